Background: an optimization exercise with open tools, aiming at small area, a short achievable clock period and few clock cycles per item. Do not read the settings as production practice.
At most, simulation tests tie the RTL to the original design; equivalence was not proved.
The runs stand in the order in which they began. Some may have run side by side, so a run need not build on the results above it, and the first need not be the original design.
The series may have gaps, and a smaller design here may also do less where the tests do not look.
For runs 2 to 10, 12 and 14, only the layout was checked, not whether the RTL still works.

==> flow/design.v <==
module ex_muldiv_hilo #(
   parameter int WIDTH      = 32,
   parameter int MUL_CYCLES = 1
) (
   input  logic             clk,
   input  logic             reset,
   input  logic             pipe2_valid_in,
   input  logic [2:0]       md_op,
   input  logic [WIDTH-1:0] vsrc1,
   input  logic [WIDTH-1:0] vsrc2,
   input  logic             pipe2_flush,
   input  logic             pipe3_allow_in,
   output logic             pipe2_allow_in,
   output logic             md_busy,
   output logic [WIDTH-1:0] hi,
   output logic [WIDTH-1:0] lo
);
   localparam logic [1:0] S_IDLE = 2'd0, S_MUL = 2'd1, S_DIV = 2'd2, S_DONE = 2'd3;
   localparam logic [2:0] OP_MULT = 3'b001, OP_MULTU = 3'b010, OP_DIV = 3'b011,
                          OP_DIVU = 3'b100, OP_MTHI = 3'b101, OP_MTLO = 3'b110;
   logic [1:0]       state_q, state_d;
   logic [4:0]       count_q, count_d;
   logic [WIDTH-1:0] hi_q, hi_d, lo_q, lo_d;
   logic [WIDTH-1:0] opa_q, opa_d, opb_q, opb_d;       
   logic [WIDTH-1:0] quo_q, quo_d, rem_q, rem_d, dvs_q, dvs_d;
   logic             sgn_q, sgn_d, negq_q, negq_d, negr_q, negr_d, dvz_q, dvz_d;
   logic             long_op, is_mul, op_signed;
   logic [WIDTH-1:0] a_abs, b_abs;
   logic [2*WIDTH-1:0] ext_a, ext_b, prod;
   logic [WIDTH:0]   rem_sh, diff;
   logic [WIDTH-1:0] rem_n, quo_n, q_fix, r_fix;
   assign long_op   = pipe2_valid_in & ((md_op == OP_MULT) | (md_op == OP_MULTU) | (md_op == OP_DIV) | (md_op == OP_DIVU));
   assign is_mul    = (md_op == OP_MULT) | (md_op == OP_MULTU);
   assign op_signed = (md_op == OP_MULT) | (md_op == OP_DIV);
   assign a_abs     = (op_signed & vsrc1[WIDTH-1]) ? -vsrc1 : vsrc1;
   assign b_abs     = (op_signed & vsrc2[WIDTH-1]) ? -vsrc2 : vsrc2;
   assign ext_a = {{WIDTH{sgn_q & opa_q[WIDTH-1]}}, opa_q};
   assign ext_b = {{WIDTH{sgn_q & opb_q[WIDTH-1]}}, opb_q};
   assign prod  = ext_a * ext_b;
   assign rem_sh = {rem_q, quo_q[WIDTH-1]};
   assign diff   = rem_sh - {1'b0, dvs_q};
   assign rem_n  = diff[WIDTH] ? rem_sh[WIDTH-1:0] : diff[WIDTH-1:0];
   assign quo_n  = {quo_q[WIDTH-2:0], ~diff[WIDTH]};
   assign q_fix  = negq_q ? -quo_n : quo_n;
   assign r_fix  = negr_q ? -rem_n : rem_n;
   always_comb begin
      pipe2_allow_in = 1'b0;
      case (state_q)
         S_IDLE:  pipe2_allow_in = pipe2_flush | (pipe3_allow_in & ~long_op);
         S_MUL,
         S_DIV:   pipe2_allow_in = pipe2_flush;
         default: pipe2_allow_in = pipe2_flush | pipe3_allow_in;
      endcase
   end
   always_comb begin
      state_d = state_q;  count_d = count_q;
      hi_d    = hi_q;     lo_d    = lo_q;
      opa_d   = opa_q;    opb_d   = opb_q;   sgn_d  = sgn_q;
      quo_d   = quo_q;    rem_d   = rem_q;   dvs_d  = dvs_q;
      negq_d  = negq_q;   negr_d  = negr_q;  dvz_d  = dvz_q;
      case (state_q)
         S_IDLE: begin
            if (pipe2_flush) begin
               state_d = S_IDLE;
            end else if (long_op) begin
               state_d = is_mul ? S_MUL : S_DIV;
               count_d = '0;
               opa_d   = vsrc1;
               opb_d   = vsrc2;
               sgn_d   = op_signed;
               quo_d   = a_abs;
               rem_d   = '0;
               dvs_d   = b_abs;
               negq_d  = op_signed & (vsrc1[WIDTH-1] ^ vsrc2[WIDTH-1]);
               negr_d  = op_signed & vsrc1[WIDTH-1];
               dvz_d   = (vsrc2 == '0);
            end else if (pipe2_valid_in & pipe3_allow_in) begin
               if (md_op == OP_MTHI) hi_d = vsrc1;
               if (md_op == OP_MTLO) lo_d = vsrc1;
            end
         end
         S_MUL: begin
            if (pipe2_flush) begin
               state_d = S_IDLE;
            end else if (count_q == 5'(MUL_CYCLES-1)) begin
               hi_d    = prod[2*WIDTH-1:WIDTH];
               lo_d    = prod[WIDTH-1:0];
               state_d = S_DONE;
            end else begin
               count_d = count_q + 5'd1;
            end
         end
         S_DIV: begin
            if (pipe2_flush) begin
               state_d = S_IDLE;
            end else begin
               quo_d = quo_n;
               rem_d = rem_n;
               if (count_q == 5'(WIDTH-1)) begin
                  hi_d    = dvz_q ? opa_q : r_fix;
                  lo_d    = dvz_q ? '1 : q_fix;
                  state_d = S_DONE;
               end else begin
                  count_d = count_q + 5'd1;
               end
            end
         end
         default: begin
            if (pipe2_flush | pipe3_allow_in) state_d = S_IDLE;
         end
      endcase
   end
   always_ff @(posedge clk) begin
      if (reset) begin
         state_q <= S_IDLE;  count_q <= '0;
         hi_q    <= '0;      lo_q    <= '0;
         opa_q   <= '0;      opb_q   <= '0;  sgn_q  <= 1'b0;
         quo_q   <= '0;      rem_q   <= '0;  dvs_q  <= '0;
         negq_q  <= 1'b0;    negr_q  <= 1'b0; dvz_q <= 1'b0;
      end else begin
         state_q <= state_d; count_q <= count_d;
         hi_q    <= hi_d;    lo_q    <= lo_d;
         opa_q   <= opa_d;   opb_q   <= opb_d;  sgn_q  <= sgn_d;
         quo_q   <= quo_d;   rem_q   <= rem_d;  dvs_q  <= dvs_d;
         negq_q  <= negq_d;  negr_q  <= negr_d; dvz_q  <= dvz_d;
      end
   end
   assign md_busy = (state_q != S_IDLE);
   assign hi      = hi_q;
   assign lo      = lo_q;
endmodule
==> flow/run.sh <==
#!/bin/bash
# synth_recipe.tcl (not shown) runs the flow's synth.tcl, then flattens the netlist and writes it again
# the make line also repeats each setting of config.mk as NAME=value (left out here)
make -C /OpenROAD-flow-scripts/flow DESIGN_CONFIG=/design/flow/config.mk WORK_HOME=/design/flow/orfs CLKGATE_MAP_FILE= SYNTH_SCRIPT=/design/flow/synth_recipe.tcl finish
==> flow/config.mk <==
export PLATFORM = sky130hd
export DESIGN_NAME = ex_muldiv_hilo
export DESIGN_NICKNAME = ex_muldiv_hilo
export VERILOG_FILES = /design/flow/design.v
export SDC_FILE = /design/flow/constraint.sdc
export NUM_CORES = 4
export LEC_CHECK = 0
export CAP_MARGIN = 20
export CORE_MARGIN = 2
export CORE_UTILIZATION = 40
export SLEW_MARGIN = 20
==> flow/constraint.sdc <==
create_clock -name core_clock -period 8.5 [get_ports {clk}]
set_input_delay 1.7000 -clock core_clock [delete_from_list [all_inputs] [get_ports {clk}]]
set_output_delay 1.7000 -clock core_clock [all_outputs]
set_load 0.01 [all_outputs]
==> impl_metrics.tcl, run 1 <==
set metrics [dict create \
    synthArstFlopShare_pct 0 \
    endpoint_kind "register" \
    synth-seq-cells 234 \
    rows 134 \
    drc 0 \
    r2r_cells 28 \
    fin_nets 7811 \
    die_y_um 369.9 \
    clock.fmax_ghz 0.1216 \
    fin_crit_sh_pct 96.77 \
    avgSynthCellArea_um2 8.426 \
    gr-total-overflow 0 \
    cp_common_cell "fa_1" \
    clock-root-buffer "clkbuf_16" \
    slew_viol_final 0 \
    dp.cells 8091 \
    syn_inst 6357 \
    slew_headroom_pct 28.91 \
    tightest_slew_ns 1.053 \
    cp_slowest_cell "fa_2" \
    grt_start_max_net_pins 115 \
    cts_buffers 27 \
    drtIter0Drc 3338 \
    firstDrtPassIters 7 \
    synthFlopType "dfxtp_1" \
    crit_fanout 21 \
    final_layout_size_suffix_gt1_share_pct 6.305 \
    drt_wl_total_mm 171.2 \
    synth.largest_area_cell "fa_1" \
    netlist_area_mm2 0.05356 \
    routed_via_density 5.371 \
    holdWs_ns 0.4563 \
    grt_usage_pct 25.29 \
    setup_viol 0 \
    cp.arrival_ns 8.66 \
    ant_nets 0 \
    grt_pass1_wl_mm 268.7 \
    hold_viol 0 \
    fin_tns_setup_ns 0 \
    outcome "timing/DRC/antenna clean" \
    critical_path_class "register to register" \
    wire_per_inst_um 21.02 \
    skew_ns 0.02256 \
    cts.hold.buffers_added 0 \
    synth-edff-count 0 \
    synth.area.top_cells "fa_1 (42%), dfxtp_1 (8.7%), inv_1 (8.4%)" \
    instances_no_fill 8145 \
    grt_pass1_vias 45260 \
    yosysWarnings 1 \
    portBuffers 137 \
    dp_hpwl_mm 140.2 \
    io-pin-count 138 \
    clk_latency_ns 0.60 \
    coreArea_mm2 0.1331 \
    final_common_cell "inv_1" \
    start_kind "register" \
    syn_nets 7810 \
    clkTransAtPathRegs_ns 0.07 \
    r2r_setup_slack_ns 0.27 \
    cts.sinks 234 \
    clockBufferDepth 3 \
    layout_min_cycle_time_ns 8.225 \
    ys_seq_area_share_pct 8.746 \
    cpPeakStageDelay_ns 0.64 \
    layout_common_cells "inv_1 (1196), fa_1 (1123), nand2_1 (1097)" \
    cts_tree "built" \
    whs_path_depth 2 \
    area_growth_pct 10.31 \
    rsz0062_at_grt "true" \
    hold_path.class "register to register" \
    required_ns 8.93 \
    synth_cell_types 84 \
    design_area_mm2 0.05909 \
    placed_area_mm2 0.05797 \
    route.vias.total 43750 \
    synth_top_cell_area_share_pct 42.08 \
    start_util_pct 40.24 \
    gp_congestion 0.9359 \
    die_w_um 369.9 \
    antenna_found_initial 7 \
    h-tree-depth 1 \
    die-area_mm2 0.1369 \
    maxCapViolations 0 \
]
## layout make-up
class | instances | area [µm²]
Tap cell | 1768 | 2212
Inverter | 1202 | 4523
Timing Repair Buffer | 370 | 3772
Antenna cell | 1 | 2.502
Fill cell | 13190 | 74030
Clock inverter | 11 | 62.56
Multi-Input combinational cell | 4523 | 43030
Sequential cell | 234 | 4712
Clock buffer | 36 | 769.5
## metrics by stage
step / setup slack (ns) / util (%)
2_1_floorplan: 0.3963 / -
3_3_place_gp: -0.1337 / 43.55
5_1_grt: -0.02751 / 44.38
3_5_place_dp: -0.1021 / 43.55
4_1_cts: 0.002854 / 44.18
6_report: 0.2749 / 44.39
## timing repair
item,in CTS,in global routing
gates cloned,0,1
gates resized for setup,4,59
setup buffers,0,5
setup endpoints to repair,4,22
pin swaps,0,10
## path summary, 6_finish.rpt
path / start / end
setup / recovery: sgn_q$_SDFFE_PP0P_ / hi_q[22]$_SDFFE_PP0P_
hold / removal: lo_q[21]$_SDFFE_PP0P_ / lo_q[21]$_SDFFE_PP0P_
setup reg to reg: sgn_q$_SDFFE_PP0P_ / hi_q[22]$_SDFFE_PP0P_
hold reg to reg: lo_q[21]$_SDFFE_PP0P_ / lo_q[21]$_SDFFE_PP0P_
## kinds of logic (layout without fill, tap and decap cells)
group | Yosys count | count (layout) | synth area share, %
AND/OR/NAND/NOR | 2054 | 2054 | 17.54
buffers and inverters | 1600 | 1619 | 11.25
adder cells (fa/ha/maj) | 1381 | 1381 | 48.04
AO/OA/AOI/OAI | 859 | 859 | 10.50
flip-flops | 234 | 234 | 8.746
XOR/XNOR | 184 | 184 | 3.023
multiplexers | 45 | 45 | 0.8923
other | 0 | 1 | 0
## synth_stat cells, types with 7 or more instances
| cell type | count |
|---|---|
| buf_1 | 8 |
| and2_1 | 364 |
| o21ai_0 | 151 |
| or4_1 | 9 |
| a31oi_1 | 17 |
| o31ai_1 | 34 |
| o21a_1 | 22 |
| nor4_1 | 17 |
| a311oi_1 | 18 |
| mux2i_1 | 23 |
| xor2_1 | 55 |
| a211oi_1 | 52 |
| and3_1 | 35 |
| a221oi_1 | 45 |
| inv_1 | 1199 |
| ha_1 | 255 |
| o41ai_1 | 31 |
| clkbuf_1 | 376 |
| nand3b_1 | 22 |
| fa_1 | 1126 |
| a22oi_1 | 23 |
| nor3_1 | 53 |
| o211ai_1 | 15 |
| o21bai_1 | 16 |
| mux2_2 | 22 |
| o2111ai_1 | 9 |
| a211o_1 | 10 |
| a2111oi_0 | 7 |
| a21o_1 | 40 |
| nor3b_1 | 7 |
| nand2b_1 | 16 |
| a21oi_1 | 285 |
| buf_2 | 12 |
| nand2_1 | 1100 |
| nand4_1 | 10 |
| nor2b_1 | 19 |
| or2_2 | 25 |
| nor2_1 | 272 |
| dfxtp_1 | 234 |
| nand3_1 | 51 |
| or3_1 | 33 |
| xnor2_1 | 128 |
| o31a_1 | 8 |
## per-layer routing
metal / part of all wire [%] / wire (µm) / vias up / GRT usage [%]
li1: - / - / 19550 / -
met1: 41 / 70730 / 22540 / 33.70
met2: 49 / 84530 / 1379 / 43.64
met3: 5.7 / 9840 / 277 / 2.349
met4: 3.6 / 6104 / 0 / 7.419
met5: 0 / 0 / - / 0
## sequential cells by signal, summed over array words and instances (netlist names)
name / flops
quo_q: 32
sgn_q: 1
dvs_q: 31
negq_q: 1
count_q: 5
rem_q: 32
opa_q: 32
lo_q: 32
negr_q: 1
state_q: 2
hi_q: 32
opb_q: 32
dvz_q: 1
## critical path, delay by kind of cell, from the launching register on
| family | cells | cell delay [ns] |
|---|---|---|
| simple gates | 3 | 0.69 |
| flops | 1 | 0.32 |
| buf+inv | 7 | 0.88 |
| fa+ha+maj | 9 | 4.44 |
| compound gates | 8 | 1.63 |
| xor+xnor | 1 | 0.10 |
Testbench counts, summed over its fixed seeds: cycles 15,043, items 3,200.
Power of run 1 is not shown: the default activity estimate is doubtful for this run.
==> run 2: changes to the inputs <==
==> flow/design.v (replaced) <==
module ex_muldiv_hilo #(
   parameter int WIDTH      = 32,
   parameter int MUL_CYCLES = 1
) (
   input  logic             clk,
   input  logic             reset,
   input  logic             pipe2_valid_in,
   input  logic [2:0]       md_op,
   input  logic [WIDTH-1:0] vsrc1,
   input  logic [WIDTH-1:0] vsrc2,
   input  logic             pipe2_flush,
   input  logic             pipe3_allow_in,
   output logic             pipe2_allow_in,
   output logic             md_busy,
   output logic [WIDTH-1:0] hi,
   output logic [WIDTH-1:0] lo
);
   localparam logic [2:0] S_IDLE = 3'd0, S_MUL = 3'd1, S_DIVN = 3'd2, S_DIV = 3'd3,
                          S_FIN  = 3'd4, S_DONE = 3'd5;
   localparam logic [2:0] OP_MULT = 3'b001, OP_MULTU = 3'b010, OP_DIV = 3'b011,
                          OP_DIVU = 3'b100, OP_MTHI = 3'b101, OP_MTLO = 3'b110;
   logic [2:0]  state_q, state_d;
   logic [4:0]  cnt_q, cnt_d;
   logic [31:0] hi_q, hi_d, lo_q, lo_d;
   logic [63:0] s_q, s_d, c_q, c_d;       
   logic [31:0] opa_q, opb_q;             
   logic        negq_q, negr_q, div_q;
   logic        is_mul, is_div, long_op, op_signed;
   logic [1:0]  ctop;
   assign is_mul    = (md_op == OP_MULT) | (md_op == OP_MULTU);
   assign is_div    = (md_op == OP_DIV)  | (md_op == OP_DIVU);
   assign long_op   = pipe2_valid_in & (is_mul | is_div);
   assign op_signed = (md_op == OP_MULT) | (md_op == OP_DIV);
   function automatic logic uniform(input logic [31:0] v, input int lsb, input logic sg);
      logic u0, u1;
      u0 = 1'b1; u1 = 1'b1;
      for (int i = 0; i < 32; i++) if (i >= lsb) begin
         u0 = u0 & ~v[i];
         u1 = u1 & v[i];
      end
      uniform = u0 | (sg & u1);
   endfunction
   always_comb begin
      if (!uniform(vsrc2, 23, op_signed))      ctop = 2'd3;
      else if (!uniform(vsrc2, 15, op_signed)) ctop = 2'd2;
      else if (!uniform(vsrc2, 7, op_signed))  ctop = 2'd1;
      else                                     ctop = 2'd0;
   end
   function automatic void csa(input logic [63:0] x, input logic [63:0] y, input logic [63:0] z,
                               output logic [63:0] s, output logic [63:0] c);
      s = x ^ y ^ z;
      c = {((x & y) | (x & z) | (y & z)), 1'b0};
   endfunction
   logic [7:0]  chunk;
   logic [63:0] pp [8];
   logic [63:0] s1, c1, s2, c2, s3, c3, s4, c4, s5, c5, s6, c6, s7, c7, ms, mc;
   always_comb begin
      case (cnt_q[1:0])
         2'd0: chunk = opb_q[7:0];
         2'd1: chunk = opb_q[15:8];
         2'd2: chunk = opb_q[23:16];
         default: chunk = opb_q[31:24];
      endcase
      for (int i = 0; i < 8; i++) pp[i] = {32'd0, opa_q & {32{chunk[i]}}} << i;
      csa(pp[0], pp[1], pp[2], s1, c1);
      csa(pp[3], pp[4], pp[5], s2, c2);
      csa(pp[6], pp[7], {s_q[55:0], 8'd0}, s3, c3);
      csa(s1, c1, s2, s4, c4);
      csa(c2, s3, c3, s5, c5);
      csa(s4, c4, s5, s6, c6);
      csa(s6, c6, c5, s7, c7);
      csa(s7, c7, {c_q[55:0], 8'd0}, ms, mc);
   end
   logic [63:0] k, fs, fc, fin;
   logic [64:0] fsum;
   assign k = div_q ? {{32{negr_q}}, {32{negq_q}}} : {64{negq_q}};
   always_comb csa(s_q, c_q, k, fs, fc);
   assign fsum = {fs[63:32], ~div_q, fs[31:0]} + {fc[63:32], 1'b0, fc[31:0]};
   assign fin  = {fsum[64:33], fsum[31:0]} ^ k;
   function automatic logic [5:0] lzc(input logic [31:0] v);
      logic [5:0] n;
      n = 6'd32;
      for (int i = 0; i < 32; i++) if (v[i]) n = 6'(31 - i);
      lzc = n;
   endfunction
   logic [5:0]  clza, clzb;
   logic [4:0]  sh;
   logic        bzero, qzero;
   logic [63:0] w_norm;
   assign clza   = lzc(opa_q);
   assign clzb   = lzc(opb_q);
   assign bzero  = (opb_q == 32'd0);
   assign qzero  = (clza > clzb);
   assign sh     = 5'(6'd31 - clzb + clza);
   assign w_norm = {32'd0, opa_q} << sh;
   logic [32:0] rs, d;
   logic [63:0] w_step;
   assign rs     = {s_q[63:32], s_q[31]};
   assign d      = rs - {1'b0, opb_q};
   assign w_step = {(d[32] ? rs[31:0] : d[31:0]), s_q[30:0], ~d[32]};
   always_comb begin
      case (state_q)
         S_IDLE:  pipe2_allow_in = pipe2_flush | (pipe3_allow_in & ~long_op);
         S_DONE:  pipe2_allow_in = pipe2_flush | pipe3_allow_in;
         default: pipe2_allow_in = pipe2_flush;
      endcase
   end
   always_comb begin
      state_d = state_q; cnt_d = cnt_q;
      hi_d = hi_q; lo_d = lo_q;
      s_d  = s_q;
      c_d  = 64'd0;
      case (state_q)
         S_IDLE: begin
            s_d = 64'd0;
            cnt_d = {3'd0, ctop};
            if (pipe2_flush) begin
               state_d = S_IDLE;
            end else if (long_op) begin
               state_d = is_mul ? S_MUL : S_DIVN;
            end else if (pipe2_valid_in & pipe3_allow_in) begin
               if (md_op == OP_MTHI) hi_d = vsrc1;
               if (md_op == OP_MTLO) lo_d = vsrc1;
            end
         end
         S_MUL: begin
            s_d = ms;
            c_d = mc;
            cnt_d = cnt_q - 5'd1;
            if (pipe2_flush) state_d = S_IDLE;
            else if (cnt_q[1:0] == 2'd0) state_d = S_FIN;
         end
         S_DIVN: begin
            s_d = w_norm;
            cnt_d = 5'(clzb - clza);
            if (pipe2_flush) state_d = S_IDLE;
            else if (bzero | qzero) begin
               hi_d = vsrc1;
               lo_d = {32{bzero}};
               state_d = S_DONE;
            end else state_d = S_DIV;
         end
         S_DIV: begin
            s_d = w_step;
            cnt_d = cnt_q - 5'd1;
            if (pipe2_flush) state_d = S_IDLE;
            else if (cnt_q == 5'd0) state_d = S_FIN;
         end
         S_FIN: begin
            if (pipe2_flush) state_d = S_IDLE;
            else begin
               hi_d = fin[63:32];
               lo_d = fin[31:0];
               state_d = S_DONE;
            end
         end
         default: begin
            if (pipe2_flush | pipe3_allow_in) state_d = S_IDLE;
         end
      endcase
   end
   always_ff @(posedge clk) begin
      if (reset) begin
         state_q <= S_IDLE;
         hi_q    <= '0;
         lo_q    <= '0;
      end else begin
         state_q <= state_d;
         hi_q    <= hi_d;
         lo_q    <= lo_d;
      end
   end
   always_ff @(posedge clk) begin
      cnt_q   <= cnt_d;
      s_q     <= s_d;
      c_q     <= c_d;
      opa_q   <= (op_signed & vsrc1[31]) ? -vsrc1 : vsrc1;
      opb_q   <= (op_signed & vsrc2[31]) ? -vsrc2 : vsrc2;
      negq_q  <= op_signed & (vsrc1[31] ^ vsrc2[31]);
      negr_q  <= op_signed & vsrc1[31];
      div_q   <= is_div;
   end
   assign md_busy = (state_q != S_IDLE);
   assign hi      = hi_q;
   assign lo      = lo_q;
endmodule
==> impl_metrics.tcl, run 2 <==
set metrics [dict create \
    outcome "timing/DRC/antenna clean" \
    synth_top_cell_area_share_pct 20.62 \
    wire_per_inst_um 22.44 \
    drt_wl_total_mm 99.55 \
    start_util_pct 40.54 \
    hold_path.class "register to register" \
    layout_common_cells "inv_1 (420), nand2_1 (342), fa_1 (299)" \
    drtIter0Drc 2267 \
    clock-root-buffer "clkbuf_16" \
    routed_via_density 5.683 \
    slew_headroom_pct 30.70 \
    gp_congestion 0.9765 \
    ant_nets 0 \
    grt_pass1_vias 25060 \
    rows 98 \
    ys_top_cells_by_count "inv_1 (420), nand2_1 (342), fa_1 (299)" \
    gr-total-overflow 0 \
    synth-edff-count 69 \
    syn_inst 3440 \
    area_growth_pct 11.95 \
    clkTransAtPathRegs_ns 0.06 \
    required_ns 8.99 \
    h-tree-depth 2 \
    fin_tns_setup_ns 0 \
    netlist_area_mm2 0.02903 \
    ys_seq_area_share_pct 20.38 \
    cts_buffers 35 \
    placed_area_mm2 0.03134 \
    crit_fanout 33 \
    setup_viol 0 \
    slew_viol_final 0 \
    postCtsSetupBuffers 0 \
    synth.largest_area_cell "fa_1" \
    route.vias.total 25210 \
    endpoint_kind "register" \
    portBuffers 137 \
    critical_path_class "register to register" \
    top_regs "s_q (64), c_q (58)" \
    tightest_slew_ns 1.023 \
    avgSynthCellArea_um2 8.438 \
    dp.cells 4372 \
    skew_ns 0.02077 \
    layout_min_cycle_time_ns 6.097 \
    io-pin-count 138 \
    drc 0 \
    die-area_mm2 0.07474 \
    fin_nets 3999 \
    yosysMostFrequentCell "inv_1" \
    synthFlopType "dfxtp_1" \
    cts_tree "built" \
    cts.hold.buffers_added 0 \
    hold_viol 0 \
    synth.area.top_cells "fa_1 (21%), dfxtp_1 (13%), ha_1 (7.3%)" \
    die_w_um 273.4 \
    coreArea_mm2 0.07161 \
    maxCapViolations 0 \
    grt_pass1_wl_mm 152.6 \
    final_common_cell "inv_1" \
    die_y_um 273.4 \
    holdWs_ns 0.4858 \
    synth-seq-cells 261 \
    instances_no_fill 4436 \
    start_kind "register" \
    dp_hpwl_mm 79.02 \
    clock.fmax_ghz 0.1640 \
    design_area_mm2 0.03249 \
    synth_cell_types 84 \
    largest_reg_flops 64 \
    yosysWarnings 2 \
    cts.sinks 261 \
    grt_start_max_net_pins 69 \
    fin_crit_sh_pct 71.73 \
    synthArstFlopShare_pct 0 \
    grt_usage_pct 26.50 \
    rsz0062_at_grt "false" \
    final_layout_size_suffix_gt1_share_pct 4.733 \
    firstDrtPassIters 8 \
    syn_nets 3980 \
    post_cts_resize_count 0 \
    clk_latency_ns 0.57 \
    antenna_found_initial 1 \
    cp.arrival_ns 6.59 \
    clockBufferDepth 3 \
    largest_register "s_q" \
    n_antenna_cell 0 \
]
-- run 2: cell count changes after synthesis, moves of 41 or more --
cell	previous run	this run
edfxtp_1	0	69
dfxtp_1	234	192
fa_1	1126	299
mux2i_1	23	64
clkbuf_1	376	179
ha_1	255	169
inv_1	1199	420
nand2_1	1100	342
a21oi_1	285	216
and2_1	364	142
-- run 2: final timing paths --
kind / end / start / slack, ns / cells past startpoint
setup / recovery: hi_q[30]$_SDFFE_PP0P_ / opa_q[4]$_DFF_P_ / 2.40 / 24
hold / removal: hi_q[4]$_SDFFE_PP0P_ / hi_q[4]$_SDFFE_PP0P_ / 0.49 / 2
hold reg to reg: hi_q[4]$_SDFFE_PP0P_ / hi_q[4]$_SDFFE_PP0P_ / 0.49 / 2
setup reg to reg: hi_q[30]$_SDFFE_PP0P_ / opa_q[4]$_DFF_P_ / 2.40 / 24
-- run 2: layout make-up --
cell class	count	area [µm²]
inverter	422	1584
fill	7192	39110
clock buffer	43	968.4
timing repair buffer	179	1722
tap	950	1189
multi-input combinational	2560	20930
clock inverter	21	185.2
sequential	261	5921
-- run 2: worst max-delay path, cell delays in order (launching register included) --
cell,delay [ns]
dfxtp_1,0.45
nor2_1,0.23
o31ai_1,0.10
a211oi_1,0.41
nor3_1,0.09
nor3_1,0.26
nor3_1,0.08
nor3_1,0.16
o31ai_1,0.09
a211oi_1,0.28
nor3_1,0.11
o31ai_1,0.47
ha_1,0.28
nor2b_1,0.15
o21a_1,0.12
o21a_1,0.11
o21a_1,0.10
o21ai_0,0.07
a32oi_1,0.54
o211ai_1,0.27
a21oi_4,0.74
buf_4,0.44
nor2_1,0.07
a211o_1,0.26
a31oi_1,0.12
-- run 2: kinds of logic (layout without fill, tap and decap cells) --
kind of cell             after synthesis  count (layout)  share of synthesized area [%]
XOR/XNOR                             217             217                          6.599
AND/OR/NAND/NOR                     1068            1068                          17.37
flip-flops                           261             261                          20.38
adder cells (fa/ha/maj)              468             468                          27.91
buffers and inverters                619             665                          8.061
multiplexers                          80              80                          3.138
AO/OA/AOI/OAI                        727             727                          16.55
-- run 2: per-layer routing --
metal | share of wire, % | track usage, % | up-vias | wire length [µm]
li1 | - | - | 11610 | -
met5 | 0.14 | 1.284 | - | 141
met2 | 48 | 44.23 | 972 | 47430
met1 | 42 | 35.47 | 12450 | 41770
met4 | 3.6 | 8.686 | 7 | 3570
met3 | 6.7 | 3.237 | 172 | 6635
-- run 2: stage by stage --
| step | util, % | worst slack, ns |
|---|---|---|
| after floorplan | - | 2.709 |
| after global placement | 43.68 | 2.609 |
| after detailed placement | 43.76 | 2.546 |
| after CTS | 45.37 | 2.494 |
| after global routing | 45.38 | 1.906 |
| final | 45.38 | 2.403 |
Power of run 2 is not shown: the default activity estimate is doubtful for this run.
==> run 3: changes to the inputs <==
--- a/flow/design.v
+++ b/flow/design.v
@@ -76,5 +76,7 @@
    assign k = div_q ? {{32{negr_q}}, {32{negq_q}}} : {64{negq_q}};
    always_comb csa(s_q, c_q, k, fs, fc);
-   assign fsum = {fs[63:32], ~div_q, fs[31:0]} + {fc[63:32], 1'b0, fc[31:0]};
+   ex_muldiv_hilo_add #(65) u_fadd (
+      .a({fs[63:32], ~div_q, fs[31:0]}), .b({fc[63:32], 1'b0, fc[31:0]}), .cin(1'b0),
+      .s(fsum), .cout());
    assign fin  = {fsum[64:33], fsum[31:0]} ^ k;
    function automatic logic [5:0] lzc(input logic [31:0] v);
@@ -95,8 +97,10 @@
    assign w_norm = {32'd0, opa_q} << sh;
    logic [32:0] rs, d;
+   logic        ge;
    logic [63:0] w_step;
    assign rs     = {s_q[63:32], s_q[31]};
-   assign d      = rs - {1'b0, opb_q};
-   assign w_step = {(d[32] ? rs[31:0] : d[31:0]), s_q[30:0], ~d[32]};
+   ex_muldiv_hilo_add #(33) u_dsub (
+      .a(rs), .b({1'b1, ~opb_q}), .cin(1'b1), .s(d), .cout(ge));
+   assign w_step = {(ge ? d[31:0] : rs[31:0]), s_q[30:0], ge};
    always_comb begin
       case (state_q)
@@ -148,4 +152,5 @@
          end
          S_FIN: begin
+            s_d = w_step;
             if (pipe2_flush) state_d = S_IDLE;
             else begin
@@ -156,4 +161,5 @@
          end
          default: begin
+            s_d = w_step;
             if (pipe2_flush | pipe3_allow_in) state_d = S_IDLE;
          end
@@ -185,2 +191,29 @@
    assign lo      = lo_q;
 endmodule
+module ex_muldiv_hilo_add #(parameter N = 33) (input [N-1:0] a, input [N-1:0] b, input cin, output [N-1:0] s, output cout);
+  localparam L = $clog2(N);
+  wire [N-1:0] g0 = a & b, p0 = a ^ b;
+  reg [N:0] c;
+  reg [N-1:0] G, P;
+  integer i, lvl;
+  always @* begin
+    G = g0; P = p0;
+    G[0] = g0[0] | (p0[0] & cin);
+    for (lvl = 0; lvl < L; lvl = lvl + 1)
+      for (i = 0; i < N; i = i + 1)
+        if (((i+1) % (2<<lvl)) == 0) begin
+          G[i] = G[i] | (P[i] & G[i-(1<<lvl)]);
+          P[i] = P[i] & P[i-(1<<lvl)];
+        end
+    for (lvl = L-2; lvl >= 0; lvl = lvl - 1)
+      for (i = 0; i < N; i = i + 1)
+        if (((i+1) % (2<<lvl)) == (1<<lvl) && (i+1) >= 3*(1<<lvl)) begin
+          G[i] = G[i] | (P[i] & G[i-(1<<lvl)]);
+          P[i] = P[i] & P[i-(1<<lvl)];
+        end
+    c[0] = cin;
+    for (i = 0; i < N; i = i + 1) c[i+1] = G[i];
+  end
+  assign s = p0 ^ c[N-1:0];
+  assign cout = c[N];
+endmodule
==> impl_metrics.tcl, run 3 <==
set metrics [dict create \
    outcome "timing/DRC/antenna clean" \
    tightest_slew_ns 1.100 \
    top_regs "s_q (64), c_q (58)" \
    cp_slowest_cell "a21oi_1" \
    syn_inst 3115 \
    synthFlopType "dfxtp_1" \
    gp_congestion 0.9732 \
    clk_latency_ns 0.54 \
    crit_family "compound AO/OA/AOI/OAI gates" \
    grt_pass1_vias 22910 \
    slew_viol_final 0 \
    endpoint_kind "register" \
    firstDrtPassIters 8 \
    layout_min_cycle_time_ns 5.961 \
    cp.arrival_ns 6.33 \
    io-pin-count 138 \
    hold_path.class "register to register" \
    synth.largest_area_cell "fa_1" \
    antenna_found_initial 0 \
    ys_top_cells_by_count "inv_1 (412), fa_1 (343), dfxtp_1 (256)" \
    route.vias.total 23100 \
    hold_viol 0 \
    layout_setup_ws_ns 2.539 \
    crit_fanout 33 \
    portBuffers 137 \
    fin_util_pct 45.31 \
    clockBufferDepth 3 \
    synth-seq-cells 261 \
    rr_startpoint "opa_q[5]$_DFF_P_" \
    synthArstFlopShare_pct 0 \
    postCtsSetupBuffers 0 \
    final_layout_size_suffix_gt1_share_pct 5.535 \
    largest_reg_flops 64 \
    gr-total-overflow 0 \
    layout_common_cells "inv_1 (412), fa_1 (342), dfxtp_1 (255)" \
    syn_nets 3698 \
    netlist_area_mm2 0.02766 \
    drc 0 \
    n_antenna_cell 0 \
    critical_path_class "register to register" \
    area_growth_pct 12.35 \
    cp_num_buf_inv 0 \
    cts.sinks 261 \
    maxCapViolations 0 \
    ys_seq_area_share_pct 19.07 \
    cts_tree "built" \
    dp_slack_ns 2.765 \
    rows 96 \
    post_cts_resize_count 0 \
    cts_buffers 34 \
    die-area_mm2 0.07127 \
    yosysWarnings 4 \
    grt_start_max_net_pins 74 \
    min-delay-start "hi_q[14]$_SDFFE_PP0P_" \
    synth-edff-count 5 \
    fin_crit_sh_pct 70.13 \
    crit_chain "nor2_1 > o31ai_1 > a211oi_1 > o31ai_1 > a211oi_1 > o31ai_1 > a211oi_1 > nor3_1 > o31ai_1 > ha_1 > nor2b_1 > o21a_1 > o21a_1 > o211ai_1 > a21oi_1 > o211a_4 > a21boi_4 > a211oi_1" \
    largest_register "s_q" \
    startpoint "opa_q[5]$_DFF_P_" \
    coreArea_mm2 0.06859 \
    start_kind "register" \
    ant_nets 0 \
    synth.area.top_cells "fa_1 (25%), dfxtp_1 (19%), ha_1 (7.6%)" \
    setup_viol 0 \
    synth_top_cell_area_share_pct 24.83 \
    grt_usage_pct 26.36 \
    die_w_um 267.0 \
    cpPeakStageDelay_ns 0.85 \
    synth_cell_types 83 \
    dp_hpwl_mm 73.63 \
    skew_ns 0.02614 \
    slew_headroom_pct 26.68 \
    required_ns 8.87 \
    fin_nets 3739 \
    yosysMostFrequentCell "inv_1" \
    die_y_um 267.0 \
    rsz0062_at_grt "false" \
    start_util_pct 40.33 \
    h-tree-depth 2 \
    grt_pass1_wl_mm 142.5 \
    routed_via_density 5.618 \
    avgSynthCellArea_um2 8.879 \
    drtIter0Drc 2272 \
    drt_wl_total_mm 93.62 \
    clock-root-buffer "clkbuf_16" \
    final_common_cell "inv_1" \
    cts.hold.buffers_added 0 \
    clkTransAtPathRegs_ns 0.06 \
    clock.fmax_ghz 0.1677 \
    wire_per_inst_um 22.77 \
    fin_tns_setup_ns 0 \
]
run 3: cell count changes in the layout (fill, tap and decap cells not counted), sizes merged, moves of 44 or more:
| cell | before | now |
|---|---|---|
| nor2 | 268 | 209 |
| xnor2 | 143 | 97 |
| dfxtp | 192 | 256 |
| nand2 | 342 | 247 |
| a21oi | 220 | 157 |
| edfxtp | 69 | 5 |
| fa | 299 | 343 |
run 3: path summary, 6_finish.rpt:
kind,end,slack [ns],cells past startpoint
worst max-delay path,lo_q[10]$_SDFFE_PP0P_,2.54,18
worst min register to register,hi_q[14]$_SDFFE_PP0P_,0.46,2
worst min-delay path,hi_q[14]$_SDFFE_PP0P_,0.46,2
worst max register to register,lo_q[10]$_SDFFE_PP0P_,2.54,18
run 3: area by class of cell:
class	instances	area, µm²
clock buffers	49	1008
clock inverters	11	96.34
fillers	6676	37510
inverters	414	1554
multi-input cells	2255	20170
flip-flops and latches	261	5279
well taps	931	1165
repair buffers	190	1797
run 3: worst register-to-register path, delay by kind of cell, from the launching register on:
family                   cells  cell delay (ns)
AO/OA/AOI/OAI               14             4.44
adder cells (fa/ha/maj)      1             0.27
flip-flops                   1             0.52
AND/OR/NAND/NOR              3             0.54
run 3: routing by layer:
layer / vias up / track usage (%) / routed length (µm)
met5: - / 0 / 0
met4: 0 / 8.867 / 3220
met3: 168 / 6.744 / 9701
met2: 1068 / 37.94 / 38510
met1: 11340 / 38.17 / 42180
li1: 10520 / - / -
run 3: kinds of logic (layout without fill, tap and decap cells):
family	count (synthesis)	in the layout	synth area share (%)
AND/OR/NAND/NOR	854	854	15.08
AO/OA/AOI/OAI	632	632	15.58
buffers and inverters	599	664	8.414
adder cells (fa/ha/maj)	511	511	32.43
flip-flops	261	261	19.07
XOR/XNOR	183	183	5.822
multiplexers	75	75	3.601
run 3: per-stage QoR:
stage | hold slack (ns) | instance area, µm² | instances
5_1_grt | 0.4816 | 31070 | 4111
2_1_floorplan | 0.4532 | 27660 | 3115
3_5_place_dp | 0.4519 | 29950 | 4050
3_3_place_gp | 0.4510 | 29910 | 4048
6_report | 0.4596 | 31070 | 4111
4_1_cts | 0.4626 | 31050 | 4110
Power of run 3 is not shown: the default activity estimate is doubtful for this run.
==> run 4: changes to the inputs <==
--- a/flow/config.mk
+++ b/flow/config.mk
@@ -9,3 +9,4 @@
 export CORE_MARGIN = 2
 export CORE_UTILIZATION = 40
+export SETUP_SLACK_MARGIN = 4
 export SLEW_MARGIN = 20
==> impl_metrics.tcl, run 4 <==
set metrics [dict create \
    outcome "failed layout checks" \
    so.violations "max-capacitance violations, max-slew violations" \
    regArea_mm2 0.005311 \
    hold_path.class "register to register" \
    drt_wl_total_mm 100.4 \
    area_growth_pct 24.90 \
    portBuffers 137 \
    top_regs "s_q (64), c_q (58)" \
    grt_start_max_net_pins 72 \
    coreArea_mm2 0.06859 \
    hold_viol 0 \
    route.vias.total 24290 \
    drtIter0Drc 2624 \
    use_met2_pct 39.47 \
    avgSynthCellArea_um2 8.879 \
    clkTransAtPathRegs_ns 0.07 \
    synth.area.top_cells "fa_1 (25%), dfxtp_1 (19%), ha_1 (7.6%)" \
    slew_viol_final 9 \
    crit_fanout 16 \
    syn_nets 3698 \
    drc 0 \
    fin_tns_setup_ns 0 \
    h-tree-depth 1 \
    wire_per_inst_um 23.62 \
    startpoint "cnt_q[0]$_DFFE_PP_" \
    routed_via_density 5.714 \
    cts_tree "built" \
    rr_startpoint "cnt_q[0]$_DFFE_PP_" \
    gr-total-overflow 0 \
    critical_path.endpoint "s_q[23]$_DFF_P_" \
    synthFlopType "dfxtp_1" \
    synth.largest_area_cell "fa_1" \
    timing.rr.end "s_q[23]$_DFF_P_" \
    netlist_area_mm2 0.02766 \
    final_layout_size_suffix_gt1_share_pct 19.12 \
    layout_common_cells "inv_1 (404), fa_1 (306), dfxtp_1 (239)" \
    multi_input_area_mm2 0.02198 \
    grtUsageMet1_pct 39.02 \
    antenna_found_initial 2 \
    die_y_um 267.0 \
    grt_use_met3_pct 7.002 \
    firstDrtPassIters 11 \
    whs_path_depth 2 \
    r2r_setup_slack_ns 3.48 \
    synth_top_cell_area_share_pct 24.83 \
    syn_inst 3115 \
    largest_reg_flops 64 \
    die_w_um 267.0 \
    required_ns 9.04 \
    clock-root-buffer "clkbuf_16" \
    gp_congestion 0.9728 \
    fin_util_pct 50.37 \
    dp_hpwl_mm 73.14 \
    critical_path_class "register to register" \
    synth_cell_types 83 \
    grt_pass1_wl_mm 145.9 \
    cts.hold.buffers_added 0 \
    clockBufferDepth 3 \
    yosysMostFrequentCell "inv_1" \
    clock.fmax_ghz 0.1991 \
    grt_pass1_vias 22980 \
    fin_nets 3876 \
    ant_nets 0 \
    setup_viol 0 \
    slew_headroom_pct -2.854 \
    rsz0062_at_grt "true" \
    maxCapViolations 1 \
    io-pin-count 138 \
    yosysWarnings 4 \
    ys_seq_area_share_pct 19.07 \
    rows 96 \
    cts_buffers 30 \
    fin_crit_sh_pct 59.10 \
    ys_top_cells_by_count "inv_1 (412), fa_1 (343), dfxtp_1 (256)" \
    cts.sinks 261 \
    busiest_layer "met2" \
    nFillCells 6312 \
    final_common_cell "inv_1" \
    grt_usage_pct 27.04 \
    start_kind "register" \
    layout_min_cycle_time_ns 5.023 \
    tightest_slew_ns 1.540 \
    cp.arrival_ns 5.57 \
    synth-seq-cells 261 \
    r2r_cells 16 \
    start_util_pct 40.33 \
    endpoint_kind "register" \
    skew_ns 0.04546 \
    largest_register "s_q" \
    min-delay-start "hi_q[14]$_SDFFE_PP0P_" \
    clk_latency_ns 0.63 \
    synthArstFlopShare_pct 0 \
    synth-edff-count 5 \
    die-area_mm2 0.07127 \
]
[run 4: cell counts after synthesis]
No cell type changed its count.
[run 4: final cells by class]
| type | instances | area share (%) |
|---|---|---|
| Multi-Input combinational cell | 2263 | 63.62 |
| Sequential cell | 261 | 15.37 |
| Timing Repair Buffer | 322 | 9.873 |
| Inverter | 414 | 4.520 |
| Tap cell | 931 | 3.372 |
| Clock buffer | 35 | 2.343 |
| Clock inverter | 20 | 0.8475 |
| Antenna cell | 4 | 0.02898 |
| Timing Repair inverter | 1 | 0.02173 |
[run 4: worst max-delay path, cell delays in order, from the launching register on]
cell	delay, ns
edfxtp_1	0.41
inv_2	0.08
ha_4	0.20
a222oi_1	0.54
mux2i_4	0.17
buf_12	0.20
nand2_1	0.10
fa_1	0.47
fa_1	0.51
inv_1	0.05
fa_1	0.52
inv_1	0.05
fa_1	0.49
fa_1	0.41
o21ai_0	0.44
a21oi_1	0.10
a22oi_1	0.20
[run 4: repair_timing]
action / CTS / global route
pin swaps: 82 / 111
setup buffers: 66 / 58
setup endpoints to repair: 158 / 158
gates resized for setup: 222 / 231
cloned: 12 / 13
[run 4: through the flow]
| step | cells | setup WS, ns | hold WS, ns | area, µm² |
|---|---|---|---|---|
| finish | 4251 | 3.477 | 0.4773 | 34550 |
| floorplan | 3115 | 3.233 | 0.4532 | 27970 |
| detailed placement | 4043 | 2.584 | 0.4508 | 30120 |
| CTS | 4176 | 3.530 | 0.4608 | 32840 |
| global route | 4247 | 3.275 | 0.4907 | 34540 |
| global placement | 4043 | 2.562 | 0.4454 | 30110 |
[run 4: worst min path at each step]
stage and endpoint:
6_report hi_q[14]$_SDFFE_PP0P_, 5_1_grt hi_q[30]$_SDFFE_PP0P_, 4_1_cts hi_q[22]$_SDFFE_PP0P_, 3_5_place_dp hi_q[22]$_SDFFE_PP0P_
3_3_place_gp hi_q[4]$_SDFFE_PP0P_, 2_1_floorplan s_q[6]$_DFF_P_
[run 4: logic make-up (layout without fill, tap and decap cells)]
kind of cell | count (synthesis) | count (layout) | synth area share [%]
AOI/OAI and AO/OA | 632 | 638 | 15.58
DFF | 261 | 261 | 19.07
other | 0 | 4 | 0
adders and majority gates | 511 | 511 | 32.43
buffers and inverters | 599 | 792 | 8.414
and+or+nand+nor | 854 | 854 | 15.08
xor gates and xnor gates | 183 | 185 | 5.822
muxes | 75 | 75 | 3.601
[run 4: per-layer routing]
metal  wire length, µm  vias to the layer above
li1                  -                    10820
met1             43360                    11960
met2             42060                     1265
met3             10840                      245
met4              4144                        2
met5                13                        -
Power of run 4 is not shown: the default activity estimate is doubtful for this run.
==> run 5: changes to the inputs <==
--- a/flow/design.v
+++ b/flow/design.v
@@ -86,14 +86,17 @@
       lzc = n;
    endfunction
-   logic [5:0]  clza, clzb;
-   logic [4:0]  sh;
-   logic        bzero, qzero;
+   logic        sga, sgb, bzero, qzero;
+   logic [5:0]  lza, lzb;
+   logic [6:0]  qe;                       
+   logic [4:0]  sh_q;
    logic [63:0] w_norm;
-   assign clza   = lzc(opa_q);
-   assign clzb   = lzc(opb_q);
-   assign bzero  = (opb_q == 32'd0);
-   assign qzero  = (clza > clzb);
-   assign sh     = 5'(6'd31 - clzb + clza);
-   assign w_norm = {32'd0, opa_q} << sh;
+   assign sga   = op_signed & vsrc1[31];
+   assign sgb   = op_signed & vsrc2[31];
+   assign lza   = lzc(vsrc1 ^ {32{sga}});
+   assign lzb   = (sgb & (vsrc2 == 32'hFFFFFFFF)) ? 6'd31 : lzc(vsrc2 ^ {32{sgb}});
+   assign bzero = (vsrc2 == 32'd0);
+   assign qe    = {1'b0, lzb} - {1'b0, lza} + {6'd0, sga};
+   assign qzero = qe[6];                  
+   assign w_norm = {32'd0, opa_q} << sh_q;
    logic [32:0] rs, d;
    logic        ge;
@@ -121,6 +124,13 @@
             if (pipe2_flush) begin
                state_d = S_IDLE;
+            end else if (long_op & is_mul) begin
+               state_d = S_MUL;
             end else if (long_op) begin
-               state_d = is_mul ? S_MUL : S_DIVN;
+               cnt_d = qe[4:0];
+               if (bzero | qzero) begin
+                  hi_d = vsrc1;
+                  lo_d = {32{bzero}};
+                  state_d = S_DONE;
+               end else state_d = S_DIVN;
             end else if (pipe2_valid_in & pipe3_allow_in) begin
                if (md_op == OP_MTHI) hi_d = vsrc1;
@@ -137,11 +147,6 @@
          S_DIVN: begin
             s_d = w_norm;
-            cnt_d = 5'(clzb - clza);
-            if (pipe2_flush) state_d = S_IDLE;
-            else if (bzero | qzero) begin
-               hi_d = vsrc1;
-               lo_d = {32{bzero}};
-               state_d = S_DONE;
-            end else state_d = S_DIV;
+            if (pipe2_flush) state_d = S_IDLE;
+            else state_d = S_DIV;
          end
          S_DIV: begin
@@ -186,4 +191,5 @@
       negr_q  <= op_signed & vsrc1[31];
       div_q   <= is_div;
+      sh_q    <= 5'd31 - qe[4:0];
    end
    assign md_busy = (state_q != S_IDLE);
==> impl_metrics.tcl, run 5 <==
set metrics [dict create \
    cts.hold.buffers_added 0 \
    die_y_um 270.9 \
    cts.sinks 266 \
    layout_min_cycle_time_ns 6.436 \
    yosysWarnings 4 \
    hold_path.class "register to register" \
    portBuffers 137 \
    outcome "timing/DRC/antenna clean" \
    multi_input_area_mm2 0.02232 \
    ant_nets 0 \
    ys_seq_area_share_pct 18.86 \
    r2r_setup_slack_ns 2.38 \
    critical_path_class "input pin to register" \
    maxCapViolations 0 \
    final_common_cell "inv_1" \
    largest_register "s_q" \
    route.vias.total 24770 \
    syn_nets 3957 \
    synth.area.top_cells "fa_1 (24%), dfxtp_1 (18%), ha_1 (7.5%)" \
    cp_num_buf_inv 4 \
    h-tree-depth 1 \
    gp_congestion 0.9659 \
    rr_startpoint "div_q$_DFF_P_" \
    cts_tree "built" \
    crit_fanout 7 \
    top_regs "s_q (64), c_q (58)" \
    clockBufferDepth 3 \
    yosysMostFrequentCell "inv_1" \
    antenna_found_initial 3 \
    startpoint "vsrc1[13]" \
    fin_crit_sh_pct 75.72 \
    layout_common_cells "inv_1 (359), fa_1 (295), nand2_1 (267)" \
    die_w_um 270.9 \
    grt_pass1_wl_mm 148.4 \
    placed_area_mm2 0.03076 \
    syn_inst 3371 \
    cp_slowest_cell "or4_1" \
    synth_cell_types 80 \
    clock.fmax_ghz 0.1554 \
    design_area_mm2 0.03461 \
    drtIter0Drc 2303 \
    slew_headroom_pct 27.69 \
    grt_start_max_net_pins 82 \
    rows 97 \
    area_growth_pct 21.43 \
    cpPeakStageDelay_ns 0.48 \
    tightest_slew_ns 1.080 \
    drc 0 \
    wire_per_inst_um 22.91 \
    timing.rr.end "hi_q[30]$_SDFFE_PP0P_" \
    synth.largest_area_cell "fa_1" \
    fin_tns_setup_ns 0 \
    gr-total-overflow 0 \
    start_kind "input pin" \
    final_layout_size_suffix_gt1_share_pct 18.13 \
    fin_nets 4022 \
    nFillCells 6659 \
    cp.arrival_ns 6.97 \
    ys_top_cells_by_count "inv_1 (418), fa_1 (343), nor2_1 (312)" \
    clkTransAtPathRegs_ns 0.06 \
    crit_family "compound AO/OA/AOI/OAI gates" \
    io-pin-count 138 \
    synth_top_cell_area_share_pct 24.09 \
    setup_viol 0 \
    die-area_mm2 0.07341 \
    r2r_cells 23 \
    slew_viol_final 0 \
    largest_reg_flops 64 \
    drt_wl_total_mm 100.8 \
    coreArea_mm2 0.07027 \
    avgSynthCellArea_um2 8.455 \
    start_util_pct 40.56 \
    grt_usage_pct 25.93 \
    cts_buffers 31 \
    synthArstFlopShare_pct 0 \
    grt_pass1_vias 24410 \
    netlist_area_mm2 0.02850 \
    instances_no_fill 4400 \
    rsz0062_at_grt "true" \
    clock-root-buffer "clkbuf_16" \
    firstDrtPassIters 6 \
    regArea_mm2 0.005381 \
    crit_cells 28 \
    skew_ns 0.02975 \
    hold_viol 0 \
    dp.cells 4248 \
    endpoint_kind "register" \
    synth-edff-count 5 \
    synth-seq-cells 266 \
    critical_path.endpoint "hi_q[31]$_SDFFE_PP0P_" \
    dp_hpwl_mm 74.67 \
    routed_via_density 5.629 \
    clk_latency_ns 0.61 \
    synthFlopType "dfxtp_1" \
    required_ns 9.03 \
]
run 5: worst min path at each step:
stage                                  endpoint  slack, ns  depth (start not counted)                   from
after floorplan                  s_q[1]$_DFF_P_       0.49                          2         s_q[0]$_DFF_P_
after global placement     hi_q[3]$_SDFFE_PP0P_       0.47                          2   hi_q[3]$_SDFFE_PP0P_
after detailed placement  hi_q[11]$_SDFFE_PP0P_       0.48                          2  hi_q[11]$_SDFFE_PP0P_
after CTS                 hi_q[11]$_SDFFE_PP0P_       0.49                          2  hi_q[11]$_SDFFE_PP0P_
after global routing       hi_q[1]$_SDFFE_PP0P_       0.52                          2   hi_q[1]$_SDFFE_PP0P_
final                      hi_q[7]$_SDFFE_PP0P_       0.50                          2   hi_q[7]$_SDFFE_PP0P_
run 5: per-layer routing:
| layer | share of wire (%) | routed length (µm) | vias to the layer above | track usage (%) |
|---|---|---|---|---|
| met1 | 42 | 42490 | 12450 | 34.88 |
| met2 | 48 | 48250 | 887 | 43.36 |
| met4 | 3.7 | 3766 | 0 | 8.607 |
| met3 | 6.2 | 6275 | 194 | 2.867 |
| met5 | 0 | 0 | - | 0 |
| li1 | - | - | 11230 | - |
run 5: timing repair:
item	CTS	global route
gates resized for setup	203	347
gates cloned	5	13
setup buffers	41	36
setup endpoints to repair	163	153
endpoints found under the hold margin	0	0
pin swaps	52	168
run 5: area by class of cell:
class | count | share of cell area (%)
clock inverter | 15 | 0.4736
sequential | 266 | 15.55
multi-input combinational | 2444 | 64.48
inverter | 420 | 4.609
tap | 940 | 3.398
timing repair buffer | 273 | 8.958
clock buffer | 41 | 2.527
antenna | 1 | 0.007230
run 5: worst register-to-register path, stage by stage (launching register included):
cell and delay, ns:
dfxtp_1 0.56, mux2i_4 0.34, clkinvlp_4 0.44, fa_1 0.59, ha_1 0.34, a21o_1 0.19, a21o_1 0.17, a21oi_1 0.14
o21ai_0 0.10, a21oi_1 0.16, o21ai_0 0.09, a21oi_1 0.23, o21ai_1 0.24, a21oi_2 0.37, o21bai_1 0.16, a221o_1 0.35
fa_1 0.44, xnor2_1 0.38, xnor2_1 0.19, nor2_1 0.06, a21oi_1 0.23, nor2_4 0.06, a21oi_2 0.10, nor2_1 0.04
run 5: per-stage QoR:
step / utilization [%] / setup slack, ns / hold WS [ns]
floorplan: - / 1.801 / 0.4890
global placement: 43.78 / 0.5247 / 0.4685
detailed placement: 43.78 / 0.4002 / 0.4773
CTS: 46.81 / 2.129 / 0.4926
global route: 49.25 / 1.786 / 0.5210
finish: 49.25 / 2.064 / 0.5007
run 5: logic make-up after synthesis:
logic type / after synthesis / share of synthesized area [%]
simple gates: 1018 / 17.07
xor+xnor: 179 / 5.500
mux: 71 / 3.270
compound gates: 660 / 14.93
buf+inv: 663 / 8.766
fa+ha+maj: 514 / 31.60
flops: 266 / 18.86
Power of run 5 is not shown: the default activity estimate is doubtful for this run.
==> run 6: changes to the inputs <==
--- a/flow/design.v
+++ b/flow/design.v
@@ -52,18 +52,12 @@
       c = {((x & y) | (x & z) | (y & z)), 1'b0};
    endfunction
-   logic [7:0]  chunk;
+   logic [7:0]  chunk_q, chunk_d;
    logic [63:0] pp [8];
    logic [63:0] s1, c1, s2, c2, s3, c3, s4, c4, s5, c5, s6, c6, s7, c7, ms, mc;
    always_comb begin
-      case (cnt_q[1:0])
-         2'd0: chunk = opb_q[7:0];
-         2'd1: chunk = opb_q[15:8];
-         2'd2: chunk = opb_q[23:16];
-         default: chunk = opb_q[31:24];
-      endcase
-      for (int i = 0; i < 8; i++) pp[i] = {32'd0, opa_q & {32{chunk[i]}}} << i;
+      for (int i = 0; i < 8; i++) pp[i] = {32'd0, opa_q & {32{chunk_q[i]}}} << i;
       csa(pp[0], pp[1], pp[2], s1, c1);
       csa(pp[3], pp[4], pp[5], s2, c2);
-      csa(pp[6], pp[7], {s_q[55:0], 8'd0}, s3, c3);
+      csa(pp[6], pp[7], {s_q[55:0], 8'hFF}, s3, c3);
       csa(s1, c1, s2, s4, c4);
       csa(c2, s3, c3, s5, c5);
@@ -72,12 +66,22 @@
       csa(s7, c7, {c_q[55:0], 8'd0}, ms, mc);
    end
-   logic [63:0] k, fs, fc, fin;
+   function automatic logic [7:0] pick(input logic [31:0] v, input logic [1:0] i);
+      case (i)
+         2'd0: pick = v[7:0];
+         2'd1: pick = v[15:8];
+         2'd2: pick = v[23:16];
+         default: pick = v[31:24];
+      endcase
+   endfunction
+   assign chunk_d = (state_q == S_IDLE) ? pick((op_signed & vsrc2[31]) ? -vsrc2 : vsrc2, ctop)
+                                        : pick(opb_q, cnt_q[1:0] - 2'd1);
+   logic [63:0] kdiv, fmask, fin;
    logic [64:0] fsum;
-   assign k = div_q ? {{32{negr_q}}, {32{negq_q}}} : {64{negq_q}};
-   always_comb csa(s_q, c_q, k, fs, fc);
+   assign kdiv  = {{32{negr_q}}, {32{negq_q}}};
+   assign fmask = div_q ? kdiv : {64{negq_q}};
    ex_muldiv_hilo_add #(65) u_fadd (
-      .a({fs[63:32], ~div_q, fs[31:0]}), .b({fc[63:32], 1'b0, fc[31:0]}), .cin(1'b0),
-      .s(fsum), .cout());
-   assign fin  = {fsum[64:33], fsum[31:0]} ^ k;
+      .a({s_q[63:32], ~div_q, s_q[31:0]}), .b({c_q[63:32], 1'b0, c_q[31:0]}),
+      .cin(~div_q & ~negq_q), .s(fsum), .cout());
+   assign fin = {fsum[64:33], fsum[31:0]} ^ fmask;
    function automatic logic [5:0] lzc(input logic [31:0] v);
       logic [5:0] n;
@@ -120,5 +124,5 @@
       case (state_q)
          S_IDLE: begin
-            s_d = 64'd0;
+            s_d = '1;
             cnt_d = {3'd0, ctop};
             if (pipe2_flush) begin
@@ -147,4 +151,5 @@
          S_DIVN: begin
             s_d = w_norm;
+            c_d = kdiv;
             if (pipe2_flush) state_d = S_IDLE;
             else state_d = S_DIV;
@@ -152,4 +157,5 @@
          S_DIV: begin
             s_d = w_step;
+            c_d = kdiv;
             cnt_d = cnt_q - 5'd1;
             if (pipe2_flush) state_d = S_IDLE;
@@ -184,4 +190,5 @@
    always_ff @(posedge clk) begin
       cnt_q   <= cnt_d;
+      chunk_q <= chunk_d;
       s_q     <= s_d;
       c_q     <= c_d;
==> impl_metrics.tcl, run 6 <==
set metrics [dict create \
    syn_nets 3905 \
    nFillCells 6907 \
    start_kind "input pin" \
    regArea_mm2 0.005642 \
    clock-root-buffer "clkbuf_16" \
    outcome "timing/DRC/antenna clean" \
    h-tree-depth 2 \
    slew_headroom_pct 23.50 \
    synth.largest_area_cell "fa_1" \
    multi_input_area_mm2 0.02072 \
    largest_reg_flops 64 \
    rr_startpoint "negq_q$_DFF_P_" \
    fin_nets 3947 \
    cpPeakStageDelay_ns 0.40 \
    wire_per_inst_um 22.38 \
    r2r_cells 22 \
    cp.arrival_ns 6.70 \
    crit_cells 27 \
    synth_adder_area_share_pct 27.07 \
    clkTransAtPathRegs_ns 0.06 \
    synth-xor-area-share_pct 5.590 \
    endpoint_kind "register" \
    layout_common_cells "inv_1 (460), nand2_1 (338), fa_1 (294)" \
    coreArea_mm2 0.07015 \
    largest_register "s_q" \
    gr-total-overflow 0 \
    drt_wl_total_mm 98.62 \
    skew_ns 0.01637 \
    cp_slowest_cell "fa_2" \
    hold_path.class "register to register" \
    synth.area.top_cells "fa_1 (21%), dfxtp_1 (19%), ha_1 (6.2%)" \
    required_ns 8.89 \
    muxShareOfSynthArea_pct 3.936 \
    synth_top_cell_area_share_pct 20.90 \
    min-delay-start "hi_q[8]$_SDFFE_PP0P_" \
    cts.sinks 278 \
    hold_viol 0 \
    final_layout_size_suffix_gt1_share_pct 12.07 \
    tightest_slew_ns 1.139 \
    rsz0062_at_grt "true" \
    crit_family "compound AO/OA/AOI/OAI gates" \
    layout_min_cycle_time_ns 6.306 \
    cts_buffers 35 \
    routed_via_density 5.667 \
    fin_crit_sh_pct 74.19 \
    synth_cell_types 84 \
    drc 0 \
    die_w_um 270.3 \
    top_regs "s_q (64), c_q (62)" \
    synthFlopType "dfxtp_1" \
    yosysWarnings 4 \
    synth-seq-cells 278 \
    start_util_pct 40.42 \
    netlist_area_mm2 0.02836 \
    dp_hpwl_mm 75.48 \
    whs_path_depth 2 \
    crit_fanout 8 \
    cts.hold.buffers_added 0 \
    antenna_found_initial 3 \
    maxCapViolations 0 \
    ys_seq_area_share_pct 19.80 \
    yosysMostFrequentCell "inv_1" \
    gp_congestion 0.9753 \
    firstDrtPassIters 6 \
    io-pin-count 138 \
    final_common_cell "inv_1" \
    synth_comb_area_leader "adder cells" \
    ys_top_cells_by_count "inv_1 (465), nand2_1 (352), fa_1 (296)" \
    clockBufferDepth 3 \
    clock.fmax_ghz 0.1586 \
    setup_viol 0 \
    cp_common_cell "o21ai_1" \
    route.vias.total 24970 \
    die-area_mm2 0.07304 \
    avgSynthCellArea_um2 8.348 \
    rows 97 \
    synthArstFlopShare_pct 0 \
    synth-edff-count 5 \
    die_y_um 270.3 \
    cts_tree "built" \
    critical_path_class "input pin to register" \
    drtIter0Drc 2120 \
    slew_viol_final 0 \
    grt_pass1_wl_mm 150.8 \
    grt_start_max_net_pins 81 \
    ant_nets 0 \
    synth_compound_area_share_pct 17.45 \
    fin_tns_setup_ns 0 \
    portBuffers 137 \
    cp_num_buf_inv 4 \
    yosys.area_share.simple_pct 16.50 \
    grt_pass1_vias 25170 \
    startpoint "md_op[2]" \
    syn_inst 3397 \
    area_growth_pct 17.29 \
    grt_usage_pct 26.59 \
    clk_latency_ns 0.55 \
]
## run 6: cell count changes after synthesis, moves of 18 or more
cell,before,now
a31oi_1,42,22
fa_1,343,296
and2_1,190,163
a21o_1,59,95
a211oi_1,51,33
a311oi_1,8,28
nor2_1,312,184
o221ai_1,9,28
nand2_1,272,352
nand3_1,36,70
inv_1,418,465
ha_1,171,140
## run 6: timing repair
action,4_1_cts,5_1_grt
pin swaps,58,56
cloned,10,4
setup buffers,43,14
setup endpoints to repair,85,82
gates resized for setup,273,97
## run 6: cells by family (layout without fill, tap and decap cells)
kind of cell	count (synthesis)	in the layout
simple gates	969	970
compound gates	731	731
buf+inv	712	778
fa+ha+maj	436	436
flops	278	278
xor+xnor	181	181
mux	90	90
other cells	0	2
## run 6: final timing paths
path | end | slack (ns)
setup / recovery | lo_q[30]$_SDFFE_PP0P_ | 2.19
hold reg to reg | hi_q[8]$_SDFFE_PP0P_ | 0.46
hold / removal | hi_q[8]$_SDFFE_PP0P_ | 0.46
setup reg to reg | hi_q[22]$_SDFFE_PP0P_ | 3.10
## run 6: worst min-delay path, stage by stage, from the launching register on
cell and delay [ns]:
dfxtp_1 0.32, nand2_2 0.06, a21oi_2 0.04
## run 6: area by class of cell
class | instances | share of cell area [%]
Antenna cell | 2 | 0.01505
Clock buffer | 49 | 3.194
Clock inverter | 13 | 0.7486
Inverter | 465 | 5.270
Multi-Input combinational cell | 2408 | 62.30
Sequential cell | 278 | 16.96
Tap cell | 940 | 3.536
Timing Repair Buffer | 251 | 7.972
## run 6: per-layer routing
metal | track usage, % | up-vias | part of all wire (%)
met5 | 0 | - | 0.014
met4 | 10.57 | 2 | 4.1
met3 | 5.201 | 209 | 7.6
met2 | 43.32 | 952 | 47
met1 | 34.65 | 12430 | 41
li1 | - | 11370 | -
## run 6: metrics by stage
stage          setup WS [ns]  hold slack [ns]  cells  util [%]  cell area [µm²]
2_1_floorplan          2.612           0.4762   3397         -            28470
3_3_place_gp          0.8663           0.4462   4271     43.24            30330
3_5_place_dp          0.7701           0.4525   4271     43.24            30330
4_1_cts                2.420           0.4620   4386     46.67            32740
5_1_grt                1.931           0.4794   4404     47.40            33250
6_report               2.194           0.4646   4406     47.41            33260
Power of run 6 is not shown: the default activity estimate is doubtful for this run.
==> run 7: changes to the inputs <==
--- a/flow/design.v
+++ b/flow/design.v
@@ -94,4 +94,5 @@
    logic [6:0]  qe;                       
    logic [4:0]  sh_q;
+   logic        qz_q, bz_q;
    logic [63:0] w_norm;
    assign sga   = op_signed & vsrc1[31];
@@ -132,9 +133,5 @@
             end else if (long_op) begin
                cnt_d = qe[4:0];
-               if (bzero | qzero) begin
-                  hi_d = vsrc1;
-                  lo_d = {32{bzero}};
-                  state_d = S_DONE;
-               end else state_d = S_DIVN;
+               state_d = S_DIVN;
             end else if (pipe2_valid_in & pipe3_allow_in) begin
                if (md_op == OP_MTHI) hi_d = vsrc1;
@@ -153,5 +150,9 @@
             c_d = kdiv;
             if (pipe2_flush) state_d = S_IDLE;
-            else state_d = S_DIV;
+            else if (qz_q) begin
+               hi_d = vsrc1;
+               lo_d = {32{bz_q}};
+               state_d = S_DONE;
+            end else state_d = S_DIV;
          end
          S_DIV: begin
@@ -199,4 +200,6 @@
       div_q   <= is_div;
       sh_q    <= 5'd31 - qe[4:0];
+      qz_q    <= bzero | qzero;
+      bz_q    <= bzero;
    end
    assign md_busy = (state_q != S_IDLE);
==> impl_metrics.tcl, run 7 <==
set metrics [dict create \
    outcome "timing/DRC/antenna clean" \
    coreArea_mm2 0.06871 \
    synth_top_cell_area_share_pct 21.31 \
    multi_input_area_mm2 0.02031 \
    largest_register "s_q" \
    route.vias.total 24140 \
    slew_viol_final 0 \
    required_ns 8.80 \
    top_regs "s_q (64), c_q (62)" \
    die-area_mm2 0.07166 \
    synth.largest_area_cell "fa_1" \
    fin_tns_setup_ns 0 \
    clock-root-buffer "clkbuf_16" \
    synth.area.top_cells "fa_1 (21%), dfxtp_1 (20%), ha_1 (6.3%)" \
    dp_hpwl_mm 74.99 \
    ys_top_cells_by_count "inv_1 (461), nand2_1 (313), fa_1 (296)" \
    fin_nets 3804 \
    grt_pass1_vias 23610 \
    avgSynthCellArea_um2 8.519 \
    synth-edff-count 5 \
    r2r_cells 22 \
    area_growth_pct 15.69 \
    n_antenna_cell 0 \
    drtIter0Drc 2371 \
    largest_reg_flops 64 \
    portBuffers 137 \
    layout_min_cycle_time_ns 5.199 \
    io-pin-count 138 \
    yosysMostFrequentCell "inv_1" \
    synthArstFlopShare_pct 0 \
    start_kind "input pin" \
    hold_viol 0 \
    slew_headroom_pct 25.08 \
    maxCapViolations 0 \
    final_layout_size_suffix_gt1_share_pct 11.78 \
    grt_usage_pct 27.33 \
    netlist_area_mm2 0.02781 \
    regArea_mm2 0.005672 \
    clk_latency_ns 0.57 \
    tightest_slew_ns 1.120 \
    h-tree-depth 2 \
    final_common_cell "inv_1" \
    holdWs_ns 0.4614 \
    yosysWarnings 4 \
    cp.arrival_ns 5.50 \
    firstDrtPassIters 7 \
    wire_per_inst_um 22.87 \
    cts.hold.buffers_added 0 \
    die_w_um 267.7 \
    gp_congestion 0.9576 \
    start_util_pct 40.48 \
    nFillCells 6764 \
    clkTransAtPathRegs_ns 0.06 \
    syn_inst 3265 \
    grt_pass1_wl_mm 148.8 \
    cts_tree "built" \
    skew_ns 0.03410 \
    cts.sinks 280 \
    r2r_setup_slack_ns 3.94 \
    placed_area_mm2 0.02984 \
    whs_path_depth 2 \
    setup_viol 0 \
    grt_start_max_net_pins 71 \
    ant_nets 0 \
    hold_path.class "register to register" \
    clockBufferDepth 3 \
    clock.fmax_ghz 0.1924 \
    rows 96 \
    endpoint_kind "register" \
    ys_seq_area_share_pct 20.33 \
    crit_fanout 12 \
    synthFlopType "dfxtp_1" \
    drc 0 \
    routed_via_density 5.679 \
    synth-seq-cells 280 \
    syn_nets 3773 \
    drt_wl_total_mm 97.24 \
    hold_end "hi_q[14]$_SDFFE_PP0P_" \
    layout_common_cells "inv_1 (454), nand2_1 (308), fa_1 (282)" \
    min-delay-start "hi_q[14]$_SDFFE_PP0P_" \
    timing.rr.end "hi_q[13]$_SDFFE_PP0P_" \
    fin_crit_sh_pct 61.16 \
    die_y_um 267.7 \
    gr-total-overflow 0 \
    cts_buffers 34 \
    antenna_found_initial 1 \
    fin_util_pct 46.83 \
    synth_cell_types 82 \
    critical_path_class "input pin to register" \
    rr_startpoint "div_q$_DFF_P_" \
    rsz0062_at_grt "true" \
    design_area_mm2 0.03218 \
]
-- run 7: changes by cell type in the layout (fill, tap and decap cells not counted), sizes merged, moves of 14 or more --
cell and delta:
a21o -14, a21oi -65, a221oi +45, a311oi -17, and2 -19, buf -16, nand2 -39, nand3 -36
nor3 +58, o21ai -26, o221ai -19
-- run 7: stage by stage --
step	setup slack, ns	instances
floorplan	3.128	3265
global placement	1.565	4131
detailed placement	1.553	4132
CTS	3.425	4230
global route	3.163	4251
finish	3.301	4251
-- run 7: final cells by class --
type                            count  area share [%]
Inverter                          464           5.456
Tap cell                          931           3.620
Sequential cell                   280           17.63
Timing Repair Buffer              231           6.545
Clock inverter                     15          0.6650
Clock buffer                       45           2.901
Multi-Input combinational cell   2283           63.13
Timing Repair inverter              2         0.05444
-- run 7: cells by family (layout without fill, tap and decap cells) --
logic type | after synthesis | count (layout) | synth area share, %
xor+xnor | 181 | 181 | 5.700
compound gates | 639 | 639 | 16.06
simple gates | 923 | 925 | 15.89
fa+ha+maj | 436 | 436 | 27.60
mux | 102 | 102 | 4.796
flops | 280 | 280 | 20.33
buf+inv | 704 | 757 | 9.609
-- run 7: layer usage --
metal	track usage, %	part of all wire (%)
met3	4.367	8.1
met5	0	0
met4	9.980	4.2
met1	37.43	42
met2	43.51	45
-- run 7: worst max path at each step --
stage          startpoint                 end  slack (ns)  depth (start not counted)
2_1_floorplan    md_op[0]  cnt_q[4]$_DFFE_PP_        3.13                         21
3_3_place_gp    vsrc1[31]        qz_q$_DFF_P_        1.57                         23
3_5_place_dp     md_op[0]  cnt_q[4]$_DFFE_PP_        1.55                         22
4_1_cts         vsrc1[31]        qz_q$_DFF_P_        3.43                         23
5_1_grt         vsrc1[31]  cnt_q[4]$_DFFE_PP_        3.16                         22
6_report        vsrc1[31]  cnt_q[4]$_DFFE_PP_        3.30                         22
-- run 7: timing repair --
item,4_1_cts,5_1_grt
cloned,4,0
endpoints found under the setup margin,80,57
resized for setup,201,109
setup buffers,34,21
pin swaps,56,65
-- run 7: worst max-delay path, cell delays in order --
cell	delay [ns]
buf_12	0.13
nand3b_4	0.17
inv_12	0.05
or4_4	0.40
a32o_2	0.32
a311oi_2	0.26
nor2_1	0.07
o211ai_1	0.24
a31oi_1	0.11
nand2b_1	0.17
a32o_2	0.29
a211oi_2	0.21
a21oi_1	0.07
ha_1	0.32
inv_2	0.04
fa_2	0.34
nor2b_2	0.12
o21ai_1	0.06
nand2b_1	0.09
buf_4	0.12
xnor2_2	0.11
o22ai_1	0.10
Power of run 7 is not shown: the default activity estimate is doubtful for this run.
==> run 8: changes to the inputs <==
--- a/flow/design.v
+++ b/flow/design.v
@@ -21,4 +21,5 @@
                           OP_DIVU = 3'b100, OP_MTHI = 3'b101, OP_MTLO = 3'b110;
    logic [2:0]  state_q, state_d;
+   logic        busy_q, done_q, dstep_q;
    logic [4:0]  cnt_q, cnt_d;
    logic [31:0] hi_q, hi_d, lo_q, lo_d;
@@ -78,9 +79,11 @@
    logic [63:0] kdiv, fmask, fin;
    logic [64:0] fsum;
+   logic        ge;
    assign kdiv  = {{32{negr_q}}, {32{negq_q}}};
    assign fmask = div_q ? kdiv : {64{negq_q}};
    ex_muldiv_hilo_add #(65) u_fadd (
-      .a({s_q[63:32], ~div_q, s_q[31:0]}), .b({c_q[63:32], 1'b0, c_q[31:0]}),
-      .cin(~div_q & ~negq_q), .s(fsum), .cout());
+      .a({s_q[63:32], dstep_q ? s_q[31] : ~div_q, s_q[31:0] | {32{dstep_q}}}),
+      .b({c_q[63:32], dstep_q & ~opb_q[0], c_q[31:0]}),
+      .cin(dstep_q | (~div_q & ~negq_q)), .s(fsum), .cout(ge));
    assign fin = {fsum[64:33], fsum[31:0]} ^ fmask;
    function automatic logic [5:0] lzc(input logic [31:0] v);
@@ -104,17 +107,9 @@
    assign qzero = qe[6];                  
    assign w_norm = {32'd0, opa_q} << sh_q;
-   logic [32:0] rs, d;
-   logic        ge;
-   logic [63:0] w_step;
-   assign rs     = {s_q[63:32], s_q[31]};
-   ex_muldiv_hilo_add #(33) u_dsub (
-      .a(rs), .b({1'b1, ~opb_q}), .cin(1'b1), .s(d), .cout(ge));
-   assign w_step = {(ge ? d[31:0] : rs[31:0]), s_q[30:0], ge};
-   always_comb begin
-      case (state_q)
-         S_IDLE:  pipe2_allow_in = pipe2_flush | (pipe3_allow_in & ~long_op);
-         S_DONE:  pipe2_allow_in = pipe2_flush | pipe3_allow_in;
-         default: pipe2_allow_in = pipe2_flush;
-      endcase
+   logic [63:0] w_step, c_div;
+   assign w_step = {(ge ? fsum[63:32] : s_q[62:31]), s_q[30:0], ge};
+   assign c_div  = {1'b1, ~opb_q[31:1], 32'd0};
+   always_comb begin
+      pipe2_allow_in = pipe2_flush | (pipe3_allow_in & (busy_q ? done_q : ~long_op));
    end
    always_comb begin
@@ -148,5 +143,5 @@
          S_DIVN: begin
             s_d = w_norm;
-            c_d = kdiv;
+            c_d = c_div;
             if (pipe2_flush) state_d = S_IDLE;
             else if (qz_q) begin
@@ -158,8 +153,11 @@
          S_DIV: begin
             s_d = w_step;
-            c_d = kdiv;
+            c_d = c_div;
             cnt_d = cnt_q - 5'd1;
             if (pipe2_flush) state_d = S_IDLE;
-            else if (cnt_q == 5'd0) state_d = S_FIN;
+            else if (cnt_q == 5'd0) begin
+               c_d = kdiv;
+               state_d = S_FIN;
+            end
          end
          S_FIN: begin
@@ -181,8 +179,14 @@
       if (reset) begin
          state_q <= S_IDLE;
+         busy_q  <= 1'b0;
+         done_q  <= 1'b0;
+         dstep_q <= 1'b0;
          hi_q    <= '0;
          lo_q    <= '0;
       end else begin
          state_q <= state_d;
+         busy_q  <= (state_d != S_IDLE);
+         done_q  <= (state_d == S_DONE);
+         dstep_q <= (state_d == S_DIV);
          hi_q    <= hi_d;
          lo_q    <= lo_d;
@@ -203,5 +207,5 @@
       bz_q    <= bzero;
    end
-   assign md_busy = (state_q != S_IDLE);
+   assign md_busy = busy_q;
    assign hi      = hi_q;
    assign lo      = lo_q;
==> impl_metrics.tcl, run 8 <==
set metrics [dict create \
    crit_fanout 10 \
    clock.fmax_ghz 0.1950 \
    synthArstFlopShare_pct 0 \
    fin_tns_setup_ns 0 \
    start_kind "input pin" \
    whs_path_depth 2 \
    skew_ns 0.01397 \
    clock-root-buffer "clkbuf_16" \
    critical_path_class "input pin to register" \
    die_y_um 265.2 \
    drt_wl_total_mm 95.61 \
    gr-total-overflow 0 \
    wire_per_inst_um 22.31 \
    start_util_pct 40.50 \
    regArea_mm2 0.005747 \
    clkTransAtPathRegs_ns 0.06 \
    layout_common_cells "inv_1 (470), nand2_1 (346), dfxtp_1 (265)" \
    setup_viol 0 \
    io-pin-count 138 \
    hold_path.class "register to register" \
    final_layout_size_suffix_gt1_share_pct 15.45 \
    slew_headroom_pct 14.35 \
    route.vias.total 24180 \
    fin_nets 3854 \
    synth.area.top_cells "fa_1 (21%), dfxtp_1 (20%), inv_1 (6.5%)" \
    cts.sinks 283 \
    layout_min_cycle_time_ns 5.127 \
    cts_buffers 31 \
    top_regs "s_q (64), c_q (62)" \
    coreArea_mm2 0.06740 \
    largest_reg_flops 64 \
    portBuffers 137 \
    synth_cell_types 93 \
    required_ns 8.84 \
    crit_family "compound AO/OA/AOI/OAI gates" \
    yosysWarnings 3 \
    cp_common_cell "o21ai_1" \
    cp.arrival_ns 5.46 \
    tightest_slew_ns 1.275 \
    die-area_mm2 0.07034 \
    yosysMostFrequentCell "inv_1" \
    clk_latency_ns 0.61 \
    multi_input_area_mm2 0.02029 \
    clockBufferDepth 3 \
    maxCapViolations 0 \
    grt_start_max_net_pins 69 \
    rsz0062_at_grt "true" \
    grt_pass1_wl_mm 145.3 \
    synth-edff-count 5 \
    r2r_cells 20 \
    antenna_found_initial 1 \
    ant_nets 0 \
    cpPeakStageDelay_ns 0.38 \
    h-tree-depth 1 \
    synth.largest_area_cell "fa_1" \
    syn_nets 3808 \
    cp_slowest_cell "fa_2" \
    grt_usage_pct 26.81 \
    final_common_cell "inv_1" \
    synth-seq-cells 283 \
    gp_congestion 0.9389 \
    slew_viol_final 0 \
    hold_viol 0 \
    drc 0 \
    ys_top_cells_by_count "inv_1 (475), nand2_1 (354), fa_1 (282)" \
    area_growth_pct 19.16 \
    cts_tree "built" \
    fin_crit_sh_pct 60.32 \
    dp_hpwl_mm 71.25 \
    netlist_area_mm2 0.02729 \
    drtIter0Drc 2074 \
    nFillCells 6502 \
    die_w_um 265.2 \
    crit_cells 22 \
    firstDrtPassIters 6 \
    ys_seq_area_share_pct 20.94 \
    largest_register "s_q" \
    outcome "timing/DRC/antenna clean" \
    routed_via_density 5.643 \
    rows 95 \
    n_antenna_cell 0 \
    synth_top_cell_area_share_pct 20.68 \
    syn_inst 3344 \
    synthFlopType "dfxtp_1" \
    crit_chain "dlygate4sd2_1 > nand2b_1 > and3_1 > a211oi_1 > o21ai_1 > a22oi_2 > o21ai_1 > and3_1 > a21oi_2 > o22ai_1 > o211ai_1 > ha_1 > inv_1 > ha_1 > inv_1 > fa_2 > nor2b_1 > o21ai_1 > nand2b_1 > xnor2_1 > nand3b_1 > o21ai_1" \
    endpoint_kind "register" \
    avgSynthCellArea_um2 8.162 \
    cp_num_buf_inv 3 \
    grt_pass1_vias 24170 \
]
==> run 8: final timing paths <==
path                               from                     to  slack, ns
setup / recovery               vsrc1[6]     cnt_q[4]$_DFFE_PP_       3.37
hold / removal    hi_q[30]$_SDFFE_PP0P_  hi_q[30]$_SDFFE_PP0P_       0.48
setup reg to reg     dstep_q$_SDFF_PP0_  hi_q[31]$_SDFFE_PP0P_       3.53
hold reg to reg   hi_q[30]$_SDFFE_PP0P_  hi_q[30]$_SDFFE_PP0P_       0.48
==> run 8: metrics by stage <==
| step | utilization [%] | instance area (µm²) | setup slack, ns | instances | hold slack (ns) |
|---|---|---|---|---|---|
| after CTS | 47.03 | 31700 | 3.450 | 4249 | 0.4919 |
| after floorplan | - | 27340 | 3.322 | 3344 | 0.4447 |
| final | 48.26 | 32520 | 3.373 | 4285 | 0.4849 |
| after detailed placement | 43.16 | 29090 | 1.543 | 4134 | 0.4788 |
| after global placement | 43.16 | 29090 | 1.557 | 4134 | 0.4702 |
| after global routing | 48.26 | 32520 | 3.259 | 4285 | 0.5034 |
==> run 8: tightest hold or removal path, cell delays in order, from the launching register on <==
cell and delay, ns:
dfxtp_1 0.32, a21oi_1 0.06, nor2_1 0.07
==> run 8: repair_timing <==
item / 4_1_cts / 5_1_grt
setup endpoints to repair: 107 / 97
pin swaps: 134 / 100
hold buffers: 0 / 0
setup buffers: 53 / 36
gates cloned: 7 / 0
resized for setup: 366 / 113
==> run 8: cells by family after synthesis <==
| logic type | after synthesis | share of synthesized area (%) |
|---|---|---|
| AOI/OAI and AO/OA | 670 | 16.23 |
| xor gates and xnor gates | 170 | 5.455 |
| adders and majority gates | 392 | 25.73 |
| buffers and inverters | 729 | 10.21 |
| DFF | 283 | 20.94 |
| muxes | 72 | 3.525 |
| and+or+nand+nor | 1028 | 17.91 |
==> run 8: metal layers <==
metal  GRT usage (%)  up-vias  share of wire, %  wire length [µm]
met5               0        -             0.014                13
li1                -    10990                 -                 -
met2           45.63      976                48             46040
met3           3.370      232               6.6              6317
met1           34.40    11980                41             38830
met4           11.16        2               4.6              4408
==> run 8: cell type report <==
class | instances | area share, %
Tap cell | 873 | 3.359
Inverter | 480 | 5.598
Sequential cell | 283 | 17.67
Multi-Input combinational cell | 2332 | 62.38
Timing Repair inverter | 2 | 0.06156
Timing Repair Buffer | 260 | 8.010
Clock inverter | 7 | 0.1539
Clock buffer | 48 | 2.766
Power of run 8 is not shown: the default activity estimate is doubtful for this run.
==> run 9: changes to the inputs <==
--- a/flow/design.v
+++ b/flow/design.v
@@ -21,5 +21,5 @@
                           OP_DIVU = 3'b100, OP_MTHI = 3'b101, OP_MTLO = 3'b110;
    logic [2:0]  state_q, state_d;
-   logic        busy_q, done_q, dstep_q;
+   logic        busy_q, done_q;
    logic [4:0]  cnt_q, cnt_d;
    logic [31:0] hi_q, hi_d, lo_q, lo_d;
@@ -79,35 +79,49 @@
    logic [63:0] kdiv, fmask, fin;
    logic [64:0] fsum;
-   logic        ge;
    assign kdiv  = {{32{negr_q}}, {32{negq_q}}};
    assign fmask = div_q ? kdiv : {64{negq_q}};
    ex_muldiv_hilo_add #(65) u_fadd (
-      .a({s_q[63:32], dstep_q ? s_q[31] : ~div_q, s_q[31:0] | {32{dstep_q}}}),
-      .b({c_q[63:32], dstep_q & ~opb_q[0], c_q[31:0]}),
-      .cin(dstep_q | (~div_q & ~negq_q)), .s(fsum), .cout(ge));
+      .a({s_q[63:32], ~div_q, s_q[31:0]}), .b({c_q[63:32], 1'b0, c_q[31:0]}),
+      .cin(~div_q & ~negq_q), .s(fsum), .cout());
    assign fin = {fsum[64:33], fsum[31:0]} ^ fmask;
    function automatic logic [5:0] lzc(input logic [31:0] v);
-      logic [5:0] n;
-      n = 6'd32;
-      for (int i = 0; i < 32; i++) if (v[i]) n = 6'(31 - i);
-      lzc = n;
-   endfunction
-   logic        sga, sgb, bzero, qzero;
+      logic        z [6][32];
+      logic [4:0]  c [6][32];
+      for (int i = 0; i < 32; i++) begin
+         z[0][i] = ~v[i];
+         c[0][i] = 5'd0;
+      end
+      for (int l = 1; l < 6; l++)
+         for (int i = 0; i < (32 >> l); i++) begin
+            z[l][i] = z[l-1][2*i+1] & z[l-1][2*i];
+            c[l][i] = z[l-1][2*i+1] ? (c[l-1][2*i] | 5'(1 << (l-1))) : c[l-1][2*i+1];
+         end
+      lzc = z[5][0] ? 6'd32 : {1'b0, c[5][0]};
+   endfunction
+   logic        sga, sgb, bzero;
    logic [5:0]  lza, lzb;
+   logic [5:0]  lza_q;
+   logic [4:0]  lzb_q;
+   logic        sga_q, bz_q;
    logic [6:0]  qe;                       
-   logic [4:0]  sh_q;
-   logic        qz_q, bz_q;
+   logic        qzero;
+   logic [4:0]  sh;
    logic [63:0] w_norm;
    assign sga   = op_signed & vsrc1[31];
    assign sgb   = op_signed & vsrc2[31];
    assign lza   = lzc(vsrc1 ^ {32{sga}});
-   assign lzb   = (sgb & (vsrc2 == 32'hFFFFFFFF)) ? 6'd31 : lzc(vsrc2 ^ {32{sgb}});
+   assign lzb   = lzc(vsrc2 ^ {32{sgb}});   
    assign bzero = (vsrc2 == 32'd0);
-   assign qe    = {1'b0, lzb} - {1'b0, lza} + {6'd0, sga};
+   assign qe    = {2'b0, lzb_q} - {1'b0, lza_q} + {6'd0, sga_q};
    assign qzero = qe[6];                  
-   assign w_norm = {32'd0, opa_q} << sh_q;
-   logic [63:0] w_step, c_div;
-   assign w_step = {(ge ? fsum[63:32] : s_q[62:31]), s_q[30:0], ge};
-   assign c_div  = {1'b1, ~opb_q[31:1], 32'd0};
+   assign sh    = 5'd31 - qe[4:0];
+   assign w_norm = {32'd0, opa_q} << sh;
+   logic [32:0] rs, d;
+   logic        ge;
+   logic [63:0] w_step;
+   assign rs     = {s_q[63:32], s_q[31]};
+   ex_muldiv_hilo_add #(33) u_dsub (
+      .a(rs), .b({1'b1, ~opb_q}), .cin(1'b1), .s(d), .cout(ge));
+   assign w_step = {(ge ? d[31:0] : rs[31:0]), s_q[30:0], ge};
    always_comb begin
       pipe2_allow_in = pipe2_flush | (pipe3_allow_in & (busy_q ? done_q : ~long_op));
@@ -127,5 +141,4 @@
                state_d = S_MUL;
             end else if (long_op) begin
-               cnt_d = qe[4:0];
                state_d = S_DIVN;
             end else if (pipe2_valid_in & pipe3_allow_in) begin
@@ -143,7 +156,8 @@
          S_DIVN: begin
             s_d = w_norm;
-            c_d = c_div;
-            if (pipe2_flush) state_d = S_IDLE;
-            else if (qz_q) begin
+            c_d = kdiv;
+            cnt_d = qe[4:0];
+            if (pipe2_flush) state_d = S_IDLE;
+            else if (bz_q | qzero) begin
                hi_d = vsrc1;
                lo_d = {32{bz_q}};
@@ -153,11 +167,8 @@
          S_DIV: begin
             s_d = w_step;
-            c_d = c_div;
+            c_d = kdiv;
             cnt_d = cnt_q - 5'd1;
             if (pipe2_flush) state_d = S_IDLE;
-            else if (cnt_q == 5'd0) begin
-               c_d = kdiv;
-               state_d = S_FIN;
-            end
+            else if (cnt_q == 5'd0) state_d = S_FIN;
          end
          S_FIN: begin
@@ -181,5 +192,4 @@
          busy_q  <= 1'b0;
          done_q  <= 1'b0;
-         dstep_q <= 1'b0;
          hi_q    <= '0;
          lo_q    <= '0;
@@ -188,5 +198,4 @@
          busy_q  <= (state_d != S_IDLE);
          done_q  <= (state_d == S_DONE);
-         dstep_q <= (state_d == S_DIV);
          hi_q    <= hi_d;
          lo_q    <= lo_d;
@@ -203,6 +212,7 @@
       negr_q  <= op_signed & vsrc1[31];
       div_q   <= is_div;
-      sh_q    <= 5'd31 - qe[4:0];
-      qz_q    <= bzero | qzero;
+      lza_q   <= lza;
+      lzb_q   <= lzb[4:0] | {5{lzb[5]}};    
+      sga_q   <= sga;
       bz_q    <= bzero;
    end
==> impl_metrics.tcl, run 9 <==
set metrics [dict create \
    crit_chain "buf_2 > nor2_4 > xnor2_2 > a21oi_1 > a21o_1 > a21o_1 > clkbuf_2" \
    fin_crit_sh_pct 51.53 \
    synth_compound_area_share_pct 17.01 \
    clk_latency_ns 0.56 \
    synthFlopType "dfxtp_1" \
    critical_path_class "input pin to output port" \
    holdWs_ns 0.4517 \
    cp_common_cell "a21o_1" \
    synth.area.top_cells "fa_1 (21%), dfxtp_1 (20%), inv_1 (6.3%)" \
    synth_adder_area_share_pct 27.20 \
    largest_register "s_q" \
    slew_headroom_pct 28.50 \
    fin_tns_setup_ns 0 \
    clock-root-buffer "clkbuf_16" \
    grt_start_max_net_pins 71 \
    setup_viol 0 \
    final_layout_size_suffix_gt1_share_pct 6.202 \
    synthArstFlopShare_pct 0 \
    start_kind "input pin" \
    wire_per_inst_um 21.87 \
    route.vias.total 24140 \
    cpPeakStageDelay_ns 0.18 \
    hold_viol 0 \
    hold_path.class "register to register" \
    crit_fanout 5 \
    clkTransAtPathRegs_ns 0.06 \
    rsz0062_at_grt "true" \
    h-tree-depth 2 \
    cp_num_buf_inv 2 \
    synth_top_cell_area_share_pct 21.06 \
    routed_via_density 5.599 \
    ys_seq_area_share_pct 20.60 \
    die-area_mm2 0.07248 \
    yosysMostFrequentCell "inv_1" \
    drtIter0Drc 2122 \
    yosys.area_share.simple_pct 15.72 \
    cts.sinks 287 \
    required_ns 6.80 \
    drc 0 \
    netlist_area_mm2 0.02814 \
    instances_no_fill 4312 \
    ant_nets 0 \
    die_y_um 269.2 \
    maxCapViolations 0 \
    slew_viol_final 0 \
    synth.largest_area_cell "fa_1" \
    yosysWarnings 8 \
    portBuffers 137 \
    layout_min_cycle_time_ns 4.380 \
    gp_congestion 0.9535 \
    muxShareOfSynthArea_pct 4.229 \
    coreArea_mm2 0.06979 \
    grt_usage_pct 25.88 \
    area_growth_pct 12.59 \
    start_util_pct 40.32 \
    tightest_slew_ns 1.069 \
    fin_nets 3849 \
    drt_wl_total_mm 94.32 \
    endpoint_kind "output port" \
    final_common_cell "inv_1" \
    dp.cells 4241 \
    avgSynthCellArea_um2 8.359 \
    multi_input_area_mm2 0.01991 \
    die_w_um 269.2 \
    synth-xor-area-share_pct 5.634 \
    synth-seq-cells 287 \
    clock.fmax_ghz 0.2283 \
    cts_tree "built" \
    gr-total-overflow 0 \
    largest_reg_flops 64 \
    clockBufferDepth 3 \
    ys_top_cells_by_count "inv_1 (471), nand2_1 (350), fa_1 (296)" \
    layout_common_cells "inv_1 (471), nand2_1 (348), fa_1 (295)" \
    crit_family "compound AO/OA/AOI/OAI gates" \
    syn_inst 3366 \
    cp.arrival_ns 2.68 \
    cp_slowest_cell "a21o_1" \
    synth_cell_types 75 \
    synth-edff-count 5 \
    firstDrtPassIters 6 \
    outcome "timing/DRC/antenna clean" \
    grt_pass1_vias 23940 \
    cts_buffers 36 \
    antenna_found_initial 2 \
    grt_pass1_wl_mm 146.2 \
    io-pin-count 138 \
    skew_ns 0.01908 \
    rows 97 \
    dp_hpwl_mm 74.51 \
    syn_nets 3872 \
    regArea_mm2 0.005806 \
    cts.hold.buffers_added 0 \
    top_regs "s_q (64), c_q (62)" \
    synth_comb_area_leader "adder cells" \
    nFillCells 7039 \
]
## run 9: layout make-up
type	count	area share [%]
Sequential cell	287	18.33
Inverter	473	5.604
Tap cell	940	3.713
Antenna cell	2	0.01580
Clock inverter	15	0.6438
Clock buffer	50	3.369
Timing Repair Buffer	181	5.486
Multi-Input combinational cell	2364	62.84
## run 9: path summary, 6_finish.rpt
path                                            start                    end  slack (ns)  cells after the start
worst min-delay path            lo_q[13]$_SDFFE_PP0P_  lo_q[13]$_SDFFE_PP0P_        0.45                      2
worst max register to register      opa_q[27]$_DFF_P_        s_q[34]$_DFF_P_        4.14                     13
worst min register to register  lo_q[13]$_SDFFE_PP0P_  lo_q[13]$_SDFFE_PP0P_        0.45                      2
worst max-delay path                         md_op[1]         pipe2_allow_in        4.12                      7
## run 9: metrics by stage
| step | util [%] | setup WS, ns | cell area, µm² |
|---|---|---|---|
| finish | 45.39 | 4.120 | 31680 |
| global route | 45.39 | 3.982 | 31680 |
| CTS | 45.22 | 3.846 | 31550 |
| detailed placement | 43.28 | 2.878 | 30200 |
| global placement | 43.24 | 2.933 | 30170 |
| floorplan | - | 4.085 | 28140 |
## run 9: what timing repair did
item | in CTS | in global routing
cloned | 0 | 2
setup buffers | 0 | 2
endpoints found under the setup margin | 47 | 33
pin swaps | 3 | 7
resized for setup | 31 | 30
## run 9: kinds of logic after synthesis
family	Yosys count
xor+xnor	181
compound gates	718
simple gates	941
buf+inv	716
fa+ha+maj	434
mux	89
flops	287
## run 9: per-layer routing
layer  GRT usage [%]  vias to the layer above  part of all wire [%]
li1                -                    11130                     -
met1           34.34                    11970                    42
met2           43.84                      878                    48
met3           2.948                      166                   6.6
met4           8.571                        0                   3.7
met5               0                        -                     0
## run 9: tightest hold or removal path: stages (launching register included)
cell,delay (ns)
dfxtp_1,0.30
nand2_1,0.05
a21oi_1,0.05
Power of run 9 is not shown: the default activity estimate is doubtful for this run.
==> run 10: changes to the inputs <==
--- a/flow/config.mk
+++ b/flow/config.mk
@@ -9,4 +9,4 @@
 export CORE_MARGIN = 2
 export CORE_UTILIZATION = 40
-export SETUP_SLACK_MARGIN = 4
+export SETUP_SLACK_MARGIN = 5
 export SLEW_MARGIN = 20
==> impl_metrics.tcl, run 10 <==
set metrics [dict create \
    outcome "timing/DRC/antenna clean" \
    synth.area.top_cells "fa_1 (21%), dfxtp_1 (20%), inv_1 (6.3%)" \
    largest_reg_flops 64 \
    start_util_pct 40.32 \
    cts.sinks 287 \
    hold_path.class "register to register" \
    start_kind "input pin" \
    min-delay-start "lo_q[3]$_SDFFE_PP0P_" \
    final_layout_size_suffix_gt1_share_pct 25.48 \
    rows 97 \
    grt_pass1_vias 25310 \
    synth.largest_area_cell "fa_1" \
    wire_per_inst_um 24.12 \
    cp_num_buf_inv 2 \
    cts_buffers 34 \
    synth_cell_types 75 \
    synthArstFlopShare_pct 0 \
    layout_common_cells "inv_1 (389), nand2_1 (321), dfxtp_1 (237)" \
    regArea_mm2 0.005882 \
    nFillCells 6610 \
    gp_congestion 0.9429 \
    crit_family "compound AO/OA/AOI/OAI gates" \
    die-area_mm2 0.07248 \
    antenna_found_initial 2 \
    r2r_setup_slack_ns 4.43 \
    die_w_um 269.2 \
    crit_fanout 10 \
    tightest_slew_ns 1.002 \
    critical_path_class "input pin to output port" \
    yosysMostFrequentCell "inv_1" \
    setup_viol 0 \
    fin_nets 3993 \
    synth-seq-cells 287 \
    drc 0 \
    cp.arrival_ns 2.58 \
    cp_common_cell "a21o_1" \
    ys_top_cells_by_count "inv_1 (471), nand2_1 (350), fa_1 (296)" \
    crit_chain "buf_8 > nor2_4 > xnor2_2 > a21oi_1 > a21o_1 > a21o_1 > buf_2" \
    drt_wl_total_mm 107.4 \
    fin_tns_setup_ns 0 \
    layout_min_cycle_time_ns 4.280 \
    maxCapViolations 0 \
    r2r_cells 15 \
    largest_register "s_q" \
    grt_usage_pct 28.56 \
    dp_hpwl_mm 74.64 \
    fin_crit_sh_pct 50.35 \
    rsz0062_at_grt "true" \
    slew_headroom_pct 33.21 \
    whs_path_depth 2 \
    cp_slowest_cell "a21o_1" \
    cts_tree "built" \
    coreArea_mm2 0.06979 \
    timing.rr.end "s_q[19]$_DFF_P_" \
    synth_top_cell_area_share_pct 21.06 \
    firstDrtPassIters 6 \
    clkTransAtPathRegs_ns 0.06 \
    endpoint_kind "output port" \
    slew_viol_final 0 \
    rr_startpoint "chunk_q[5]$_DFF_P_" \
    clockBufferDepth 3 \
    area_growth_pct 26.75 \
    cpPeakStageDelay_ns 0.15 \
    multi_input_area_mm2 0.02198 \
    yosysWarnings 8 \
    gr-total-overflow 0 \
    portBuffers 137 \
    hold_end "lo_q[3]$_SDFFE_PP0P_" \
    drtIter0Drc 2133 \
    netlist_area_mm2 0.02814 \
    avgSynthCellArea_um2 8.359 \
    grt_pass1_wl_mm 158.6 \
    top_regs "s_q (64), c_q (62)" \
    required_ns 6.80 \
    syn_inst 3366 \
    final_common_cell "inv_1" \
    die_y_um 269.2 \
    ys_seq_area_share_pct 20.60 \
    skew_ns 0.02982 \
    synthFlopType "dfxtp_1" \
    syn_nets 3872 \
    clock-root-buffer "clkbuf_16" \
    io-pin-count 138 \
    synth-edff-count 5 \
    h-tree-depth 2 \
    grt_start_max_net_pins 75 \
    fin_util_pct 51.10 \
    ant_nets 0 \
    route.vias.total 25620 \
    clk_latency_ns 0.56 \
    hold_viol 0 \
    clock.fmax_ghz 0.2337 \
    routed_via_density 5.752 \
]
-- run 10: cell counts after synthesis --
Identical to the previous run, type by type.
-- run 10: worst max path at each step --
stage                     startpoint  depth (start not counted)  slack, ns                 to
after global placement      md_op[0]                          7       3.31     pipe2_allow_in
after CTS                   md_op[1]                          7       4.23     pipe2_allow_in
after global routing        md_op[0]                          7       4.17     pipe2_allow_in
after detailed placement    md_op[0]                          7       3.33     pipe2_allow_in
after floorplan            vsrc1[10]                          9       4.18  opa_q[23]$_DFF_P_
final                       md_op[0]                          7       4.22     pipe2_allow_in
-- run 10: final cells by class --
type | instances | area share [%]
antenna | 1 | 0.007017
sequential | 287 | 16.49
clock inverter | 22 | 0.5158
multi-input combinational | 2365 | 61.64
clock buffer | 39 | 2.554
timing repair buffer | 326 | 10.48
tap | 940 | 3.298
inverter | 473 | 5.010
-- run 10: logic make-up after synthesis --
kind of cell	after synthesis	share of synthesized area (%)
buf+inv	716	9.610
fa+ha+maj	434	27.20
compound gates	718	17.01
xor+xnor	181	5.634
simple gates	941	15.72
flops	287	20.60
mux	89	4.229
-- run 10: tightest hold or removal path, cell delays in order, from the launching register on --
cell	delay (ns)
dfxtp_1	0.31
nand2_1	0.05
a21oi_1	0.05
-- run 10: through the flow --
step                std cells  setup WS, ns  hold slack, ns  instance area, µm²
finish                   4453         4.220          0.4496               35660
global route             4452         4.172          0.4726               35660
CTS                      4391         4.234          0.4536               34090
detailed placement       4232         3.334          0.4448               30500
global placement         4232         3.311          0.4418               30500
floorplan                3366         4.176          0.4762               28940
-- run 10: per-layer routing --
metal / vias up / track usage [%] / wire length (µm)
li1: 11420 / - / -
met2: 1085 / 47.38 / 50600
met5: - / 0 / 0
met1: 12880 / 37.84 / 43950
met3: 233 / 3.883 / 8194
met4: 0 / 10.79 / 4661
-- run 10: repair_timing --
action | in CTS | in global routing
hold endpoints to repair | 0 | 0
pin swaps | 215 | 209
hold buffers | 0 | 0
endpoints found under the setup margin | 207 | 175
setup buffers | 90 | 51
cloned | 8 | 10
gates resized for setup | 510 | 287
Power of run 10 is not shown: the default activity estimate is doubtful for this run.
==> run 11: changes to the inputs <==
--- a/flow/design.v
+++ b/flow/design.v
@@ -222,5 +222,6 @@
 endmodule
 module ex_muldiv_hilo_add #(parameter N = 33) (input [N-1:0] a, input [N-1:0] b, input cin, output [N-1:0] s, output cout);
-  localparam L = $clog2(N);
+  localparam int L = (N <= 2) ? 1 : (N <= 4) ? 2 : (N <= 8) ? 3 : (N <= 16) ? 4 :
+                      (N <= 32) ? 5 : (N <= 64) ? 6 : 7;    
   wire [N-1:0] g0 = a & b, p0 = a ^ b;
   reg [N:0] c;
--- a/flow/config.mk
+++ b/flow/config.mk
@@ -9,4 +9,4 @@
 export CORE_MARGIN = 2
 export CORE_UTILIZATION = 40
-export SETUP_SLACK_MARGIN = 5
+export SETUP_SLACK_MARGIN = 4
 export SLEW_MARGIN = 20
==> impl_metrics.tcl, run 11 <==
set metrics [dict create \
    outcome "timing/DRC/antenna clean" \
    r2r_cells 13 \
    min-delay-start "lo_q[13]$_SDFFE_PP0P_" \
    gr-total-overflow 0 \
    required_ns 6.80 \
    fin_crit_sh_pct 51.53 \
    routed_via_density 5.599 \
    antenna_found_initial 2 \
    cp.arrival_ns 2.68 \
    fin_nets 3849 \
    cts_buffers 36 \
    grt_start_max_net_pins 71 \
    gp_congestion 0.9535 \
    cp_num_buf_inv 2 \
    cpPeakStageDelay_ns 0.18 \
    portBuffers 137 \
    hold_viol 0 \
    area_growth_pct 12.59 \
    yosysWarnings 8 \
    synth-seq-cells 287 \
    cts_tree "built" \
    largest_register "s_q" \
    layout_min_cycle_time_ns 4.380 \
    drt_wl_total_mm 94.32 \
    syn_inst 3366 \
    route.vias.total 24140 \
    cts.sinks 287 \
    drc 0 \
    synth_top_cell_area_share_pct 21.06 \
    crit_fanout 5 \
    ant_nets 0 \
    nFillCells 7039 \
    grt_pass1_wl_mm 146.2 \
    netlist_area_mm2 0.02814 \
    regArea_mm2 0.005806 \
    avgSynthCellArea_um2 8.359 \
    die-area_mm2 0.07248 \
    multi_input_area_mm2 0.01991 \
    tightest_slew_ns 1.069 \
    start_kind "input pin" \
    ys_top_cells_by_count "inv_1 (471), nand2_1 (350), fa_1 (296)" \
    cp_common_cell "a21o_1" \
    synthFlopType "dfxtp_1" \
    start_util_pct 40.32 \
    crit_family "compound AO/OA/AOI/OAI gates" \
    synth_cell_types 75 \
    rr_startpoint "opa_q[27]$_DFF_P_" \
    critical_path_class "input pin to output port" \
    timing.rr.end "s_q[34]$_DFF_P_" \
    h-tree-depth 2 \
    hold_path.class "register to register" \
    slew_viol_final 0 \
    top_regs "s_q (64), c_q (62)" \
    synth-edff-count 5 \
    rsz0062_at_grt "true" \
    slew_headroom_pct 28.50 \
    synth.area.top_cells "fa_1 (21%), dfxtp_1 (20%), inv_1 (6.3%)" \
    firstDrtPassIters 6 \
    maxCapViolations 0 \
    largest_reg_flops 64 \
    coreArea_mm2 0.06979 \
    ys_seq_area_share_pct 20.60 \
    r2r_setup_slack_ns 4.14 \
    final_common_cell "inv_1" \
    hold_end "lo_q[13]$_SDFFE_PP0P_" \
    whs_path_depth 2 \
    grt_pass1_vias 23940 \
    synth.largest_area_cell "fa_1" \
    crit_chain "buf_2 > nor2_4 > xnor2_2 > a21oi_1 > a21o_1 > a21o_1 > clkbuf_2" \
    syn_nets 3872 \
    endpoint_kind "output port" \
    clock.fmax_ghz 0.2283 \
    dp_hpwl_mm 74.51 \
    clkTransAtPathRegs_ns 0.06 \
    fin_tns_setup_ns 0 \
    clock-root-buffer "clkbuf_16" \
    die_y_um 269.2 \
    wire_per_inst_um 21.87 \
    io-pin-count 138 \
    grt_usage_pct 25.88 \
    cp_slowest_cell "a21o_1" \
    die_w_um 269.2 \
    setup_viol 0 \
    final_layout_size_suffix_gt1_share_pct 6.202 \
    skew_ns 0.01908 \
    clk_latency_ns 0.56 \
    clockBufferDepth 3 \
    layout_common_cells "inv_1 (471), nand2_1 (348), fa_1 (295)" \
    yosysMostFrequentCell "inv_1" \
    drtIter0Drc 2122 \
    rows 97 \
    synthArstFlopShare_pct 0 \
]
==> run 11: final cells by class <==
class	instances	share of cell area [%]
diodes	2	0.01580
clock buffers	50	3.369
clock inverters	15	0.6438
inverters	473	5.604
multi-input cells	2364	62.84
flip-flops and latches	287	18.33
well taps	940	3.713
repair buffers	181	5.486
==> run 11: worst max path at each step <==
stage	cells after the start	start	end	slack, ns
floorplan	21	negq_q$_DFF_P_	hi_q[22]$_SDFFE_PP0P_	4.09
global placement	11	md_op[0]	lza_q[1]$_SDFF_PP0_	2.93
detailed placement	11	md_op[0]	lza_q[1]$_SDFF_PP0_	2.88
CTS	7	md_op[1]	pipe2_allow_in	3.85
global route	19	negq_q$_DFF_P_	hi_q[30]$_SDFFE_PP0P_	3.98
finish	7	md_op[1]	pipe2_allow_in	4.12
==> run 11: worst min-delay path, delay by kind of cell, from the launching register on <==
family	cells	cell delay, ns
flip-flops	1	0.30
AO/OA/AOI/OAI	1	0.05
AND/OR/NAND/NOR	1	0.05
==> run 11: kinds of logic (layout without fill, tap and decap cells) <==
| logic type | after synthesis | after routing | synth area share, % |
|---|---|---|---|
| AO/OA/AOI/OAI | 718 | 718 | 17.01 |
| XOR/XNOR | 181 | 181 | 5.634 |
| adder cells (fa/ha/maj) | 434 | 434 | 27.20 |
| buffers and inverters | 716 | 719 | 9.610 |
| flip-flops | 287 | 287 | 20.60 |
| multiplexers | 89 | 89 | 4.229 |
| other | 0 | 2 | 0 |
| AND/OR/NAND/NOR | 941 | 942 | 15.72 |
==> run 11: layer usage <==
metal / GRT usage, % / share of wire (%) / vias to the layer above
met5: 0 / 0 / -
met4: 8.571 / 3.7 / 0
met3: 2.948 / 6.6 / 166
met2: 43.84 / 48 / 878
met1: 34.34 / 42 / 11970
li1: - / - / 11130
==> run 11: what timing repair did <==
action,4_1_cts,5_1_grt
pin swaps,3,7
setup buffers,0,2
gates resized for setup,31,30
setup endpoints to repair,47,33
cloned,0,2
hold buffers,0,0
==> run 11: per-stage QoR <==
step / utilization (%) / worst slack, ns / cell area (µm²) / cells / hold slack, ns
after floorplan: - / 4.085 / 28140 / 3366 / 0.4762
after global placement: 43.24 / 2.933 / 30170 / 4240 / 0.4427
after detailed placement: 43.28 / 2.878 / 30200 / 4241 / 0.4438
after CTS: 45.22 / 3.846 / 31550 / 4306 / 0.4523
after global routing: 45.39 / 3.982 / 31680 / 4311 / 0.4748
final: 45.39 / 4.120 / 31680 / 4312 / 0.4517
Testbench counts for the RTL of run 11, summed over its fixed seeds: cycles 10,900, items 3,200.
Power of run 11 is not shown: the default activity estimate is doubtful for this run.
==> run 12: changes to the inputs <==
--- a/flow/design.v
+++ b/flow/design.v
@@ -25,5 +25,5 @@
    logic [31:0] hi_q, hi_d, lo_q, lo_d;
    logic [63:0] s_q, s_d, c_q, c_d;       
-   logic [31:0] opa_q, opb_q;             
+   logic [31:0] opa_q, opb_q, opa_d;      
    logic        negq_q, negr_q, div_q;
    logic        is_mul, is_div, long_op, op_signed;
@@ -33,4 +33,5 @@
    assign long_op   = pipe2_valid_in & (is_mul | is_div);
    assign op_signed = (md_op == OP_MULT) | (md_op == OP_DIV);
+   assign opa_d     = (op_signed & vsrc1[31]) ? -vsrc1 : vsrc1;
    function automatic logic uniform(input logic [31:0] v, input int lsb, input logic sg);
       logic u0, u1;
@@ -53,28 +54,40 @@
       c = {((x & y) | (x & z) | (y & z)), 1'b0};
    endfunction
-   logic [7:0]  chunk_q, chunk_d;
-   logic [63:0] pp [8];
-   logic [63:0] s1, c1, s2, c2, s3, c3, s4, c4, s5, c5, s6, c6, s7, c7, ms, mc;
-   always_comb begin
-      for (int i = 0; i < 8; i++) pp[i] = {32'd0, opa_q & {32{chunk_q[i]}}} << i;
+   localparam logic [63:0] KB = 64'd0 - (64'd1 << 33) - (64'd1 << 35) - (64'd1 << 37) - (64'd1 << 39);
+   logic [8:0]  chunk_q, chunk_d;
+   logic [63:0] pp [4];
+   logic [7:0]  negs;
+   logic [63:0] s1, c1, s2, c2, s3, c3, s4, c4, ms, mc;
+   always_comb begin
+      for (int j = 0; j < 4; j++) begin
+         logic [2:0]  t;
+         logic        neg, one, two;
+         logic [32:0] mag;
+         t   = chunk_q[2*j +: 3];
+         neg = t[2] & ~(t[1] & t[0]);
+         one = t[1] ^ t[0];
+         two = (t[2] & ~t[1] & ~t[0]) | (~t[2] & t[1] & t[0]);
+         mag = ({33{one}} & {1'b0, opa_q}) | ({33{two}} & {opa_q, 1'b0});
+         pp[j] = {30'd0, ~neg, mag ^ {33{neg}}} << (2 * j);
+         negs[2*j]   = neg;
+         negs[2*j+1] = 1'b0;
+      end
       csa(pp[0], pp[1], pp[2], s1, c1);
-      csa(pp[3], pp[4], pp[5], s2, c2);
-      csa(pp[6], pp[7], {s_q[55:0], 8'hFF}, s3, c3);
-      csa(s1, c1, s2, s4, c4);
-      csa(c2, s3, c3, s5, c5);
-      csa(s4, c4, s5, s6, c6);
-      csa(s6, c6, c5, s7, c7);
-      csa(s7, c7, {c_q[55:0], 8'd0}, ms, mc);
-   end
-   function automatic logic [7:0] pick(input logic [31:0] v, input logic [1:0] i);
+      csa(pp[3], KB, {s_q[55:0], 8'hFF}, s2, c2);
+      csa(s1, c1, s2, s3, c3);
+      csa(s3, c3, c2, s4, c4);
+      csa(s4, c4, {c_q[55:0], negs}, ms, mc);
+   end
+   function automatic logic [8:0] pick(input logic [31:0] v, input logic [1:0] i);
       case (i)
-         2'd0: pick = v[7:0];
-         2'd1: pick = v[15:8];
-         2'd2: pick = v[23:16];
-         default: pick = v[31:24];
+         2'd0: pick = {v[7:0], 1'b0};
+         2'd1: pick = v[15:7];
+         2'd2: pick = v[23:15];
+         default: pick = v[31:23];
       endcase
    endfunction
-   assign chunk_d = (state_q == S_IDLE) ? pick((op_signed & vsrc2[31]) ? -vsrc2 : vsrc2, ctop)
-                                        : pick(opb_q, cnt_q[1:0] - 2'd1);
+   logic [31:0] absb;
+   assign absb    = (op_signed & vsrc2[31]) ? -vsrc2 : vsrc2;
+   assign chunk_d = (state_q == S_IDLE) ? pick(absb, ctop) : pick(opb_q, cnt_q[1:0] - 2'd1);
    logic [63:0] kdiv, fmask, fin;
    logic [64:0] fsum;
@@ -134,5 +147,6 @@
       case (state_q)
          S_IDLE: begin
-            s_d = '1;
+            s_d = {32'd0, opa_d & {32{chunk_d[8]}}};
+            c_d = '1;
             cnt_d = {3'd0, ctop};
             if (pipe2_flush) begin
@@ -207,6 +221,6 @@
       s_q     <= s_d;
       c_q     <= c_d;
-      opa_q   <= (op_signed & vsrc1[31]) ? -vsrc1 : vsrc1;
-      opb_q   <= (op_signed & vsrc2[31]) ? -vsrc2 : vsrc2;
+      opa_q   <= opa_d;
+      opb_q   <= absb;
       negq_q  <= op_signed & (vsrc1[31] ^ vsrc2[31]);
       negr_q  <= op_signed & vsrc1[31];
==> impl_metrics.tcl, run 12 <==
set metrics [dict create \
    outcome "timing/DRC/antenna clean" \
    skew_ns 0.02483 \
    clkTransAtPathRegs_ns 0.06 \
    cp_slowest_cell "clkdlybuf4s50_1" \
    grt_pass1_vias 23160 \
    cp_num_buf_inv 2 \
    synthArstFlopShare_pct 0 \
    wire_per_inst_um 24.56 \
    synth-seq-cells 289 \
    die_y_um 263.3 \
    crit_family "buffers and inverters" \
    cts_tree "built" \
    cp_common_cell "a21oi_1" \
    portBuffers 137 \
    fin_nets 3608 \
    netlist_area_mm2 0.02690 \
    endpoint_kind "output port" \
    fin_tns_setup_ns 0 \
    rsz0062_at_grt "false" \
    io-pin-count 138 \
    nFillCells 6500 \
    coreArea_mm2 0.06692 \
    slew_viol_final 0 \
    die_w_um 263.3 \
    cpPeakStageDelay_ns 0.49 \
    ys_top_cells_by_count "nand2_1 (305), dfxtp_1 (284), nor2_1 (247)" \
    yosysWarnings 8 \
    hold_viol 0 \
    routed_via_density 5.975 \
    placed_area_mm2 0.02892 \
    synthFlopType "dfxtp_1" \
    clock.fmax_ghz 0.2263 \
    avgSynthCellArea_um2 8.531 \
    ys_seq_area_share_pct 21.69 \
    required_ns 6.80 \
    grt_pass1_wl_mm 149.6 \
    dp_hpwl_mm 73.32 \
    largest_register "s_q" \
    yosysMostFrequentCell "nand2_1" \
    crit_fanout 4 \
    tightest_slew_ns 1.048 \
    drtIter0Drc 2614 \
    clockBufferDepth 3 \
    layout_min_cycle_time_ns 4.419 \
    gp_congestion 1.001 \
    start_kind "input pin" \
    start_util_pct 40.20 \
    clock-root-buffer "clkbuf_16" \
    hold_path.class "register to register" \
    largest_reg_flops 64 \
    cts.hold.buffers_added 0 \
    clk_latency_ns 0.57 \
    design_area_mm2 0.03071 \
    synth_top_cell_area_share_pct 21.14 \
    syn_nets 3612 \
    critical_path_class "input pin to output port" \
    drc 0 \
    slew_headroom_pct 29.62 \
    firstDrtPassIters 6 \
    drt_wl_total_mm 99.45 \
    antenna_found_initial 2 \
    gr-total-overflow 0 \
    setup_viol 0 \
    cts.sinks 289 \
    synth-edff-count 5 \
    area_growth_pct 14.17 \
    synth.largest_area_cell "dfxtp_1" \
    maxCapViolations 0 \
    cts_buffers 36 \
    final_common_cell "nand2_1" \
    synth_cell_types 85 \
    synth.area.top_cells "dfxtp_1 (21%), fa_1 (15%), ha_1 (8.7%)" \
    ant_nets 0 \
    fin_crit_sh_pct 51.99 \
    grt_start_max_net_pins 71 \
    die-area_mm2 0.06934 \
    final_layout_size_suffix_gt1_share_pct 8.564 \
    top_regs "s_q (64), c_q (63)" \
    h-tree-depth 2 \
    grt_usage_pct 28.26 \
    crit_chain "clkdlybuf4s50_1 > a21oi_1 > a21oi_1 > o21bai_1 > buf_2" \
    route.vias.total 24200 \
    rows 95 \
    syn_inst 3153 \
    cp.arrival_ns 2.72 \
    layout_common_cells "nand2_1 (298), dfxtp_1 (276), nor2_1 (244)" \
]
[run 12: changes by cell type in the layout (fill, tap and decap cells not counted), sizes merged, moves of 46 or more]
| cell | delta |
|---|---|
| a22oi | +118 |
| and2 | -147 |
| fa | -96 |
| ha | +49 |
| inv | -228 |
| nand2 | -46 |
| nor3 | +50 |
| xnor2 | +48 |
| xor2 | +83 |
[run 12: kinds of logic (layout without fill, tap and decap cells)]
| family | after synthesis | in the layout | share of synthesized area (%) |
|---|---|---|---|
| buffers and inverters | 493 | 512 | 6.963 |
| adder cells (fa/ha/maj) | 387 | 387 | 23.58 |
| multiplexers | 78 | 78 | 4.130 |
| flip-flops | 289 | 289 | 21.69 |
| other | 0 | 1 | 0 |
| AND/OR/NAND/NOR | 834 | 836 | 13.87 |
| AO/OA/AOI/OAI | 760 | 762 | 19.61 |
| XOR/XNOR | 312 | 312 | 10.16 |
[run 12: area by class of cell]
class / instances / area, µm² / area share (%)
clock buffers: 50 / 1057 / 3.442
diodes: 1 / 2.502 / 0.008148
repair buffers: 201 / 2042 / 6.649
inverters: 246 / 932.1 / 3.035
flip-flops and latches: 289 / 5851 / 19.05
well taps: 873 / 1092 / 3.557
clock inverters: 15 / 161.4 / 0.5255
multi-input cells: 2375 / 19570 / 63.73
[run 12: per-stage QoR]
step           utilization (%)  hold slack [ns]  setup WS [ns]  std cells
3_5_place_dp             43.21           0.4461          2.686       3960
6_report                 45.89           0.4560          4.081       4050
2_1_floorplan                -           0.4623          4.135       3153
4_1_cts                  45.67           0.4544          4.007       4049
5_1_grt                  45.89           0.4748          4.000       4049
3_3_place_gp             43.21           0.4440          2.747       3960
[run 12: per-layer routing]
metal | global-route usage, % | vias up | wire length, µm | part of all wire [%]
li1 | - | 10970 | - | -
met1 | 39.96 | 11710 | 43050 | 43
met2 | 41.69 | 1298 | 41740 | 42
met3 | 6.828 | 225 | 10670 | 11
met4 | 10.29 | 0 | 3992 | 4.0
met5 | 0 | - | 0 | 0
[run 12: worst paths after layout]
check | slack, ns | cells after the start | end | startpoint
max | 4.08 | 5 | pipe2_allow_in | pipe2_valid_in
max reg2reg | 4.13 | 20 | hi_q[22]$_SDFFE_PP0P_ | negq_q$_DFF_P_
min reg2reg | 0.46 | 2 | hi_q[2]$_SDFFE_PP0P_ | hi_q[2]$_SDFFE_PP0P_
min | 0.46 | 2 | hi_q[2]$_SDFFE_PP0P_ | hi_q[2]$_SDFFE_PP0P_
[run 12: what timing repair did]
action / CTS / global route
hold endpoints to repair: 0 / 0
gates resized for setup: 47 / 48
setup buffers: 19 / 0
endpoints found under the setup margin: 60 / 50
pin swaps: 10 / 5
cloned: 5 / 0
[run 12: tightest hold or removal path, delay by kind of cell (launching register included)]
family / cells / cell delay (ns)
compound gates: 1 / 0.05
simple gates: 1 / 0.05
flops: 1 / 0.31
Power of run 12 is not shown: the default activity estimate is doubtful for this run.
==> run 13: changes to the inputs <==
--- a/flow/design.v
+++ b/flow/design.v
@@ -112,19 +112,16 @@
       lzc = z[5][0] ? 6'd32 : {1'b0, c[5][0]};
    endfunction
-   logic        sga, sgb, bzero;
-   logic [5:0]  lza, lzb;
+   logic        bzero;
    logic [5:0]  lza_q;
    logic [4:0]  lzb_q;
-   logic        sga_q, bz_q;
+   logic        bz_q;
    logic [6:0]  qe;                       
    logic        qzero;
    logic [4:0]  sh;
    logic [63:0] w_norm;
-   assign sga   = op_signed & vsrc1[31];
-   assign sgb   = op_signed & vsrc2[31];
-   assign lza   = lzc(vsrc1 ^ {32{sga}});
-   assign lzb   = lzc(vsrc2 ^ {32{sgb}});   
+   logic [5:0]  lzb;
+   assign lzb   = lzc(absb);
    assign bzero = (vsrc2 == 32'd0);
-   assign qe    = {2'b0, lzb_q} - {1'b0, lza_q} + {6'd0, sga_q};
+   assign qe    = {2'b0, lzb_q} - {1'b0, lza_q};
    assign qzero = qe[6];                  
    assign sh    = 5'd31 - qe[4:0];
@@ -226,7 +223,6 @@
       negr_q  <= op_signed & vsrc1[31];
       div_q   <= is_div;
-      lza_q   <= lza;
-      lzb_q   <= lzb[4:0] | {5{lzb[5]}};    
-      sga_q   <= sga;
+      lza_q   <= lzc(opa_d);
+      lzb_q   <= lzb[4:0];                  
       bz_q    <= bzero;
    end
==> impl_metrics.tcl, run 13 <==
set metrics [dict create \
    outcome "timing/DRC/antenna clean" \
    syn_inst 3041 \
    ant_nets 0 \
    final_common_cell "dfxtp_1" \
    final_layout_size_suffix_gt1_share_pct 9.386 \
    slew_headroom_pct 20.13 \
    cts_tree "built" \
    portBuffers 137 \
    hold_path.class "register to register" \
    maxCapViolations 0 \
    synth.largest_area_cell "dfxtp_1" \
    firstDrtPassIters 6 \
    rows 94 \
    coreArea_mm2 0.06610 \
    wire_per_inst_um 26.96 \
    cp.arrival_ns 4.89 \
    routed_via_density 6.221 \
    avgSynthCellArea_um2 8.822 \
    clkTransAtPathRegs_ns 0.06 \
    cts.sinks 289 \
    grt_pass1_wl_mm 158.1 \
    crit_fanout 9 \
    nFillCells 6345 \
    largest_register "s_q" \
    rr_startpoint "chunk_q[0]$_DFF_P_" \
    die_y_um 263.0 \
    area_growth_pct 14.87 \
    cts_buffers 37 \
    skew_ns 0.03018 \
    rsz0062_at_grt "false" \
    grt_start_max_net_pins 71 \
    critical_path.endpoint "lza_q[0]$_SDFF_PP0_" \
    r2r_setup_slack_ns 4.11 \
    fin_tns_setup_ns 0 \
    synthArstFlopShare_pct 0 \
    start_util_pct 40.59 \
    die-area_mm2 0.06916 \
    synth_top_cell_area_share_pct 21.19 \
    clk_latency_ns 0.58 \
    drc 0 \
    startpoint "vsrc1[13]" \
    tightest_slew_ns 1.194 \
    clockBufferDepth 3 \
    fin_nets 3506 \
    layout_common_cells "dfxtp_1 (280), nor2_1 (248), inv_1 (245)" \
    yosysMostFrequentCell "dfxtp_1" \
    ys_seq_area_share_pct 21.75 \
    yosysWarnings 8 \
    h-tree-depth 2 \
    drtIter0Drc 2586 \
    gp_congestion 0.9619 \
    top_regs "s_q (64), c_q (63)" \
    clock-root-buffer "clkbuf_16" \
    clock.fmax_ghz 0.2252 \
    start_kind "input pin" \
    synth.area.top_cells "dfxtp_1 (21%), fa_1 (15%), ha_1 (8.4%)" \
    gr-total-overflow 0 \
    setup_viol 0 \
    synthFlopType "dfxtp_1" \
    largest_reg_flops 64 \
    netlist_area_mm2 0.02683 \
    slew_viol_final 0 \
    synth-seq-cells 289 \
    ys_top_cells_by_count "dfxtp_1 (284), nor2_1 (256), inv_1 (245)" \
    drt_wl_total_mm 106.3 \
    syn_nets 3494 \
    dp_hpwl_mm 82.88 \
    critical_path_class "input pin to register" \
    endpoint_kind "register" \
    layout_min_cycle_time_ns 4.440 \
    timing.rr.end "s_q[25]$_DFF_P_" \
    antenna_found_initial 1 \
    r2r_cells 11 \
    grt_pass1_vias 24010 \
    grt_usage_pct 30.08 \
    fin_crit_sh_pct 52.23 \
    route.vias.total 24530 \
    die_w_um 263.0 \
    io-pin-count 138 \
    hold_viol 0 \
    required_ns 8.95 \
    synth_cell_types 90 \
    synth-edff-count 5 \
]
## run 13: cell types whose count changed in the layout (fill, tap and decap cells not counted), sizes merged, moves of 19 or more
cell,before,now
nand3,47,28
a21oi,185,142
nand2,305,165
o21ai,114,94
mux2i,39,61
a21o,28,76
## run 13: layer usage
layer | global-route usage, % | part of all wire (%) | vias to the layer above
met3 | 4.331 | 7.8 | 251
li1 | - | - | 10780
met5 | 0 | 0 | -
met4 | 13.34 | 5.0 | 0
met1 | 40.03 | 41 | 12180
met2 | 48.55 | 46 | 1321
## run 13: worst max-delay path: stages
cell and delay (ns):
clkdlybuf4s50_1 0.65, nor3_1 0.38, nand4_1 0.13, buf_4 0.19
buf_6 0.14, or2_1 0.23, o21ai_0 0.17, a32oi_1 0.13
nor4_2 0.34, or4b_4 0.55, a31oi_1 0.17, nor3_1 0.08
## run 13: worst min path at each step
stage | cells after the start | slack [ns] | end | from
2_1_floorplan | 2 | 0.46 | s_q[26]$_DFF_P_ | s_q[25]$_DFF_P_
3_3_place_gp | 2 | 0.45 | hi_q[2]$_SDFFE_PP0P_ | hi_q[2]$_SDFFE_PP0P_
3_5_place_dp | 2 | 0.45 | hi_q[28]$_SDFFE_PP0P_ | hi_q[28]$_SDFFE_PP0P_
4_1_cts | 2 | 0.45 | hi_q[28]$_SDFFE_PP0P_ | hi_q[28]$_SDFFE_PP0P_
5_1_grt | 2 | 0.47 | hi_q[12]$_SDFFE_PP0P_ | hi_q[12]$_SDFFE_PP0P_
6_report | 2 | 0.45 | hi_q[28]$_SDFFE_PP0P_ | hi_q[28]$_SDFFE_PP0P_
## run 13: what timing repair did
item | CTS | global route
endpoints found under the setup margin | 114 | 84
setup buffers | 11 | 9
hold buffers | 0 | 0
pin swaps | 10 | 15
gates cloned | 1 | 1
resized for setup | 62 | 86
## run 13: logic make-up (layout without fill, tap and decap cells)
kind of cell,Yosys count,after routing,synth area share [%]
buf+inv,473,510,6.744
other cells,0,1,0
flops,289,289,21.75
simple gates,711,712,12.61
mux,103,103,4.920
fa+ha+maj,381,381,23.37
xor+xnor,308,308,10.06
compound gates,776,776,20.55
## run 13: metrics by stage
| stage | std cells | worst slack [ns] | area, µm² | util, % | hold slack, ns |
|---|---|---|---|---|---|
| floorplan | 3041 | 3.861 | 26850 | - | 0.4555 |
| global placement | 3855 | 2.835 | 28830 | 43.61 | 0.4456 |
| detailed placement | 3856 | 2.822 | 28840 | 43.62 | 0.4462 |
| CTS | 3933 | 3.806 | 30420 | 46.02 | 0.4533 |
| global route | 3943 | 3.994 | 30810 | 46.62 | 0.4733 |
| finish | 3944 | 4.060 | 30820 | 46.62 | 0.4536 |
## run 13: final cells by class
cell class	count	area (µm²)	share of cell area, %
antenna	1	2.502	0.008120
tap	864	1081	3.508
clock inverter	19	295.3	0.9582
timing repair buffer	196	1881	6.102
inverter	249	942.2	3.057
multi-input combinational	2280	19800	64.23
clock buffer	46	979.7	3.179
sequential	289	5841	18.95
Testbench counts for the RTL of run 13, summed over its fixed seeds: cycles 10,847, items 3,200.
Power of run 13 is not shown: the default activity estimate is doubtful for this run.
==> run 14: changes to the inputs <==
--- a/flow/design.v
+++ b/flow/design.v
@@ -21,5 +21,5 @@
                           OP_DIVU = 3'b100, OP_MTHI = 3'b101, OP_MTLO = 3'b110;
    logic [2:0]  state_q, state_d;
-   logic        busy_q, done_q;
+   logic        busy_q, done_q, first_q;
    logic [4:0]  cnt_q, cnt_d;
    logic [31:0] hi_q, hi_d, lo_q, lo_d;
@@ -74,5 +74,5 @@
       end
       csa(pp[0], pp[1], pp[2], s1, c1);
-      csa(pp[3], KB, {s_q[55:0], 8'hFF}, s2, c2);
+      csa(pp[3], KB, {(first_q ? {24'd0, opa_q & {32{chunk_q[8]}}} : s_q[55:0]), 8'hFF}, s2, c2);
       csa(s1, c1, s2, s3, c3);
       csa(s3, c3, c2, s4, c4);
@@ -144,5 +144,5 @@
       case (state_q)
          S_IDLE: begin
-            s_d = {32'd0, opa_d & {32{chunk_d[8]}}};
+            s_d = w_step;
             c_d = '1;
             cnt_d = {3'd0, ctop};
@@ -215,4 +215,5 @@
    always_ff @(posedge clk) begin
       cnt_q   <= cnt_d;
+      first_q <= (state_q == S_IDLE);
       chunk_q <= chunk_d;
       s_q     <= s_d;
==> impl_metrics.tcl, run 14 <==
set metrics [dict create \
    antenna_found_initial 1 \
    crit_family "compound AO/OA/AOI/OAI gates" \
    routed_via_density 5.904 \
    syn_inst 3147 \
    io-pin-count 138 \
    coreArea_mm2 0.06716 \
    largest_reg_flops 64 \
    rsz0062_at_grt "true" \
    fin_nets 3616 \
    route.vias.total 23960 \
    h-tree-depth 2 \
    slew_headroom_pct 25.94 \
    synth_top_cell_area_share_pct 21.01 \
    crit_fanout 8 \
    syn_nets 3600 \
    crit_chain "buf_4 > nor2_4 > xnor2_2 > a21oi_1 > a21o_1 > a21o_1 > clkdlybuf4s15_1" \
    cts_tree "built" \
    clkTransAtPathRegs_ns 0.06 \
    start_util_pct 40.45 \
    rows 95 \
    grt_pass1_vias 23250 \
    grt_start_max_net_pins 75 \
    grt_usage_pct 27.32 \
    skew_ns 0.02188 \
    fin_tns_setup_ns 0 \
    synth-seq-cells 290 \
    tightest_slew_ns 1.111 \
    wire_per_inst_um 24.10 \
    cp_common_cell "a21o_1" \
    ys_top_cells_by_count "dfxtp_1 (285), inv_1 (272), nand2_1 (238)" \
    synth.largest_area_cell "dfxtp_1" \
    avgSynthCellArea_um2 8.631 \
    layout_min_cycle_time_ns 4.442 \
    ys_seq_area_share_pct 21.56 \
    fin_crit_sh_pct 52.26 \
    cts.sinks 290 \
    cp_slowest_cell "clkdlybuf4s15_1" \
    critical_path_class "input pin to output port" \
    grt_pass1_wl_mm 147.5 \
    synthFlopType "dfxtp_1" \
    die-area_mm2 0.07001 \
    drtIter0Drc 2432 \
    cp_num_buf_inv 2 \
    outcome "timing/DRC/antenna clean" \
    synth.area.top_cells "dfxtp_1 (21%), fa_1 (15%), ha_1 (8.3%)" \
    synth_cell_types 103 \
    area_growth_pct 14.13 \
    synthArstFlopShare_pct 0 \
    setup_viol 0 \
    gp_congestion 0.9586 \
    maxCapViolations 0 \
    die_y_um 264.6 \
    endpoint_kind "output port" \
    yosysWarnings 8 \
    clk_latency_ns 0.55 \
    cpPeakStageDelay_ns 0.22 \
    clockBufferDepth 3 \
    top_regs "s_q (64), c_q (63)" \
    final_layout_size_suffix_gt1_share_pct 8.788 \
    n_antenna_cell 0 \
    cp.arrival_ns 2.74 \
    dp_hpwl_mm 74.71 \
    drc 0 \
    cts_buffers 34 \
    final_common_cell "dfxtp_1" \
    die_w_um 264.6 \
    drt_wl_total_mm 97.83 \
    hold_viol 0 \
    hold_path.class "register to register" \
    required_ns 6.80 \
    portBuffers 137 \
    ant_nets 0 \
    clock.fmax_ghz 0.2251 \
    largest_register "s_q" \
    netlist_area_mm2 0.02716 \
    yosysMostFrequentCell "dfxtp_1" \
    slew_viol_final 0 \
    cts.hold.buffers_added 0 \
    gr-total-overflow 0 \
    start_kind "input pin" \
    firstDrtPassIters 6 \
    clock-root-buffer "clkbuf_16" \
    synth-edff-count 5 \
    layout_common_cells "dfxtp_1 (281), inv_1 (271), nand2_1 (236)" \
    nFillCells 6531 \
]
==> run 14: routing by layer <==
metal	part of all wire (%)	wire length, µm	vias to the layer above	GRT usage (%)
li1	-	-	11020	-
met1	43	41820	11760	36.85
met2	46	45270	983	44.88
met3	7.3	7129	197	3.957
met4	3.7	3608	2	9.091
met5	0.011	11	-	0
==> run 14: worst min-delay path, cell delays in order, from the launching register on <==
cell and delay [ns]:
dfxtp_1 0.31, nand2_1 0.05, a21oi_1 0.05
==> run 14: timing repair <==
action                                  4_1_cts  5_1_grt
endpoints found under the setup margin       43       49
gates cloned                                  1        2
setup buffers                                15        8
pin swaps                                     8        5
gates resized for setup                      45       60
==> run 14: per-stage QoR <==
stage / util, % / setup slack, ns / instances / cell area, µm² / hold WS (ns)
after floorplan: - / 4.134 / 3147 / 27160 / 0.4326
after global placement: 43.44 / 3.081 / 3974 / 29170 / 0.4433
after detailed placement: 43.44 / 2.949 / 3974 / 29170 / 0.4494
after CTS: 45.62 / 3.950 / 4049 / 30640 / 0.4561
after global routing: 46.16 / 3.920 / 4059 / 31000 / 0.4765
final: 46.16 / 4.058 / 4059 / 31000 / 0.4557
==> run 14: cells by family (layout without fill, tap and decap cells) <==
kind of cell,count (synthesis),after routing,share of synthesized area [%]
compound gates,834,836,21.12
fa+ha+maj,381,381,23.08
buf+inv,505,542,7.191
mux,105,105,4.302
flops,290,290,21.56
simple gates,723,723,12.76
xor+xnor,309,309,9.991
==> run 14: worst paths after layout <==
path,start,to,slack (ns),depth (start not counted)
hold reg to reg,hi_q[2]$_SDFFE_PP0P_,hi_q[2]$_SDFFE_PP0P_,0.46,2
setup / recovery,md_op[0],pipe2_allow_in,4.06,7
hold / removal,hi_q[2]$_SDFFE_PP0P_,hi_q[2]$_SDFFE_PP0P_,0.46,2
setup reg to reg,chunk_q[2]$_DFF_P_,s_q[8]$_DFF_P_,4.15,15
==> run 14: final cells by class <==
type | count | area (µm²) | area share (%)
clock buffers | 46 | 998.5 | 3.221
clock inverters | 13 | 155.1 | 0.5005
inverters | 277 | 1045 | 3.370
multi-input cells | 2354 | 19870 | 64.10
flip-flops and latches | 290 | 5861 | 18.91
well taps | 873 | 1092 | 3.524
repair buffers | 206 | 1977 | 6.377
Power of run 14 is not shown: the default activity estimate is doubtful for this run.
==> run 15: changes to the inputs <==
--- a/flow/design.v
+++ b/flow/design.v
@@ -21,5 +21,5 @@
                           OP_DIVU = 3'b100, OP_MTHI = 3'b101, OP_MTLO = 3'b110;
    logic [2:0]  state_q, state_d;
-   logic        busy_q, done_q, first_q;
+   logic        busy_q, done_q;
    logic [4:0]  cnt_q, cnt_d;
    logic [31:0] hi_q, hi_d, lo_q, lo_d;
@@ -74,5 +74,5 @@
       end
       csa(pp[0], pp[1], pp[2], s1, c1);
-      csa(pp[3], KB, {(first_q ? {24'd0, opa_q & {32{chunk_q[8]}}} : s_q[55:0]), 8'hFF}, s2, c2);
+      csa(pp[3], KB, {s_q[55:0], 8'hFF}, s2, c2);
       csa(s1, c1, s2, s3, c3);
       csa(s3, c3, c2, s4, c4);
@@ -144,5 +144,5 @@
       case (state_q)
          S_IDLE: begin
-            s_d = w_step;
+            s_d = {32'd0, opa_d & {32{chunk_d[8]}}};
             c_d = '1;
             cnt_d = {3'd0, ctop};
@@ -215,5 +215,4 @@
    always_ff @(posedge clk) begin
       cnt_q   <= cnt_d;
-      first_q <= (state_q == S_IDLE);
       chunk_q <= chunk_d;
       s_q     <= s_d;
--- a/flow/config.mk
+++ b/flow/config.mk
@@ -8,5 +8,5 @@
 export CAP_MARGIN = 20
 export CORE_MARGIN = 2
-export CORE_UTILIZATION = 40
+export CORE_UTILIZATION = 60
 export SETUP_SLACK_MARGIN = 4
 export SLEW_MARGIN = 20
==> impl_metrics.tcl, run 15 <==
set metrics [dict create \
    outcome "timing/DRC/antenna clean" \
    nFillCells 3569 \
    muxShareOfSynthArea_pct 4.920 \
    fin_tns_setup_ns 0 \
    cp_slowest_cell "a21o_1" \
    top_regs "s_q (64), c_q (63)" \
    clock-root-buffer "clkbuf_16" \
    avgSynthCellArea_um2 8.822 \
    hold_path.class "register to register" \
    synth_comb_area_leader "adder cells" \
    coreArea_mm2 0.04422 \
    clkTransAtPathRegs_ns 0.06 \
    instances_no_fill 3668 \
    drt_wl_total_mm 99.72 \
    netlist_area_mm2 0.02683 \
    synth_cell_types 90 \
    die-area_mm2 0.04642 \
    required_ns 6.80 \
    dp_hpwl_mm 75.37 \
    layout_min_cycle_time_ns 4.435 \
    slew_viol_final 0 \
    syn_inst 3041 \
    ys_seq_area_share_pct 21.75 \
    fin_nets 3501 \
    synth.area.top_cells "dfxtp_1 (21%), fa_1 (15%), ha_1 (8.4%)" \
    gr-total-overflow 0 \
    grt_usage_pct 42.11 \
    holdWs_ns 0.4553 \
    antenna_found_initial 3 \
    regArea_mm2 0.005841 \
    synth.largest_area_cell "dfxtp_1" \
    synth_top_cell_area_share_pct 21.19 \
    multi_input_area_mm2 0.01972 \
    area_growth_pct 13.01 \
    syn_nets 3494 \
    cp.arrival_ns 2.74 \
    cpPeakStageDelay_ns 0.19 \
    start_kind "input pin" \
    wire_per_inst_um 27.19 \
    ant_nets 0 \
    largest_register "s_q" \
    layout_common_cells "dfxtp_1 (280), nor2_1 (249), inv_1 (245)" \
    rows 77 \
    synth_compound_area_share_pct 20.55 \
    clock.fmax_ghz 0.2255 \
    cp_common_cell "a21o_1" \
    die_w_um 215.5 \
    routed_via_density 6.797 \
    drc 0 \
    dp_slack_ns 2.825 \
    crit_fanout 9 \
    portBuffers 137 \
    maxCapViolations 0 \
    layout_setup_ws_ns 4.065 \
    ys_top_cells_by_count "dfxtp_1 (284), nor2_1 (256), inv_1 (245)" \
    cp_num_buf_inv 2 \
    cts_buffers 35 \
    startpoint "md_op[0]" \
    final_common_cell "dfxtp_1" \
    die_y_um 215.5 \
    route.vias.total 24930 \
    synthFlopType "dfxtp_1" \
    final_layout_size_suffix_gt1_share_pct 9.203 \
    grt_start_max_net_pins 71 \
    cts.hold.buffers_added 0 \
    tightest_slew_ns 1.135 \
    largest_reg_flops 64 \
    io-pin-count 138 \
    synth-edff-count 5 \
    rsz0062_at_grt "false" \
    drtIter0Drc 3099 \
    h-tree-depth 2 \
    clockBufferDepth 3 \
    slew_headroom_pct 24.15 \
    synth-xor-area-share_pct 10.06 \
    yosysWarnings 8 \
    dp.cells 3579 \
    grt_pass1_wl_mm 149.1 \
    gp_congestion 1.035 \
    yosys.area_share.simple_pct 12.61 \
    clk_latency_ns 0.58 \
    endpoint_kind "output port" \
    crit_family "compound AO/OA/AOI/OAI gates" \
    cts.sinks 289 \
    synthArstFlopShare_pct 0 \
    hold_viol 0 \
    synth_adder_area_share_pct 23.37 \
    start_util_pct 60.67 \
    synth-seq-cells 289 \
    critical_path_class "input pin to output port" \
    rr_startpoint "s_q[0]$_DFF_P_" \
    setup_viol 0 \
    fin_crit_sh_pct 52.18 \
    min-delay-start "hi_q[14]$_SDFFE_PP0P_" \
    firstDrtPassIters 9 \
    crit_chain "buf_4 > nor2_4 > xnor2_2 > a21oi_2 > a21o_1 > a21o_1 > clkbuf_2" \
    skew_ns 0.03418 \
    yosysMostFrequentCell "dfxtp_1" \
    grt_pass1_vias 24230 \
    cts_tree "built" \
]
-- run 15: changes by cell type after synthesis, sizes merged, moves of 13 or more --
cell and change:
a211oi -37, a221o +13, a221oi +62, a22oi -46
inv -31, mux2i -13, mux4 +14, nand2 -73
nand2b -18, nor2 +42, nor3 +37, o21a +26
o21ai -75, o221ai -16
-- run 15: logic make-up after synthesis --
family	count (synthesis)
compound gates	776
flops	289
xor+xnor	308
simple gates	711
fa+ha+maj	381
buf+inv	473
mux	103
-- run 15: final cells by class --
type	count	share of cell area, %
multi-input combinational	2281	65.05
tap	592	2.443
clock buffer	38	3.062
inverter	249	3.116
antenna	1	0.008254
clock inverter	26	0.9574
sequential	289	19.26
timing repair buffer	192	6.103
-- run 15: what timing repair did --
| item | CTS | global route |
|---|---|---|
| gates cloned | 1 | 1 |
| setup endpoints to repair | 103 | 71 |
| setup buffers | 10 | 12 |
| gates resized for setup | 68 | 85 |
| pin swaps | 8 | 12 |
| endpoints found under the hold margin | 0 | 0 |
-- run 15: tightest hold or removal path, delay by kind of cell, from the launching register on --
family,cells,cell delay [ns]
DFF,1,0.31
AOI/OAI and AO/OA,1,0.05
and+or+nand+nor,1,0.05
-- run 15: routing by layer --
layer  routed length (µm)  vias to the layer above  global-route usage [%]
met1                35820                    12160                   51.45
met3                 9234                      419                   6.949
met2                45830                     1586                   67.16
met4                 8844                        0                   31.49
li1                     -                    10770                       -
met5                    0                        -                       0
-- run 15: per-stage QoR --
stage                     util [%]  cell area, µm²
after floorplan                  -           26850
after global routing         68.56           30320
after global placement       64.33           28450
after CTS                    67.55           29870
after detailed placement     64.34           28450
final                        68.56           30320
-- run 15: path summary, 6_finish.rpt --
path | to | slack [ns] | cells after the start
worst min register to register | hi_q[14]$_SDFFE_PP0P_ | 0.46 | 2
worst min-delay path | hi_q[14]$_SDFFE_PP0P_ | 0.46 | 2
worst max register to register | hi_q[21]$_SDFFE_PP0P_ | 4.10 | 18
worst max-delay path | pipe2_allow_in | 4.06 | 7
Testbench counts for the RTL of run 15, summed over its fixed seeds: cycles 10,847, items 3,200.
Power of run 15 is not shown: the default activity estimate is doubtful for this run.

[static timing again, ports no longer ideal]
The results above use ideal ports. As a check the final layouts listed here were re-extracted and re-timed, cells and wires unchanged. Step 1 (the two cells are an assumption about what drives the block):
set clk [get_ports {clk}]
set_driving_cell -lib_cell sky130_fd_sc_hd__clkbuf_16 $clk
set_driving_cell -lib_cell sky130_fd_sc_hd__buf_2 [delete_from_list [all_inputs] $clk]
Step 2 moves the port delays by t, midway between the first and last clock arrival at a register: inputs arrive t later, outputs are due t later. That takes back most of the time a late clock gives input paths. Slacks: ideal / step 1 / step 2; pairs: ideal / step 1.
| run | shift t [ns] | setup WS [ns] | slew at the worst register clock pin (ns) |
|---|---|---|---|
| run 1 | 0.647 | 0.275 / 0.275 / 0.275 | 0.07 / 0.07 |
| run 2 | 0.619 | 2.403 / 2.403 / 2.403 | 0.07 / 0.07 |
| run 3 | 0.587 | 2.539 / 2.539 / 2.539 | 0.06 / 0.06 |
| run 4 | 0.668 | 3.477 / 3.477 / 3.477 | 0.07 / 0.07 |
| run 5 | 0.660 | 2.064 / 2.087 / 1.427 | 0.07 / 0.07 |
| run 6 | 0.599 | 2.194 / 2.202 / 1.603 | 0.06 / 0.06 |
| run 7 | 0.610 | 3.301 / 3.308 / 2.698 | 0.07 / 0.07 |
| run 8 | 0.653 | 3.373 / 3.394 / 2.741 | 0.07 / 0.07 |
| run 9 | 0.613 | 4.120 / 4.100 / 3.593 | 0.06 / 0.06 |
| run 10 | 0.603 | 4.220 / 4.183 / 4.070 | 0.07 / 0.07 |
| run 11 | 0.613 | 4.120 / 4.100 / 3.593 | 0.06 / 0.06 |
| run 12 | 0.627 | 4.081 / 4.057 / 3.542 | 0.07 / 0.07 |
| run 13 | 0.627 | 4.060 / 4.061 / 3.472 | 0.07 / 0.07 |
| run 14 | 0.606 | 4.058 / 4.037 / 3.497 | 0.07 / 0.07 |
| run 15 | 0.631 | 4.065 / 4.034 / 3.525 | 0.07 / 0.07 |
The setup slack of run 5, which loses most, moves by +0.023 ns with the drivers and by -0.637 ns with both steps.
